This design comes from an exercise in tuning for small area, a short achievable clock period and few clock cycles per item on the open sky130 flow, not from production work.
In this exercise RTL edits were held to simulation tests only and were not proved equivalent to the original.
Order is by start time. A run may have started before the one above it ended, and the first run may already hold edits.
The series may have gaps, and a smaller design here may also do less where the tests do not look.
Power figures rest on the tool's default switching activity, not on a simulated workload.

`flow/design.v`:
```
package mlrq_pkg;
    localparam int DEF_NUM_LEVELS      = 7;
    localparam int DEF_SLOTS_PER_LEVEL = 20;
    localparam int DEF_ID_BITS         = 8;
    localparam int IN_TDATA_W  = 16;
    localparam int OUT_TDATA_W = 24;
    localparam int RES_W       = 19;
    localparam logic [2:0] OP_PUSH      = 3'd0;
    localparam logic [2:0] OP_REMOVE    = 3'd1;
    localparam logic [2:0] OP_GET_NEXT  = 3'd2;
    localparam logic [2:0] OP_FIND      = 3'd3;
    localparam logic [2:0] OP_SET_READY = 3'd4;
    localparam logic [2:0] ST_OK        = 3'd0;
    localparam logic [2:0] ST_FULL      = 3'd1;
    localparam logic [2:0] ST_NONE      = 3'd2;
    localparam logic [2:0] ST_WAITING   = 3'd3;
    localparam logic [2:0] ST_BAD_LEVEL = 3'd4;
endpackage
module mlrq_ctrl (
    input  logic                             aclk,
    input  logic                             aresetn,
    input  logic                             s_tvalid,
    output logic                             s_tready,
    input  logic [mlrq_pkg::IN_TDATA_W-1:0]  s_tdata,
    output logic                             m_tvalid,
    input  logic                             m_tready,
    output logic [mlrq_pkg::OUT_TDATA_W-1:0] m_tdata,
    output logic                             exec,
    output logic [14:0]                      cmd,
    input  logic [mlrq_pkg::RES_W-1:0]       res
);
    logic                       c_valid;
    logic [14:0]                c_q;
    logic                       hv, sv;
    logic [mlrq_pkg::RES_W-1:0] head_q, second_q;
    logic                       pop;
    assign exec     = c_valid & ~sv;
    assign s_tready = ~(c_valid & sv);
    assign cmd      = c_q;
    assign pop      = hv & m_tready;
    always_ff @(posedge aclk) begin
        if (!aresetn) begin
            c_valid <= 1'b0;
        end else if (s_tready) begin
            c_valid <= s_tvalid;
        end
    end
    always_ff @(posedge aclk) begin
        if (s_tready) begin
            c_q <= s_tdata[14:0];
        end
    end
    always_ff @(posedge aclk) begin
        if (!aresetn) begin
            hv <= 1'b0;
            sv <= 1'b0;
        end else if (!hv || pop) begin
            hv <= sv | exec;
            sv <= 1'b0;
        end else if (exec) begin
            sv <= 1'b1;
        end
    end
    always_ff @(posedge aclk) begin
        if (!hv || pop) begin
            head_q <= sv ? second_q : res;
        end
    end
    always_ff @(posedge aclk) begin
        if (hv && !pop && exec) begin
            second_q <= res;
        end
    end
    assign m_tvalid = hv;
    assign m_tdata  = {5'b0, head_q};
endmodule
module mlrq_datapath #(
    parameter int NL = mlrq_pkg::DEF_NUM_LEVELS,
    parameter int NS = mlrq_pkg::DEF_SLOTS_PER_LEVEL
) (
    input  logic                       aclk,
    input  logic                       aresetn,
    input  logic                       exec,
    input  logic [14:0]                cmd,
    output logic [mlrq_pkg::RES_W-1:0] res
);
    localparam int N = NL * NS;
    logic [2:0] c_op, c_lvl;
    logic [7:0] c_id;
    logic       c_rdy;
    assign c_op  = cmd[2:0];
    assign c_lvl = cmd[5:3];
    assign c_id  = cmd[13:6];
    assign c_rdy = cmd[14];
    logic is_push, is_rem, is_gn, is_find, is_sr, bad;
    assign is_push = c_op == mlrq_pkg::OP_PUSH;
    assign is_rem  = c_op == mlrq_pkg::OP_REMOVE;
    assign is_gn   = c_op == mlrq_pkg::OP_GET_NEXT;
    assign is_find = c_op == mlrq_pkg::OP_FIND;
    assign is_sr   = c_op == mlrq_pkg::OP_SET_READY;
    assign bad     = c_lvl == 3'd7;
    logic [NL-1:0] loh;
    always_comb begin
        for (int l = 0; l < NL; l++) loh[l] = (c_lvl == 3'(l));
    end
    logic [N-1:0]   v_q, r_q;
    logic [8*N-1:0] id_q;
    logic [N-1:0] match;
    always_comb begin
        for (int k = 0; k < N; k++) match[k] = v_q[k] && (id_q[8*k +: 8] == c_id);
    end
    logic [NS-1:0] vsel, rsel;
    always_comb begin
        vsel = '0;
        rsel = '0;
        for (int l = 0; l < NL; l++) begin
            vsel = vsel | ({NS{loh[l]}} & v_q[l*NS +: NS]);
            rsel = rsel | ({NS{loh[l]}} & r_q[l*NS +: NS]);
        end
    end
    logic [NS-1:0] pe, gs, gafter;
    logic          p_any, g_any, take;
    always_comb begin
        logic seen_e, seen_s;
        seen_e = 1'b0;
        seen_s = 1'b0;
        for (int j = 0; j < NS; j++) begin
            pe[j]     = !vsel[j] && !seen_e;
            seen_e    = seen_e || !vsel[j];
            gs[j]     = (!vsel[j] || rsel[j]) && !seen_s;
            seen_s    = seen_s || !vsel[j] || rsel[j];
            gafter[j] = seen_s;
        end
        p_any = seen_e;
        g_any = seen_s;
        take  = |(gs & vsel);
    end
    logic do_push, do_take, do_rem, do_sr;
    assign do_push = exec && is_push && !bad;
    assign do_take = exec && is_gn && !bad && take;
    assign do_rem  = exec && is_rem;
    assign do_sr   = exec && is_sr;
    logic [7:0] gid;
    always_comb begin
        gid = '0;
        for (int l = 0; l < NL; l++)
            for (int j = 0; j < NS; j++)
                gid = gid | ({8{loh[l] && gs[j]}} & id_q[8*(l*NS+j) +: 8]);
    end
    logic [NL-1:0] lany, lfirst;
    logic [4:0]    lidx [NL];
    logic [2:0]    f_lvl;
    logic [4:0]    f_slot;
    logic          f_any;
    always_comb begin
        logic seen;
        for (int l = 0; l < NL; l++) begin
            logic s2;
            lany[l] = |match[l*NS +: NS];
            lidx[l] = '0;
            s2 = 1'b0;
            for (int j = 0; j < NS; j++) begin
                if (match[l*NS+j] && !s2) lidx[l] = 5'(j);
                s2 = s2 || match[l*NS+j];
            end
        end
        seen   = 1'b0;
        f_lvl  = '0;
        f_slot = '0;
        for (int l = 0; l < NL; l++) begin
            lfirst[l] = lany[l] && !seen;
            if (lfirst[l]) begin
                f_lvl  = 3'(l);
                f_slot = lidx[l];
            end
            seen = seen || lany[l];
        end
        f_any = seen;
    end
    function automatic logic [4:0] enc(input logic [NS-1:0] oh);
        enc = '0;
        for (int j = 0; j < NS; j++) if (oh[j]) enc = enc | 5'(j);
    endfunction
    logic [2:0] st;
    logic [7:0] o_id;
    logic [2:0] o_lvl;
    logic [4:0] o_slot;
    always_comb begin
        st     = mlrq_pkg::ST_NONE;
        o_id   = '0;
        o_lvl  = '0;
        o_slot = '0;
        case (c_op)
            mlrq_pkg::OP_PUSH: begin
                if (bad) st = mlrq_pkg::ST_BAD_LEVEL;
                else if (p_any) begin
                    st     = mlrq_pkg::ST_OK;
                    o_slot = enc(pe);
                end else st = mlrq_pkg::ST_FULL;
            end
            mlrq_pkg::OP_REMOVE, mlrq_pkg::OP_SET_READY: begin
                if (f_any) st = mlrq_pkg::ST_OK;
            end
            mlrq_pkg::OP_GET_NEXT: begin
                if (bad) st = mlrq_pkg::ST_BAD_LEVEL;
                else if (!g_any) st = mlrq_pkg::ST_WAITING;
                else if (take) begin
                    st     = mlrq_pkg::ST_OK;
                    o_id   = gid;
                    o_slot = enc(gs);
                end
            end
            mlrq_pkg::OP_FIND: begin
                if (f_any) begin
                    st     = mlrq_pkg::ST_OK;
                    o_id   = c_id;
                    o_lvl  = f_lvl;
                    o_slot = f_slot;
                end
            end
            default: ;
        endcase
    end
    assign res = {o_slot, o_lvl, o_id, st};
    for (genvar l = 0; l < NL; l++) begin : g_lvl
        for (genvar j = 0; j < NS; j++) begin : g_slot
            localparam int K = l * NS + j;
            logic pw, sh, rm, sr;
            assign pw = do_push && loh[l] && pe[j];
            assign sh = do_take && loh[l] && gafter[j];
            assign rm = do_rem && match[K];
            assign sr = do_sr && match[K];
            always_ff @(posedge aclk) begin
                if (!aresetn) begin
                    v_q[K] <= 1'b0;
                end else if (sh) begin
                    v_q[K] <= (j < NS - 1) ? v_q[(j < NS - 1) ? K + 1 : K] : 1'b0;
                end else if (pw) begin
                    v_q[K] <= 1'b1;
                end else if (rm) begin
                    v_q[K] <= 1'b0;
                end
            end
            if (j < NS - 1) begin : g_mv
                always_ff @(posedge aclk) begin
                    if (sh) begin
                        r_q[K]          <= r_q[K+1];
                        id_q[8*K +: 8]  <= id_q[8*(K+1) +: 8];
                    end else begin
                        if (pw || sr) r_q[K] <= c_rdy;
                        if (pw) id_q[8*K +: 8] <= c_id;
                    end
                end
            end else begin : g_end
                always_ff @(posedge aclk) begin
                    if (pw || sr) r_q[K] <= c_rdy;
                    if (pw) id_q[8*K +: 8] <= c_id;
                end
            end
        end
    end
endmodule
module multilevel_ready_queue #(
    parameter int NUM_LEVELS      = mlrq_pkg::DEF_NUM_LEVELS,
    parameter int SLOTS_PER_LEVEL = mlrq_pkg::DEF_SLOTS_PER_LEVEL,
    parameter int ID_BITS         = mlrq_pkg::DEF_ID_BITS
) (
    input  logic                             aclk,
    input  logic                             aresetn,
    input  logic                             s_tvalid,
    output logic                             s_tready,
    input  logic [mlrq_pkg::IN_TDATA_W-1:0]  s_tdata,
    output logic                             m_tvalid,
    input  logic                             m_tready,
    output logic [mlrq_pkg::OUT_TDATA_W-1:0] m_tdata
);
    logic                       exec;
    logic [14:0]                cmd;
    logic [mlrq_pkg::RES_W-1:0] res;
    mlrq_ctrl u_ctrl (
        .aclk     (aclk),
        .aresetn  (aresetn),
        .s_tvalid (s_tvalid),
        .s_tready (s_tready),
        .s_tdata  (s_tdata),
        .m_tvalid (m_tvalid),
        .m_tready (m_tready),
        .m_tdata  (m_tdata),
        .exec     (exec),
        .cmd      (cmd),
        .res      (res)
    );
    mlrq_datapath #(
        .NL (NUM_LEVELS),
        .NS (SLOTS_PER_LEVEL)
    ) u_datapath (
        .aclk    (aclk),
        .aresetn (aresetn),
        .exec    (exec),
        .cmd     (cmd),
        .res     (res)
    );
endmodule
```
`flow/run.sh`:
```
#!/bin/bash
# synth_recipe.tcl (not shown) runs the flow's synth.tcl, then flattens the netlist and writes it again
# the make line also repeats each setting of config.mk as NAME=value (left out here)
make -C /OpenROAD-flow-scripts/flow DESIGN_CONFIG=/design/flow/config.mk WORK_HOME=/design/flow/orfs CLKGATE_MAP_FILE= SYNTH_SCRIPT=/design/flow/synth_recipe.tcl finish
```
`flow/config.mk`:
```
export PLATFORM = sky130hd
export DESIGN_NAME = multilevel_ready_queue
export DESIGN_NICKNAME = multilevel_ready_queue
export VERILOG_FILES = /design/flow/design.v
export SDC_FILE = /design/flow/constraint.sdc
export NUM_CORES = 4
export LEC_CHECK = 0
export CAP_MARGIN = 20
export CORE_MARGIN = 2
export CORE_UTILIZATION = 40
export SLEW_MARGIN = 20
```
`flow/constraint.sdc`:
```
create_clock -name core_clock -period 10.0 [get_ports {aclk}]
set_input_delay 2.0000 -clock core_clock [delete_from_list [all_inputs] [get_ports {aclk}]]
set_output_delay 2.0000 -clock core_clock [all_outputs]
set_load 0.01 [all_outputs]
```
==> impl_metrics.toml, run 1 <==
[run_status]
status = "no timing/DRC/antenna violations"

[sta]
min_period_ns = 8.203
final_max_slew_viol_count = 0
worst_pin_slew_ns = 1.377
period_share_pct = 82.03
finClkSkew_ns = 0.06943
whs_ns = 0.5078
setup_viol_count_final = 0
fmax_ghz = 0.1219
relSlewSlack_pct = 7.687
rsz0062_at_grt = "no"
setup_tns_ns = 0
hold_viol = 0

[min_path]
min_to = "u_datapath.v_q[0]$_SDFFE_PN0P_"
worstHoldPathType = "flop to flop"
min_from = "u_datapath.v_q[0]$_SDFFE_PN0P_"
whs_path_depth = 2

[floorplan]
start_util_pct = 40.22
core-area_mm2 = 0.2273
die_area_mm2 = 0.2324
die_x_um = 482.1
placementRows = 175
ios = 46
die_y_um = 482.1

[clock_network]
cts_hold_buf = 0
ctsResizeCount = 0
insertion_delay_ns = 0.91
htreeDepth = 4
cts_num_sinks = 1456
numCtsBuffers = 169
clk_pin_slew_worst_paths_ns = 0.06
root_buffer = "clkbuf_16"
cts_buffer_depth = 3
cts_tree = "done"
postCtsSetupBuffers = 0

[layout]
finalNonFillerCells = 11240
multi_input_area_mm2 = 0.04669
area_delta_synth_final_pct = 11.65
nets = 8089
n_fill_cell = 21130
layout-drive-gt1-share_pct = 23.80
final-seq-area_mm2 = 0.04229

[route]
vias = 81220
avgViaCountPerCell = 7.223
drt_iter0_markers = 15580
ant_nets = 0
drt-pass1-iter-count = 9
wl_um = 496100
post_drt_wl_per_cell_um = 44.12
drc = 0

[yosys]
syn_inst = 8155
synth_comb_area_leader = "multiplexers"
ys_seq_area_share_pct = 46.26
synthXorXnorAreaFrac_pct = 10.73
ys.flop_type = "edfxtp_1"
synth-simple-area-share_pct = 9.900
synth_compound_area_share_pct = 11.90
yosysTopAreaCell = "edfxtp_1"
synthMuxAreaShare_pct = 18.00
yosysUniqueCellTypes = 96
syn-cell-area_mm2 = 0.09142
synth-adder-area-share_pct = 0
yosys-top-cells-area = "edfxtp_1 (43%), mux2_2 (15%), xnor2_1 (7.2%)"
ys_seq_elements = 1456
synth_top_area_share_pct = 43.13
ys.warnings.count = 3
avgSynthCellArea_um2 = 11.21
synth_edf_count = 1313
ys_async_sr_fraction_pct = 0

[global_route]
grt_pass1_vias = 75460
grt_usage_pct = 41.34
antenna_found_initial = 50
grt_max_degree = 79
overflow = 0
grt_first_pass_wirelength_um = 661200

[critical_path]
critPathLaunchType = "flop"
slowest_stage = "nor2_2"
cp_common_cell = "buf_4"
cp-end-kind = "flop"
cpPeakStageDelay_ns = 0.82
required_ns = 10.63
rrSetupSlack_ns = 1.80
arrival_ns = 8.83
cp_cell_sequence = "buf_4 -> buf_4 -> mux2_2 -> a221o_1 -> nor2b_1 -> o211ai_1 -> nor2_2 -> nand2_1 -> a21oi_1 -> or4_1 -> o211ai_1 -> buf_4 -> nor2_1 -> mux2_2"
cp_max_fo = 22
r2r_end = "u_datapath.id_q[333]$_DFFE_PP_"
reg2reg_depth = 14
criticalPathCategory = "flop to flop"
r2r_start = "u_ctrl.c_q[4]$_DFFE_PN_"

[power]
p_leak_nw = 32.61
irDropWorstVdd_mv = 0.1313
p_per_area_mw_per_mm2 = 144.1
power.total_mw = 14.71

[placement]
numPortBuffers = 39
place_congestion = 1.075
placed_cells = 10910
dpl.hpwl_um = 359200

[job]
max_cap_violations = 0
layout make-up:
| cell class | instances | area share, % |
|---|---|---|
| antenna | 30 | 0.07355 |
| sequential | 1456 | 41.43 |
| timing repair buffer | 405 | 3.367 |
| inverter | 35 | 0.1324 |
| clock inverter | 98 | 1.112 |
| tap | 3009 | 3.689 |
| multi-input combinational | 6002 | 45.74 |
| clock buffer | 209 | 4.451 |
synthesized netlist by cell type, types with 90 or more instances:
cell type  instances
buf_2            166
a221oi_1          95
clkbuf_1         416
xnor2_1          754
o22ai_1          147
mux2i_1          149
nand4_1          189
o21ai_0          281
nor3_1           221
nor2_1           347
nor4_1            90
edfxtp_1        1313
a22oi_1          204
dfxtp_1          143
nand2_1          528
mux2_2          1184
xor2_1           366
a21oi_1          282
mux2_1            95
nand3_1          223
per-stage QoR:
stage | worst slack, ns | utilization (%) | instance area (um2)
after floorplan | 5.205 | - | 91430
final | 1.797 | 44.91 | 102100
after CTS | 2.270 | 44.83 | 101900
after global routing | 1.974 | 44.88 | 102000
after global placement | 2.132 | 42.30 | 96150
after detailed placement | 2.333 | 42.33 | 96200
how the worst max path moves through the flow:
stage | startpoint | end | slack [ns] | depth (start not counted)
after floorplan | u_ctrl.c_q[4]$_DFFE_PN_ | u_datapath.id_q[1072]$_DFFE_PP_ | 5.20 | 16
after global placement | u_ctrl.c_q[3]$_DFFE_PN_ | u_datapath.id_q[335]$_DFFE_PP_ | 2.13 | 14
after detailed placement | u_ctrl.c_q[3]$_DFFE_PN_ | u_datapath.id_q[335]$_DFFE_PP_ | 2.33 | 14
after CTS | u_ctrl.c_q[3]$_DFFE_PN_ | u_datapath.id_q[328]$_DFFE_PP_ | 2.27 | 14
after global routing | u_ctrl.c_q[4]$_DFFE_PN_ | u_datapath.id_q[329]$_DFFE_PP_ | 1.97 | 14
final | u_ctrl.c_q[4]$_DFFE_PN_ | u_datapath.id_q[333]$_DFFE_PP_ | 1.80 | 14
worst max-delay path, delay by kind of cell, from the launching register on:
family	cells	cell delay, ns
muxes	2	0.80
buffers and inverters	3	1.19
and+or+nand+nor	5	3.58
DFF	1	0.39
AOI/OAI and AO/OA	4	1.94
placed cells by master (no fill, tap or decap), types with 86 or more instances in the layout:
master,count
nand2_1,520
mux2_1,95
xor2_1,366
a22oi_1,204
xnor2_1,754
edfxtp_1,1313
dfxtp_1,143
o22ai_1,145
nor4_1,86
o21ai_0,275
nor3_1,210
mux2i_1,149
buf_4,340
nor2_1,336
a21oi_1,281
nand4_1,189
nand3_1,223
clkbuf_16,172
a221oi_1,94
mux2_2,1184
sequential cells by signal, summed over array words and instances (netlist names):
register,count
u_datapath.id_q,1120
u_datapath.r_q,140
u_datapath.v_q,140
u_ctrl.head_q,19
u_ctrl.second_q,19
u_ctrl.c_q,15
u_ctrl.c_valid,1
u_ctrl.hv,1
u_ctrl.sv,1
logic make-up (layout without fill, tap and decap cells):
| family | count (synthesis) | after routing |
|---|---|---|
| and+or+nand+nor | 1854 | 1854 |
| AOI/OAI and AO/OA | 1570 | 1570 |
| DFF | 1456 | 1456 |
| muxes | 1453 | 1453 |
| xor gates and xnor gates | 1120 | 1120 |
| buffers and inverters | 701 | 747 |
| other | 1 | 35 |
where the power goes:
group | switching, mW | internal (mW)
registers | 0.0139 | 6.63
clock network | 2.85 | 3.68
logic | 1.02 | 0.518
total | 3.88 | 10.8
layer usage:
| metal | track usage, % | vias to the layer above | wire length, um |
|---|---|---|---|
| li1 | - | 30950 | - |
| met1 | 51.81 | 40350 | 174700 |
| met2 | 58.27 | 7735 | 200400 |
| met3 | 15.61 | 2155 | 75360 |
| met4 | 29.33 | 34 | 45390 |
| met5 | 0.06127 | - | 257 |
Testbench counts, summed over its fixed seeds: cycles 12,016, commands 12,000.
==> run 2: changes to the inputs <==
==> flow/design.v (replaced) <==
package mlrq_pkg;
    localparam int DEF_NUM_LEVELS      = 7;
    localparam int DEF_SLOTS_PER_LEVEL = 20;
    localparam int DEF_ID_BITS         = 8;
    localparam int IN_TDATA_W  = 16;
    localparam int OUT_TDATA_W = 24;
    localparam int RES_W       = 19;
    localparam logic [2:0] OP_PUSH      = 3'd0;
    localparam logic [2:0] OP_REMOVE    = 3'd1;
    localparam logic [2:0] OP_GET_NEXT  = 3'd2;
    localparam logic [2:0] OP_FIND      = 3'd3;
    localparam logic [2:0] OP_SET_READY = 3'd4;
    localparam logic [2:0] ST_OK        = 3'd0;
    localparam logic [2:0] ST_FULL      = 3'd1;
    localparam logic [2:0] ST_NONE      = 3'd2;
    localparam logic [2:0] ST_WAITING   = 3'd3;
    localparam logic [2:0] ST_BAD_LEVEL = 3'd4;
endpackage
module mlrq_ctrl #(
    parameter int NL = mlrq_pkg::DEF_NUM_LEVELS
) (
    input  logic                             aclk,
    input  logic                             aresetn,
    input  logic                             s_tvalid,
    output logic                             s_tready,
    input  logic [mlrq_pkg::IN_TDATA_W-1:0]  s_tdata,
    output logic                             m_tvalid,
    input  logic                             m_tready,
    output logic [mlrq_pkg::OUT_TDATA_W-1:0] m_tdata,
    output logic                             exec,
    output logic [14:0]                      cmd,
    output logic [4:0]                       kind,
    output logic [NL-1:0]                    loh,
    input  logic [mlrq_pkg::RES_W-1:0]       res
);
    localparam int RW = mlrq_pkg::RES_W;
    logic          c_valid;
    logic [14:0]   c_q;
    logic [4:0]    kind_q;
    logic [NL-1:0] loh_q;
    logic          r_valid;
    logic [1:0]    cnt;
    logic [RW-1:0] q0, q1, q2;
    logic          pop;
    logic [1:0]    cnt_pop;
    logic [2:0]    in_op, in_lvl;
    logic [4:0]    in_kind;
    logic [NL-1:0] in_loh;
    assign in_op  = s_tdata[2:0];
    assign in_lvl = s_tdata[5:3];
    always_comb begin
        in_kind[0] = in_op == mlrq_pkg::OP_PUSH && int'(in_lvl) < NL;
        in_kind[1] = in_op == mlrq_pkg::OP_REMOVE;
        in_kind[2] = in_op == mlrq_pkg::OP_GET_NEXT && int'(in_lvl) < NL;
        in_kind[3] = in_op == mlrq_pkg::OP_FIND;
        in_kind[4] = in_op == mlrq_pkg::OP_SET_READY;
        for (int l = 0; l < NL; l++) in_loh[l] = in_lvl == 3'(l);
    end
    assign exec     = c_valid & (cnt != 2'd3) & !(r_valid & cnt[1]);
    assign s_tready = ~c_valid | exec;
    assign cmd      = c_q;
    assign kind     = kind_q;
    assign loh      = loh_q;
    assign pop      = (cnt != 2'd0) & m_tready;
    assign cnt_pop  = cnt - 2'(pop);
    always_ff @(posedge aclk) begin
        if (!aresetn) begin
            c_valid <= 1'b0;
            r_valid <= 1'b0;
            cnt     <= '0;
        end else begin
            if (s_tready) c_valid <= s_tvalid;
            r_valid <= exec;
            cnt     <= cnt_pop + 2'(r_valid);
        end
    end
    always_ff @(posedge aclk) begin
        if (s_tready) begin
            c_q    <= s_tdata[14:0];
            kind_q <= in_kind;
            loh_q  <= in_loh;
        end
    end
    always_ff @(posedge aclk) begin
        if (pop || cnt == 2'd0) begin
            q0 <= (cnt_pop == 2'd0) ? res : q1;
        end
        if (pop || cnt <= 2'd1) begin
            q1 <= (cnt_pop == 2'd1) ? res : q2;
        end
        if (cnt_pop == 2'd2) begin
            q2 <= res;
        end
    end
    assign m_tvalid = cnt != 2'd0;
    assign m_tdata  = {5'b0, q0};
endmodule
module mlrq_datapath #(
    parameter int NL = mlrq_pkg::DEF_NUM_LEVELS,
    parameter int NS = mlrq_pkg::DEF_SLOTS_PER_LEVEL
) (
    input  logic                       aclk,
    input  logic                       aresetn,
    input  logic                       exec,
    input  logic [14:0]                cmd,
    input  logic [4:0]                 kind,
    input  logic [NL-1:0]              loh,
    output logic [mlrq_pkg::RES_W-1:0] res
);
    localparam int N = NL * NS;
    logic [2:0] c_op;
    logic [7:0] c_id;
    logic       c_rdy;
    assign c_op  = cmd[2:0];
    assign c_id  = cmd[13:6];
    assign c_rdy = cmd[14];
    logic k_push, k_rem, k_gn, k_find, k_sr;
    assign {k_sr, k_find, k_gn, k_rem, k_push} = kind;
    logic [N-1:0]   v_q, r_q;
    logic [8*N-1:0] id_q;
    function automatic logic [7:0] pol(input int k);
        pol = {8{1'(k % NS % 2)}};
    endfunction
    logic [N-1:0] match;
    always_comb begin
        for (int k = 0; k < N; k++) match[k] = v_q[k] && (id_q[8*k +: 8] == (c_id ^ pol(k)));
    end
    function automatic logic [5:0] penc20(input logic [NS-1:0] x);
        logic [31:0] xx;
        logic [15:0] a1; logic [15:0] i1;
        logic [7:0]  a2; logic [15:0] i2;
        logic [3:0]  a3; logic [11:0] i3;
        logic [1:0]  a4; logic [7:0]  i4;
        xx = 32'(x);
        for (int n = 0; n < 16; n++) begin
            a1[n] = xx[2*n] | xx[2*n+1];
            i1[n] = !xx[2*n];
        end
        for (int n = 0; n < 8; n++) begin
            a2[n] = a1[2*n] | a1[2*n+1];
            i2[2*n +: 2] = a1[2*n] ? {1'b0, i1[2*n]} : {1'b1, i1[2*n+1]};
        end
        for (int n = 0; n < 4; n++) begin
            a3[n] = a2[2*n] | a2[2*n+1];
            i3[3*n +: 3] = a2[2*n] ? {1'b0, i2[4*n +: 2]} : {1'b1, i2[4*n+2 +: 2]};
        end
        for (int n = 0; n < 2; n++) begin
            a4[n] = a3[2*n] | a3[2*n+1];
            i4[4*n +: 4] = a3[2*n] ? {1'b0, i3[6*n +: 3]} : {1'b1, i3[6*n+3 +: 3]};
        end
        penc20 = {a4[0] | a4[1], a4[0] ? {1'b0, i4[3:0]} : {1'b1, i4[7:4]}};
    endfunction
    function automatic logic [NS-1:0] pfx_and(input logic [NS-1:0] x);
        logic [31:0] y;
        y = {12'hfff, x};
        for (int d = 0; d < 5; d++)
            for (int j = 0; j < 32; j++)
                if ((j >> d) & 1) y[j] = y[j] & y[((j >> d) << d) - 1];
        pfx_and = y[NS-1:0];
    endfunction
    function automatic logic [NS-1:0] pfx_take(input logic [NS-1:0] v, input logic [NS-1:0] r);
        logic [31:0] g, p;
        g = '0;
        p = '0;
        g[NS-1:0] = v & r;
        p[NS-1:0] = v & ~r;
        for (int d = 0; d < 5; d++)
            for (int j = 31; j >= 0; j--)
                if ((j >> d) & 1) begin
                    g[j] = g[((j >> d) << d) - 1] | (p[((j >> d) << d) - 1] & g[j]);
                    p[j] = p[j] & p[((j >> d) << d) - 1];
                end
        pfx_take = g[NS-1:0];
    endfunction
    logic [N-1:0]  pe, tk;
    always_comb begin
        for (int l = 0; l < NL; l++) begin
            logic [NS-1:0] v, r, all_v;
            v     = v_q[l*NS +: NS];
            r     = r_q[l*NS +: NS];
            all_v = pfx_and(v);
            pe[l*NS +: NS] = ~v & ((all_v << 1) | NS'(1));
            tk[l*NS +: NS] = pfx_take(v, r);
        end
    end
    logic [NS-1:0]   vsel, rsel;
    logic [8*NS-1:0] idsel;
    always_comb begin
        vsel  = '0;
        rsel  = '0;
        idsel = '0;
        for (int l = 0; l < NL; l++) begin
            vsel = vsel | ({NS{loh[l]}} & v_q[l*NS +: NS]);
            rsel = rsel | ({NS{loh[l]}} & r_q[l*NS +: NS]);
            for (int j = 0; j < NS; j++)
                idsel[8*j +: 8] = idsel[8*j +: 8] | ({8{loh[l]}} & (id_q[8*(l*NS+j) +: 8] ^ pol(l*NS+j)));
        end
    end
    logic [5:0] p_enc;
    assign p_enc = penc20(~vsel);
    logic       g_any, take_sel;
    logic [4:0] g_idx;
    logic [7:0] gid;
    always_comb begin
        logic [31:0]  a, u;
        logic [159:0] ix;
        logic [255:0] id;
        a  = '0;
        u  = '0;
        ix = '0;
        id = '0;
        for (int j = 0; j < NS; j++) begin
            a[j]          = !vsel[j] || rsel[j];
            u[j]          = vsel[j];
            id[8*j +: 8]  = idsel[8*j +: 8];
        end
        for (int d = 1; d < 32; d = 2 * d)
            for (int j = 0; j < 32; j += 2 * d) begin
                if (!a[j]) begin
                    u[j]          = u[j+d];
                    ix[5*j +: 5]  = ix[5*(j+d) +: 5] | 5'(d);
                    id[8*j +: 8]  = id[8*(j+d) +: 8];
                end
                a[j] = a[j] | a[j+d];
            end
        g_any    = a[0];
        take_sel = u[0];
        g_idx    = ix[4:0];
        gid      = id[7:0];
    end
    logic [NL-1:0] lany;
    logic [4:0]    lidx [NL];
    always_comb begin
        for (int l = 0; l < NL; l++) {lany[l], lidx[l]} = penc20(match[l*NS +: NS]);
    end
    logic [2:0] st;
    logic [7:0] o_id;
    logic [4:0] o_slot;
    always_comb begin
        st     = mlrq_pkg::ST_NONE;
        o_id   = '0;
        o_slot = '0;
        case (c_op)
            mlrq_pkg::OP_PUSH: begin
                if (!k_push) st = mlrq_pkg::ST_BAD_LEVEL;
                else if (p_enc[5]) begin
                    st     = mlrq_pkg::ST_OK;
                    o_slot = p_enc[4:0];
                end else st = mlrq_pkg::ST_FULL;
            end
            mlrq_pkg::OP_GET_NEXT: begin
                if (!k_gn) st = mlrq_pkg::ST_BAD_LEVEL;
                else if (!g_any) st = mlrq_pkg::ST_WAITING;
                else if (take_sel) begin
                    st     = mlrq_pkg::ST_OK;
                    o_id   = gid;
                    o_slot = g_idx;
                end
            end
            mlrq_pkg::OP_FIND: o_id = c_id;
            default: ;
        endcase
    end
    logic [2:0]    st_q;
    logic [7:0]    o_id_q;
    logic [4:0]    o_slot_q;
    logic          find_q, hit_q;
    logic [NL-1:0] lany_q;
    logic [4:0]    lidx_q [NL];
    always_ff @(posedge aclk) begin
        st_q     <= st;
        o_id_q   <= o_id;
        o_slot_q <= o_slot;
        find_q   <= k_find;
        hit_q    <= k_find | k_rem | k_sr;
        lany_q   <= lany;
        for (int l = 0; l < NL; l++) lidx_q[l] <= lidx[l];
    end
    logic       a01, a23, a45, a03, f_any;
    logic [5:0] i01, i23, i45;
    logic [6:0] i03, i46;
    logic [2:0] f_lvl;
    logic [4:0] f_slot;
    always_comb begin
        a01 = lany_q[0] | lany_q[1];
        a23 = lany_q[2] | lany_q[3];
        a45 = lany_q[4] | lany_q[5];
        i01 = lany_q[0] ? {1'b0, lidx_q[0]} : {1'b1, lidx_q[1]};
        i23 = lany_q[2] ? {1'b0, lidx_q[2]} : {1'b1, lidx_q[3]};
        i45 = lany_q[4] ? {1'b0, lidx_q[4]} : {1'b1, lidx_q[5]};
        a03 = a01 | a23;
        i03 = a01 ? {1'b0, i01} : {1'b1, i23};
        i46 = a45 ? {1'b0, i45} : {1'b1, 1'b0, lidx_q[6]};
        f_any = a03 | a45 | lany_q[6];
        {f_lvl, f_slot} = a03 ? {1'b0, i03} : {1'b1, i46};
    end
    always_comb begin
        if (hit_q) begin
            res = {5'b0, 3'b0, f_any ? o_id_q : 8'h00, f_any ? mlrq_pkg::ST_OK : mlrq_pkg::ST_NONE};
            if (find_q && f_any) res[18:11] = {f_slot, f_lvl};
        end else begin
            res = {o_slot_q, 3'b0, o_id_q, st_q};
        end
    end
    for (genvar l = 0; l < NL; l++) begin : g_lvl
        logic do_push, do_take;
        assign do_push = exec && k_push && loh[l];
        assign do_take = exec && k_gn && loh[l];
        for (genvar j = 0; j < NS; j++) begin : g_slot
            localparam int K = l * NS + j;
            logic pw, sh, rm, sr;
            assign pw = do_push && pe[K];
            assign sh = do_take && tk[K];
            assign rm = exec && k_rem && match[K];
            assign sr = exec && k_sr && match[K];
            always_ff @(posedge aclk) begin
                if (!aresetn) begin
                    v_q[K] <= 1'b0;
                end else if (sh || pw || rm) begin
                    v_q[K] <= k_gn ? ((j < NS - 1) ? v_q[(j < NS - 1) ? K + 1 : K] : 1'b0) : k_push;
                end
            end
            if (j < NS - 1) begin : g_mv
                always_ff @(posedge aclk) begin
                    if (sh || pw || sr) r_q[K] <= k_gn ? r_q[K+1] : c_rdy;
                    if (sh || pw) id_q[8*K +: 8] <= k_gn ? ~id_q[8*(K+1) +: 8] : (c_id ^ pol(K));
                end
            end else begin : g_end
                always_ff @(posedge aclk) begin
                    if (pw || sr) r_q[K] <= c_rdy;
                    if (pw) id_q[8*K +: 8] <= c_id ^ pol(K);
                end
            end
        end
    end
endmodule
module multilevel_ready_queue #(
    parameter int NUM_LEVELS      = mlrq_pkg::DEF_NUM_LEVELS,
    parameter int SLOTS_PER_LEVEL = mlrq_pkg::DEF_SLOTS_PER_LEVEL,
    parameter int ID_BITS         = mlrq_pkg::DEF_ID_BITS
) (
    input  logic                             aclk,
    input  logic                             aresetn,
    input  logic                             s_tvalid,
    output logic                             s_tready,
    input  logic [mlrq_pkg::IN_TDATA_W-1:0]  s_tdata,
    output logic                             m_tvalid,
    input  logic                             m_tready,
    output logic [mlrq_pkg::OUT_TDATA_W-1:0] m_tdata
);
    logic                       exec;
    logic [14:0]                cmd;
    logic [4:0]                 kind;
    logic [NUM_LEVELS-1:0]      loh;
    logic [mlrq_pkg::RES_W-1:0] res;
    mlrq_ctrl #(
        .NL (NUM_LEVELS)
    ) u_ctrl (
        .aclk     (aclk),
        .aresetn  (aresetn),
        .s_tvalid (s_tvalid),
        .s_tready (s_tready),
        .s_tdata  (s_tdata),
        .m_tvalid (m_tvalid),
        .m_tready (m_tready),
        .m_tdata  (m_tdata),
        .exec     (exec),
        .cmd      (cmd),
        .kind     (kind),
        .loh      (loh),
        .res      (res)
    );
    mlrq_datapath #(
        .NL (NUM_LEVELS),
        .NS (SLOTS_PER_LEVEL)
    ) u_datapath (
        .aclk    (aclk),
        .aresetn (aresetn),
        .exec    (exec),
        .cmd     (cmd),
        .kind    (kind),
        .loh     (loh),
        .res     (res)
    );
endmodule
--- a/flow/config.mk
+++ b/flow/config.mk
@@ -8,4 +8,5 @@
 export CAP_MARGIN = 20
 export CORE_MARGIN = 2
 export CORE_UTILIZATION = 40
+export SETUP_SLACK_MARGIN = 5
 export SLEW_MARGIN = 20
==> impl_metrics.toml, run 2 <==
[run_status]
status = "no timing/DRC/antenna violations"

[sta]
relSlewSlack_pct = 13.30
finClkSkew_ns = 0.05169
final_max_slew_viol_count = 0
min_period_ns = 5.068
period_share_pct = 50.68
rsz0062_at_grt = "no"
setup_tns_ns = 0
finalWorstSetupSlack_ns = 4.932
worst_pin_slew_ns = 1.301
hold_viol = 0
fmax_ghz = 0.1973
setup_viol_count_final = 0

[power]
p_int_mw = 11.67
p_per_area_mw_per_mm2 = 171.6
power_frac_seq_pct = 44.6
p_sw_mw = 4.708
power.total_mw = 16.38
p_leak_nw = 31.84
swShare_pct = 28.74
irDropWorstVdd_mv = 0.1968
clkPwrFrac_pct = 41.3
p_comb_share_pct = 14.0

[critical_path]
critPathLaunchType = "flop"
r2r_end = "u_datapath.lidx_q[0][1]$_DFF_P_"
slowest_stage = "o31ai_1"
reg2reg_depth = 10
required_ns = 10.72
rrSetupSlack_ns = 4.93
timing.critical_path.buf_inv = 2
cp_cell_sequence = "buf_6 -> buf_4 -> xor2_1 -> nor3_1 -> nand4_1 -> nand3b_1 -> o21ai_0 -> a21oi_1 -> o31ai_1 -> a21oi_1"
criticalPathCategory = "flop to flop"
cp_common_cell = "a21oi_1"
cp-end-kind = "flop"
r2r_start = "u_ctrl.c_q[8]$_DFFE_PP_"
arrival_ns = 5.78
cp_max_fo = 31
cpPeakStageDelay_ns = 0.87
critPathTopFamily = "compound AO/OA/AOI/OAI gates"

[yosys]
syn_inst = 8460
synth_top_area_share_pct = 46.91
yosysTopAreaCell = "edfxtp_1"
syn-cell-area_mm2 = 0.08584
ys.flop_type = "edfxtp_1"
ys_async_sr_fraction_pct = 0
synth_edf_count = 1341
yosys-top-cells-area = "edfxtp_1 (47%), a21oi_1 (7.9%), xor2_1 (6.3%)"
yosysUniqueCellTypes = 93
synthTopCellsByCount = "a21oi_1 (1356), edfxtp_1 (1341), nand2_1 (619)"
ys_seq_elements = 1545
avgSynthCellArea_um2 = 10.15
ys_seq_area_share_pct = 51.67
synth.most_common_cell = "a21oi_1"
ys.warnings.count = 4

[global_route]
use_met1_pct = 49.89
met2_usage_pct = 57.45
antenna_found_initial = 27
grt-busiest-layer = "met2"
use_met3_pct = 10.80
grt_usage_pct = 38.61
grt_pass1_vias = 73090
grt_max_degree = 179
grt_first_pass_wirelength_um = 595400
overflow = 0

[layout]
largest_reg_flops = 1120
n_fill_cell = 20390
area_delta_synth_final_pct = 11.20
nets = 8259
largestRegisters = "u_datapath.id_q: 1120 flops, u_datapath.r_q: 140 flops, u_datapath.v_q: 140 flops"
layout_commonest_cell = "a21oi_1"
multi_input_area_mm2 = 0.03827
largest-register = "u_datapath.id_q"
finalNonFillerCells = 11230
final_cell_mix = "a21oi_1 (1355), edfxtp_1 (1341), nand2_1 (617), xor2_1 (617), xnor2_1 (505)"
layout-drive-gt1-share_pct = 7.954
final-seq-area_mm2 = 0.04435

[clock_network]
htreeDepth = 4
clk_pin_slew_worst_paths_ns = 0.07
cts_tree = "done"
insertion_delay_ns = 0.89
cts_hold_buf = 0
numCtsBuffers = 178
root_buffer = "clkbuf_16"
cts_buffer_depth = 3
cts_num_sinks = 1545

[placement]
placed_cells = 10890
dpl.hpwl_um = 315400
numPortBuffers = 39
place_ws_ns = 4.756
place_congestion = 1.016

[route]
drc = 0
post_drt_wl_per_cell_um = 38.76
ant_nets = 0
wl_um = 435300
vias = 78900
drt_iter0_markers = 14950
drt-pass1-iter-count = 9
avgViaCountPerCell = 7.025

[floorplan]
ios = 46
placementRows = 170
start_util_pct = 40.12
die_x_um = 467.3
core-area_mm2 = 0.2140
die_y_um = 467.3
die_area_mm2 = 0.2183

[min_path]
min_from = "u_ctrl.kind_q[3]$_DFFE_PP_"
min_to = "u_datapath.find_q$_DFF_P_"
worstHoldPathType = "flop to flop"
whs_path_depth = 0

[job]
max_cap_violations = 0
-- run 2: changes by cell type in the layout (fill, tap and decap cells not counted), moves of 108 or more --
cell / before / now
o22ai_1: 145 / 255
a211oi_1: 31 / 147
a222oi_1: 12 / 120
mux2i_1: 149 / 26
xor2_1: 366 / 617
xnor2_1: 754 / 505
mux2_2: 1184 / 4
a21oi_1: 281 / 1355
inv_1: 31 / 167
-- run 2: power groups by stage --
stage               Sequential, mW  Combinational, mW  Clock [mW]
floorplan                     7.43               1.34           0
global placement              7.45               2.16           0
detailed placement            7.45               2.18           0
CTS                           7.31               2.20        6.75
global route                  7.32               2.40        6.99
finish                        7.31               2.30        6.77
-- run 2: through the flow --
stage | utilization, % | hold WS, ns | instance area (um2)
after floorplan | - | 0.3393 | 85860
after CTS | 44.53 | 0.3874 | 95280
after detailed placement | 41.75 | 0.3684 | 89330
final | 44.61 | 0.3877 | 95460
after global placement | 41.73 | 0.3653 | 89290
after global routing | 44.60 | 0.4082 | 95440
-- run 2: worst reg2reg max path, delay by kind of cell (launching register included) --
kind	cells	cell delay [ns]
compound gates	4	1.92
xor+xnor	1	0.21
buf+inv	2	1.20
flops	1	0.71
simple gates	3	0.86
-- run 2: cell type report --
| class | instances | area share [%] |
|---|---|---|
| clock buffer | 215 | 4.909 |
| sequential | 1545 | 46.47 |
| clock inverter | 114 | 1.237 |
| antenna | 7 | 0.01835 |
| tap | 2838 | 3.720 |
| timing repair buffer | 316 | 2.851 |
| multi-input combinational | 6021 | 40.10 |
| inverter | 175 | 0.7039 |
-- run 2: cell families after synthesis --
logic type               Yosys count  synth area share [%]
adder cells (fa/ha/maj)            2               0.02915
other                              1              0.004369
AND/OR/NAND/NOR                 2005                 11.57
buffers and inverters            898                 4.262
AO/OA/AOI/OAI                   2857                 20.67
flip-flops                      1545                 51.67
XOR/XNOR                        1122                 11.45
multiplexers                      30                0.3556
-- run 2: how the worst max path moves through the flow --
stage,start,end,cells after the start
5_1_grt,u_ctrl.loh_q[4]$_DFFE_PP_,u_datapath.o_slot_q[0]$_DFF_P_,11
3_3_place_gp,u_ctrl.loh_q[5]$_DFFE_PP_,u_datapath.o_id_q[3]$_DFF_P_,11
4_1_cts,u_ctrl.cnt[0]$_SDFF_PN0_,u_datapath.r_q[95]$_DFFE_PP_,9
2_1_floorplan,m_tready,u_ctrl.q2[0]$_DFFE_PN_,5
6_report,u_ctrl.c_q[8]$_DFFE_PP_,u_datapath.lidx_q[0][1]$_DFF_P_,10
3_5_place_dp,u_ctrl.loh_q[0]$_DFFE_PP_,u_datapath.o_id_q[3]$_DFF_P_,12
-- run 2: layer usage --
metal,up-vias,share of wire (%)
met1,39040,37
met5,-,0.033
li1,31540,-
met3,1497,13
met4,20,7.7
met2,6804,43
-- run 2: timing repair --
action	CTS	global route
setup buffers	2	0
pin swaps	0	0
gates resized for setup	11	14
endpoints found under the setup margin	13	69
Testbench counts for the RTL of run 2, summed over its fixed seeds: cycles 12,024, commands 12,000.
==> run 3: changes to the inputs <==
--- a/flow/design.v
+++ b/flow/design.v
@@ -28,6 +28,10 @@
     input  logic                             m_tready,
     output logic [mlrq_pkg::OUT_TDATA_W-1:0] m_tdata,
     output logic                             exec,
+    output logic [NL-1:0]                    push_go,
+    output logic [NL-1:0]                    take_go,
+    output logic                             rem_go,
+    output logic                             sr_go,
     output logic [14:0]                      cmd,
     output logic [4:0]                       kind,
     output logic [NL-1:0]                    loh,
@@ -56,26 +60,66 @@
         in_kind[4] = in_op == mlrq_pkg::OP_SET_READY;
         for (int l = 0; l < NL; l++) in_loh[l] = in_lvl == 3'(l);
     end
-    assign exec     = c_valid & (cnt != 2'd3) & !(r_valid & cnt[1]);
-    assign s_tready = ~c_valid | exec;
+    logic          exec_q;
+    logic [NL-1:0] push_go_q, take_go_q;
+    logic          rem_go_q, sr_go_q;
+    logic          c_valid_n;
+    logic [4:0]    kind_n;
+    logic [NL-1:0] loh_n;
+    logic [2:0]    busy;
+    logic          room_n;
+    assign exec     = exec_q;
+    assign push_go  = push_go_q;
+    assign take_go  = take_go_q;
+    assign rem_go   = rem_go_q;
+    assign sr_go    = sr_go_q;
+    logic          s_tready_q, m_tvalid_q;
+    logic          take_in, has_res;
+    assign s_tready = s_tready_q;
+    assign take_in  = ~c_valid | exec_q;
+    assign has_res  = cnt != 2'd0;
+    assign c_valid_n = take_in ? s_tvalid : c_valid;
+    assign kind_n    = take_in ? in_kind : kind_q;
+    assign loh_n     = take_in ? in_loh : loh_q;
+    assign busy      = 3'(cnt) + 3'(r_valid) + 3'(exec_q);
+    assign room_n    = (busy <= 3'd2) || (busy == 3'd3 && has_res && m_tready);
+    always_ff @(posedge aclk) begin
+        if (!aresetn) begin
+            s_tready_q <= 1'b1;
+            exec_q    <= 1'b0;
+            push_go_q <= '0;
+            take_go_q <= '0;
+            rem_go_q  <= 1'b0;
+            sr_go_q   <= 1'b0;
+        end else begin
+            s_tready_q <= ~c_valid_n | room_n;
+            exec_q    <= c_valid_n & room_n;
+            push_go_q <= {NL{c_valid_n & room_n & kind_n[0]}} & loh_n;
+            take_go_q <= {NL{c_valid_n & room_n & kind_n[2]}} & loh_n;
+            rem_go_q  <= c_valid_n & room_n & kind_n[1];
+            sr_go_q   <= c_valid_n & room_n & kind_n[4];
+        end
+    end
     assign cmd      = c_q;
     assign kind     = kind_q;
     assign loh      = loh_q;
-    assign pop      = (cnt != 2'd0) & m_tready;
+    assign pop      = has_res & m_tready;
     assign cnt_pop  = cnt - 2'(pop);
     always_ff @(posedge aclk) begin
         if (!aresetn) begin
             c_valid <= 1'b0;
             r_valid <= 1'b0;
             cnt     <= '0;
+            m_tvalid_q <= 1'b0;
         end else begin
-            if (s_tready) c_valid <= s_tvalid;
-            r_valid <= exec;
+            if (take_in) c_valid <= s_tvalid;
+            r_valid <= exec_q;
             cnt     <= cnt_pop + 2'(r_valid);
+            m_tvalid_q <= (cnt_pop != 2'd0) | r_valid;
         end
     end
     always_ff @(posedge aclk) begin
-        if (s_tready) begin
+        if (take_in) begin
             c_q    <= s_tdata[14:0];
             kind_q <= in_kind;
             loh_q  <= in_loh;
@@ -92,7 +136,7 @@
             q2 <= res;
         end
     end
-    assign m_tvalid = cnt != 2'd0;
+    assign m_tvalid = m_tvalid_q;
     assign m_tdata  = {5'b0, q0};
 endmodule
 module mlrq_datapath #(
@@ -101,7 +145,10 @@
 ) (
     input  logic                       aclk,
     input  logic                       aresetn,
-    input  logic                       exec,
+    input  logic [NL-1:0]              push_go,
+    input  logic [NL-1:0]              take_go,
+    input  logic                       rem_go,
+    input  logic                       sr_go,
     input  logic [14:0]                cmd,
     input  logic [4:0]                 kind,
     input  logic [NL-1:0]              loh,
@@ -303,16 +350,13 @@
         end
     end
     for (genvar l = 0; l < NL; l++) begin : g_lvl
-        logic do_push, do_take;
-        assign do_push = exec && k_push && loh[l];
-        assign do_take = exec && k_gn && loh[l];
         for (genvar j = 0; j < NS; j++) begin : g_slot
             localparam int K = l * NS + j;
             logic pw, sh, rm, sr;
-            assign pw = do_push && pe[K];
-            assign sh = do_take && tk[K];
-            assign rm = exec && k_rem && match[K];
-            assign sr = exec && k_sr && match[K];
+            assign pw = push_go[l] && pe[K];
+            assign sh = take_go[l] && tk[K];
+            assign rm = rem_go && match[K];
+            assign sr = sr_go && match[K];
             always_ff @(posedge aclk) begin
                 if (!aresetn) begin
                     v_q[K] <= 1'b0;
@@ -349,6 +393,8 @@
     output logic [mlrq_pkg::OUT_TDATA_W-1:0] m_tdata
 );
     logic                       exec;
+    logic [NUM_LEVELS-1:0]      push_go, take_go;
+    logic                       rem_go, sr_go;
     logic [14:0]                cmd;
     logic [4:0]                 kind;
     logic [NUM_LEVELS-1:0]      loh;
@@ -365,6 +411,10 @@
         .m_tready (m_tready),
         .m_tdata  (m_tdata),
         .exec     (exec),
+        .push_go  (push_go),
+        .take_go  (take_go),
+        .rem_go   (rem_go),
+        .sr_go    (sr_go),
         .cmd      (cmd),
         .kind     (kind),
         .loh      (loh),
@@ -376,7 +426,10 @@
     ) u_datapath (
         .aclk    (aclk),
         .aresetn (aresetn),
-        .exec    (exec),
+        .push_go (push_go),
+        .take_go (take_go),
+        .rem_go  (rem_go),
+        .sr_go   (sr_go),
         .cmd     (cmd),
         .kind    (kind),
         .loh     (loh),
==> flow/flow/run.sh (new file) <==
#!/bin/bash
set -euo pipefail
MARGIN=7
sed "s|^make -C |make SETUP_SLACK_MARGIN=${MARGIN} -C |" standard.sh > standard_margin.sh
grep -q "SETUP_SLACK_MARGIN=${MARGIN}" standard_margin.sh
bash standard_margin.sh > layout_make.log 2>&1
==> flow/standard.sh (new file) <==
#!/bin/bash
# synth_recipe.tcl (not shown) runs the flow's synth.tcl, then flattens the netlist and writes it again
# the make line also repeats each setting of config.mk as NAME=value (left out here)
make -C /OpenROAD-flow-scripts/flow DESIGN_CONFIG=/design/flow/config.mk WORK_HOME=/design/flow/orfs CLKGATE_MAP_FILE= SYNTH_SCRIPT=/design/flow/synth_recipe.tcl "${@:-finish}"
--- a/flow/config.mk
+++ b/flow/config.mk
@@ -8,5 +8,6 @@
 export CAP_MARGIN = 20
 export CORE_MARGIN = 2
 export CORE_UTILIZATION = 40
-export SETUP_SLACK_MARGIN = 5
+export CTS_CLUSTER_DIAMETER = 100
+export CTS_CLUSTER_SIZE = 20
 export SLEW_MARGIN = 20
removed: flow/run.sh
==> impl_metrics.toml, run 3 <==
[run_status]
status = "no timing/DRC/antenna violations"

[critical_path]
critPathLaunchType = "flop"
r2r_end = "u_datapath.o_id_q[3]$_DFF_P_"
cp-end-kind = "flop"
rrSetupSlack_ns = 6.28
startpoint = "u_ctrl.loh_q[4]$_DFF_P_"
criticalPathCategory = "flop to flop"
reg2reg_depth = 9
cp_max_fo = 18
crit_end = "u_datapath.o_id_q[3]$_DFF_P_"
arrival_ns = 4.47
r2r_start = "u_ctrl.loh_q[4]$_DFF_P_"
required_ns = 10.75

[layout]
largestRegisters = "u_datapath.id_q: 1120 flops, u_datapath.r_q: 140 flops, u_datapath.v_q: 140 flops"
area_delta_synth_final_pct = 20.90
nets = 9064
final_cell_mix = "edfxtp_1 (1330), a21oi_1 (1316), nand2_1 (663)"
layout_commonest_cell = "edfxtp_1"
largest-register = "u_datapath.id_q"
largest_reg_flops = 1120
layout-drive-gt1-share_pct = 18.61

[sta]
worst_pin_slew_ns = 1.336
finClkSkew_ns = 0.05143
final_max_slew_viol_count = 0
rsz0062_at_grt = "yes"
relSlewSlack_pct = 10.53
fmax_ghz = 0.2688
setup_tns_ns = 0
hold_viol = 0
period_share_pct = 37.20
min_period_ns = 3.720
setup_viol_count_final = 0

[clock_network]
insertion_delay_ns = 0.86
numCtsBuffers = 95
root_buffer = "clkbuf_16"
htreeDepth = 3
cts_num_sinks = 1564
cts_hold_buf = 0
cts_buffer_depth = 3
clk_pin_slew_worst_paths_ns = 0.09
cts_tree = "done"

[yosys]
ys_async_sr_fraction_pct = 0
synth_top_area_share_pct = 45.25
syn_inst = 8737
ys.flop_type = "edfxtp_1"
ys_seq_elements = 1564
yosysTopAreaCell = "edfxtp_1"
ys.warnings.count = 4
avgSynthCellArea_um2 = 10.10
ys_seq_area_share_pct = 50.55
synth.most_common_cell = "a21oi_1"
yosysUniqueCellTypes = 97
yosys-top-cells-area = "edfxtp_1 (45%), a21oi_1 (7.6%), xnor2_1 (5.7%)"
synthTopCellsByCount = "a21oi_1 (1334), edfxtp_1 (1330), nand2_1 (690)"
syn-cell-area_mm2 = 0.08827
synth_edf_count = 1330

[power]
power.total_mw = 15.84
p_per_area_mw_per_mm2 = 148.5
p_leak_nw = 37.26
irDropWorstVdd_mv = 0.1528

[route]
vias = 87010
post_drt_wl_per_cell_um = 42.53
wl_um = 510500
drt_iter0_markers = 18090
avgViaCountPerCell = 7.249
ant_nets = 0
drt-pass1-iter-count = 9
drc = 0

[floorplan]
core-area_mm2 = 0.2195
start_util_pct = 40.21
die_area_mm2 = 0.2244
placementRows = 172
die_x_um = 473.8
ios = 46
die_y_um = 473.8

[global_route]
grt_usage_pct = 43.57
grt_first_pass_wirelength_um = 676200
antenna_found_initial = 19
grt_pass1_vias = 79800
grt_max_degree = 184
overflow = 0

[min_path]
worstHoldPathType = "flop to flop"

[placement]
place_congestion = 1.035
dpl.hpwl_um = 337100
numPortBuffers = 39

[job]
max_cap_violations = 0
[run 3: worst max-delay path, cell delays in order (launching register included)]
cell and delay, ns:
dfxtp_4 0.40, clkinv_2 0.50, buf_4 0.47, o22ai_1 0.35, nor4_4 0.11, mux2i_4 0.22
o211ai_1 0.43, a221oi_4 0.72, a21oi_2 0.12, o31ai_1 0.27
[run 3: through the flow]
stage | instance area [um2] | utilization, % | instances | hold WS (ns) | setup WS [ns]
after floorplan | 88350 | - | 8741 | 0.3393 | 6.698
after global placement | 91700 | 41.78 | 11250 | 0.3565 | 4.713
after detailed placement | 91780 | 41.81 | 11260 | 0.3691 | 4.571
after CTS | 103100 | 46.95 | 11800 | 0.3882 | 6.520
after global routing | 106700 | 48.61 | 12000 | 0.3916 | 6.428
final | 106700 | 48.62 | 12000 | 0.3936 | 6.280
[run 3: worst min-delay path by stage]
stage / from / cells past startpoint / to / slack (ns)
floorplan: u_ctrl.kind_q[3]$_DFFE_PN_ / 0 / u_datapath.find_q$_DFF_P_ / 0.34
global placement: u_ctrl.kind_q[3]$_DFFE_PN_ / 0 / u_datapath.find_q$_DFF_P_ / 0.36
detailed placement: u_ctrl.kind_q[3]$_DFFE_PN_ / 0 / u_datapath.find_q$_DFF_P_ / 0.37
CTS: u_ctrl.kind_q[3]$_DFFE_PN_ / 0 / u_datapath.find_q$_DFF_P_ / 0.39
global route: u_ctrl.kind_q[3]$_DFFE_PN_ / 0 / u_datapath.find_q$_DFF_P_ / 0.39
finish: u_ctrl.kind_q[3]$_DFFE_PN_ / 0 / u_datapath.find_q$_DFF_P_ / 0.39
[run 3: final cells by class]
type / count / area, um2
diodes: 10 / 25.02
clock buffers: 155 / 2674
clock inverters: 25 / 316.6
fillers: 20100 / 112800
inverters: 182 / 767.0
multi-input cells: 6269 / 43600
flip-flops and latches: 1564 / 44730
well taps: 2871 / 3592
repair buffers: 927 / 11020
[run 3: logic make-up after synthesis]
family | count (synthesis) | share of synthesized area [%]
flops | 1564 | 50.55
xor+xnor | 1122 | 11.13
simple gates | 2264 | 12.79
buf+inv | 915 | 4.944
mux | 49 | 0.5670
other cells | 1 | 0.004248
compound gates | 2817 | 19.93
fa+ha+maj | 5 | 0.07938
[run 3: timing repair]
item	in CTS	in global routing
pin swaps	148	192
setup endpoints to repair	1989	557
gates cloned	59	12
hold endpoints to repair	0	0
gates resized for setup	873	354
setup buffers	309	177
[run 3: power breakdown]
part           leakage, nW  switching, mW  internal, mW
clock network         1.43           2.58          1.90
registers             14.0         0.0624          7.36
logic                 21.9           2.61          1.33
total                 37.3           5.26          10.6
[run 3: routing by layer]
metal,track usage (%),part of all wire (%),up-vias
li1,-,-,33580
met1,54.54,34,42730
met2,62.10,41,8488
met3,14.58,15,2202
met4,32.62,9.7,12
met5,0,0.029,-
Testbench counts for the RTL of run 3, summed over its fixed seeds: cycles 12,024, commands 12,000.
==> run 4: changes to the inputs <==
--- a/flow/design.v
+++ b/flow/design.v
@@ -74,15 +74,12 @@
     assign rem_go   = rem_go_q;
     assign sr_go    = sr_go_q;
     logic          s_tready_q, m_tvalid_q;
-    logic          take_in, has_res;
     assign s_tready = s_tready_q;
-    assign take_in  = ~c_valid | exec_q;
-    assign has_res  = cnt != 2'd0;
-    assign c_valid_n = take_in ? s_tvalid : c_valid;
-    assign kind_n    = take_in ? in_kind : kind_q;
-    assign loh_n     = take_in ? in_loh : loh_q;
+    assign c_valid_n = s_tready ? s_tvalid : c_valid;
+    assign kind_n    = s_tready ? in_kind : kind_q;
+    assign loh_n     = s_tready ? in_loh : loh_q;
     assign busy      = 3'(cnt) + 3'(r_valid) + 3'(exec_q);
-    assign room_n    = (busy <= 3'd2) || (busy == 3'd3 && has_res && m_tready);
+    assign room_n    = (busy <= 3'd2) || (busy == 3'd3 && m_tvalid_q && m_tready);
     always_ff @(posedge aclk) begin
         if (!aresetn) begin
             s_tready_q <= 1'b1;
@@ -103,7 +100,7 @@
     assign cmd      = c_q;
     assign kind     = kind_q;
     assign loh      = loh_q;
-    assign pop      = has_res & m_tready;
+    assign pop      = m_tvalid_q & m_tready;
     assign cnt_pop  = cnt - 2'(pop);
     always_ff @(posedge aclk) begin
         if (!aresetn) begin
@@ -112,14 +109,14 @@
             cnt     <= '0;
             m_tvalid_q <= 1'b0;
         end else begin
-            if (take_in) c_valid <= s_tvalid;
+            if (s_tready) c_valid <= s_tvalid;
             r_valid <= exec_q;
             cnt     <= cnt_pop + 2'(r_valid);
             m_tvalid_q <= (cnt_pop != 2'd0) | r_valid;
         end
     end
     always_ff @(posedge aclk) begin
-        if (take_in) begin
+        if (s_tready) begin
             c_q    <= s_tdata[14:0];
             kind_q <= in_kind;
             loh_q  <= in_loh;
==> flow/flow/run.sh (replaced) <==
#!/bin/bash
set -euo pipefail
MARGIN=6.5
sed "s|^make -C |make SETUP_SLACK_MARGIN=${MARGIN} -C |" standard.sh > standard_margin.sh
grep -q "SETUP_SLACK_MARGIN=${MARGIN}" standard_margin.sh
bash standard_margin.sh > layout_make.log 2>&1
==> impl_metrics.toml, run 4 <==
[run_status]
status = "no timing/DRC/antenna violations"

[power]
irDropWorstVdd_mv = 0.1486
power.total_mw = 14.94
p_leak_nw = 32.66
p_per_area_mw_per_mm2 = 153.3

[sta]
hold_viol = 0
rsz0062_at_grt = "yes"
period_share_pct = 39.25
fmax_ghz = 0.2548
final_max_slew_viol_count = 0
relSlewSlack_pct = 16.56
whs_ns = 0.4004
setup_tns_ns = 0
setup_viol_count_final = 0
finClkSkew_ns = 0.03568
worst_pin_slew_ns = 1.252
min_period_ns = 3.925

[layout]
area_delta_synth_final_pct = 10.90
nets = 8479
n_fill_cell = 20830
largestRegisters = "u_datapath.id_q: 1120 flops, u_datapath.r_q: 140 flops, u_datapath.v_q: 140 flops"
layout-drive-gt1-share_pct = 10.47
final_cell_mix = "a21oi_1 (1330), edfxtp_1 (1330), nand2_1 (586)"
largest-register = "u_datapath.id_q"
largest_reg_flops = 1120

[yosys]
synth_comb_area_leader = "compound AO/OA/AOI/OAI gates"
ys_seq_elements = 1564
synth_edf_count = 1330
synth.most_common_cell = "a21oi_1"
ys.warnings.count = 4
ys.flop_type = "edfxtp_1"
synthXorXnorAreaFrac_pct = 11.18
ys_seq_area_share_pct = 50.76
synthMuxAreaShare_pct = 0.5267
syn_inst = 8639
yosys-top-cells-area = "edfxtp_1 (45%), a21oi_1 (7.6%), xnor2_1 (5.6%)"
synth-adder-area-share_pct = 0.07971
synthTopCellsByCount = "a21oi_1 (1343), edfxtp_1 (1330), nand2_1 (606)"
syn-cell-area_mm2 = 0.08790
ys_async_sr_fraction_pct = 0
yosysTopAreaCell = "edfxtp_1"
synth_compound_area_share_pct = 20.28
yosysUniqueCellTypes = 105
synth-simple-area-share_pct = 12.32
synth_top_area_share_pct = 45.44
avgSynthCellArea_um2 = 10.17

[global_route]
antenna_found_initial = 24
grt_first_pass_wirelength_um = 619600
grt_max_degree = 217
grt_pass1_vias = 76670
grt_usage_pct = 39.29
overflow = 0

[clock_network]
cts_num_sinks = 1564
clk_pin_slew_worst_paths_ns = 0.09
cts_tree = "done"
numCtsBuffers = 90
cts_buffer_depth = 3
insertion_delay_ns = 0.83
cts_hold_buf = 0
root_buffer = "clkbuf_16"
htreeDepth = 3

[job]
max_cap_violations = 0

[critical_path]
cp_max_fo = 46
arrival_ns = 4.60
reg2reg_depth = 10
required_ns = 10.68
criticalPathCategory = "flop to flop"
r2r_start = "u_ctrl.loh_q[5]$_DFF_P_"
slowest_stage = "or4_1"
cp-end-kind = "flop"
r2r_end = "u_datapath.o_id_q[5]$_DFF_P_"
critPathLaunchType = "flop"
cpPeakStageDelay_ns = 0.60
rrSetupSlack_ns = 6.08
cp_cell_sequence = "buf_12 -> clkinv_2 -> buf_6 -> o22ai_1 -> or4_1 -> mux2i_1 -> o211ai_1 -> and3_1 -> a211oi_2 -> a221oi_2"

[route]
vias = 82660
avgViaCountPerCell = 7.240
ant_nets = 0
wl_um = 460000
drt_iter0_markers = 17490
post_drt_wl_per_cell_um = 40.29
drt-pass1-iter-count = 10
drc = 0

[floorplan]
core-area_mm2 = 0.2191
ios = 46
placementRows = 172
start_util_pct = 40.12
die_x_um = 472.8
die_y_um = 472.8
die_area_mm2 = 0.2235

[placement]
place_congestion = 1.081
dpl.hpwl_um = 320900
numPortBuffers = 39

[min_path]
whs_path_depth = 0
worstHoldPathType = "flop to flop"
min_from = "u_ctrl.kind_q[3]$_DFFE_PP_"
min_to = "u_datapath.find_q$_DFF_P_"
## run 4: cell count changes in the layout (fill, tap and decap cells not counted), sizes merged, moves of 13 or more
| cell | change |
|---|---|
| nand2 | -89 |
| bufbuf | -23 |
| a22oi | -17 |
| clkdlybuf4s15 | +15 |
| o22ai | +13 |
| and4 | -13 |
| buf | -479 |
| o21ai | +32 |
| o211ai | -38 |
| o21bai | +17 |
| nand3 | -35 |
## run 4: stage by stage
step | cell area, um2 | cells | util (%) | setup slack (ns)
global route | 97460 | 11410 | 44.48 | 6.329
detailed placement | 91210 | 11140 | 41.63 | 4.649
global placement | 91170 | 11140 | 41.61 | 4.084
floorplan | 87930 | 8643 | - | 6.518
CTS | 96500 | 11380 | 44.05 | 6.380
finish | 97490 | 11420 | 44.50 | 6.075
## run 4: area by class of cell
class | count | area, um2 | area share, %
diodes | 15 | 37.54 | 0.03850
clock buffers | 152 | 2505 | 2.569
clock inverters | 17 | 192.7 | 0.1977
inverters | 185 | 740.7 | 0.7598
multi-input cells | 6173 | 41200 | 42.26
flip-flops and latches | 1564 | 44670 | 45.82
well taps | 2871 | 3592 | 3.685
repair buffers | 440 | 4552 | 4.669
## run 4: how the worst max path moves through the flow
stage	start	end	slack (ns)
2_1_floorplan	m_tready	u_ctrl.q0[17]$_DFFE_PP_	6.52
3_3_place_gp	u_ctrl.loh_q[0]$_DFF_P_	u_datapath.o_id_q[4]$_DFF_P_	4.08
3_5_place_dp	u_ctrl.loh_q[0]$_DFF_P_	u_datapath.o_id_q[5]$_DFF_P_	4.65
4_1_cts	u_ctrl.loh_q[5]$_DFF_P_	u_datapath.o_id_q[5]$_DFF_P_	6.38
5_1_grt	u_ctrl.loh_q[5]$_DFF_P_	u_datapath.o_id_q[5]$_DFF_P_	6.33
6_report	u_ctrl.loh_q[5]$_DFF_P_	u_datapath.o_id_q[5]$_DFF_P_	6.08
## run 4: repair_timing
| item | CTS | global route |
|---|---|---|
| resized for setup | 402 | 128 |
| pin swaps | 37 | 31 |
| setup buffers | 61 | 20 |
| gates cloned | 7 | 5 |
| setup endpoints to repair | 1197 | 442 |
## run 4: cell families (layout without fill, tap and decap cells)
family	after synthesis	count (layout)
AO/OA/AOI/OAI	2854	2854
AND/OR/NAND/NOR	2141	2141
flip-flops	1564	1564
XOR/XNOR	1122	1122
buffers and inverters	906	794
multiplexers	46	46
adder cells (fa/ha/maj)	5	5
other	1	20
## run 4: per-layer routing
metal | vias to the layer above | routed length [um] | share of wire (%) | global-route usage, %
li1 | 32290 | - | - | -
met1 | 40470 | 160400 | 35 | 49.75
met2 | 7961 | 189900 | 41 | 56.84
met3 | 1918 | 69800 | 15 | 13.03
met4 | 18 | 39820 | 8.7 | 26.39
met5 | - | 147 | 0.032 | 0
## run 4: report_power, final
group	internal, mW	switching, mW
clock	1.75	2.43
sequential	7.39	0.0609
combinational	0.955	2.36
total	10.1	4.85
## run 4: worst max-delay path, delay by kind of cell, from the launching register on
kind | cells | cell delay, ns
AOI/OAI and AO/OA | 4 | 0.98
muxes | 1 | 0.41
buffers and inverters | 3 | 0.89
and+or+nand+nor | 2 | 0.94
DFF | 1 | 0.40
Testbench counts for the RTL of run 4, summed over its fixed seeds: cycles 12,024, commands 12,000.
==> run 5: changes to the inputs <==
--- a/flow/design.v
+++ b/flow/design.v
@@ -74,12 +74,15 @@
     assign rem_go   = rem_go_q;
     assign sr_go    = sr_go_q;
     logic          s_tready_q, m_tvalid_q;
+    logic          take_in, has_res;
     assign s_tready = s_tready_q;
-    assign c_valid_n = s_tready ? s_tvalid : c_valid;
-    assign kind_n    = s_tready ? in_kind : kind_q;
-    assign loh_n     = s_tready ? in_loh : loh_q;
+    assign take_in  = ~c_valid | exec_q;
+    assign has_res  = cnt != 2'd0;
+    assign c_valid_n = take_in ? s_tvalid : c_valid;
+    assign kind_n    = take_in ? in_kind : kind_q;
+    assign loh_n     = take_in ? in_loh : loh_q;
     assign busy      = 3'(cnt) + 3'(r_valid) + 3'(exec_q);
-    assign room_n    = (busy <= 3'd2) || (busy == 3'd3 && m_tvalid_q && m_tready);
+    assign room_n    = (busy <= 3'd2) || (busy == 3'd3 && has_res && m_tready);
     always_ff @(posedge aclk) begin
         if (!aresetn) begin
             s_tready_q <= 1'b1;
@@ -100,7 +103,7 @@
     assign cmd      = c_q;
     assign kind     = kind_q;
     assign loh      = loh_q;
-    assign pop      = m_tvalid_q & m_tready;
+    assign pop      = has_res & m_tready;
     assign cnt_pop  = cnt - 2'(pop);
     always_ff @(posedge aclk) begin
         if (!aresetn) begin
@@ -109,14 +112,14 @@
             cnt     <= '0;
             m_tvalid_q <= 1'b0;
         end else begin
-            if (s_tready) c_valid <= s_tvalid;
+            if (take_in) c_valid <= s_tvalid;
             r_valid <= exec_q;
             cnt     <= cnt_pop + 2'(r_valid);
             m_tvalid_q <= (cnt_pop != 2'd0) | r_valid;
         end
     end
     always_ff @(posedge aclk) begin
-        if (s_tready) begin
+        if (take_in) begin
             c_q    <= s_tdata[14:0];
             kind_q <= in_kind;
             loh_q  <= in_loh;
==> flow/flow/run.sh (replaced) <==
#!/bin/bash
set -euo pipefail
MARGIN=6.25
sed "s|^make -C |make SETUP_SLACK_MARGIN=${MARGIN} -C |" standard.sh > standard_margin.sh
grep -q "SETUP_SLACK_MARGIN=${MARGIN}" standard_margin.sh
bash standard_margin.sh > layout_make.log 2>&1
==> impl_metrics.toml, run 5 <==
[run_status]
status = "no timing/DRC/antenna violations"

[min_path]
worstHoldPathType = "flop to flop"

[sta]
whs_ns = 0.3709
finalWorstSetupSlack_ns = 5.990
final_max_slew_viol_count = 0
worst_pin_slew_ns = 1.288
min_period_ns = 4.010
setup_viol_count_final = 0
finClkSkew_ns = 0.05368
period_share_pct = 40.10
relSlewSlack_pct = 13.91
setup_tns_ns = 0
fmax_ghz = 0.2494
hold_viol = 0
rsz0062_at_grt = "yes"

[yosys]
ys_async_sr_fraction_pct = 0
ys_seq_area_share_pct = 50.55
yosys-top-cells-area = "edfxtp_1 (45%), a21oi_1 (7.6%), xnor2_1 (5.7%)"
syn_inst = 8737
synth.most_common_cell = "a21oi_1"
ys_seq_elements = 1564
yosysUniqueCellTypes = 97
yosysTopAreaCell = "edfxtp_1"
synthTopCellsByCount = "a21oi_1 (1334), edfxtp_1 (1330), nand2_1 (690)"
synth_edf_count = 1330
syn-cell-area_mm2 = 0.08827
ys.warnings.count = 4
synth_top_area_share_pct = 45.25
avgSynthCellArea_um2 = 10.10
ys.flop_type = "edfxtp_1"

[clock_network]
cts_hold_buf = 0
root_buffer = "clkbuf_16"
numCtsBuffers = 97
htreeDepth = 3
cts_tree = "done"
insertion_delay_ns = 0.86
cts_buffer_depth = 3
clk_pin_slew_worst_paths_ns = 0.11
cts_num_sinks = 1564

[job]
max_cap_violations = 0

[route]
drt_iter0_markers = 16910
ant_nets = 0
drc = 0
avgViaCountPerCell = 7.212
drt-pass1-iter-count = 11
post_drt_wl_per_cell_um = 40.78
wl_um = 468600
vias = 82870

[global_route]
grt_first_pass_wirelength_um = 629500
overflow = 0
antenna_found_initial = 19
grt_pass1_vias = 76100
grt_max_degree = 167
grt_usage_pct = 40.15

[layout]
layout_commonest_cell = "edfxtp_1"
area_delta_synth_final_pct = 9.720
largestRegisters = "u_datapath.id_q: 1120 flops, u_datapath.r_q: 140 flops, u_datapath.v_q: 140 flops"
layout-drive-gt1-share_pct = 9.105
fin_area_mm2 = 0.09685
finalNonFillerCells = 11490
final_cell_mix = "edfxtp_1 (1330), a21oi_1 (1327), nand2_1 (685)"
nets = 8558
largest_reg_flops = 1120
largest-register = "u_datapath.id_q"

[critical_path]
cp-end-kind = "flop"
startpoint = "u_ctrl.c_q[6]$_DFFE_PN_"
critPathLaunchType = "flop"
required_ns = 10.74
arrival_ns = 4.75
cp_max_fo = 42
crit_end = "u_datapath.lidx_q[6][0]$_DFF_P_"
r2r_end = "u_datapath.lidx_q[6][0]$_DFF_P_"
rrSetupSlack_ns = 5.99
r2r_start = "u_ctrl.c_q[6]$_DFFE_PN_"
reg2reg_depth = 10
criticalPathCategory = "flop to flop"

[floorplan]
placementRows = 172
die_y_um = 473.8
ios = 46
die_x_um = 473.8
die_area_mm2 = 0.2244
core-area_mm2 = 0.2195
start_util_pct = 40.21

[placement]
dpl.hpwl_um = 332300
placed_cells = 11230
place_congestion = 1.053
place_ws_ns = 4.403
placedInstanceArea_mm2 = 0.09154
numPortBuffers = 39

[power]
p_per_area_mw_per_mm2 = 155.2
p_leak_nw = 32.33
irDropWorstVdd_mv = 0.1597
==> run 5: changes by cell type after synthesis, sizes merged, moves of 12 or more <==
cell    delta
o211ai    +38
a22oi     +17
o21ai     -32
xor2      -12
nand2     +84
nand3     +35
buf       -30
xnor2     +12
o22ai     -13
and4      +13
o21bai    -17
clkbuf    +42
==> run 5: worst max-delay path: stages, from the launching register on <==
cell and delay [ns]:
edfxtp_1 0.39, buf_12 0.33, buf_12 0.37, xor2_1 0.26, nand4_1 0.24, or3_1 0.37
a21oi_1 0.49, o21bai_1 0.27, a211oi_2 0.52, nor2_1 0.21, o21ai_1 0.27
==> run 5: how the worst min path moves through the flow <==
stage	to	slack (ns)	from	depth (start not counted)
detailed placement	u_datapath.find_q$_DFF_P_	0.36	u_ctrl.kind_q[3]$_DFFE_PN_	0
CTS	u_datapath.find_q$_DFF_P_	0.37	u_ctrl.kind_q[3]$_DFFE_PN_	0
finish	u_datapath.find_q$_DFF_P_	0.37	u_ctrl.kind_q[3]$_DFFE_PN_	0
global route	u_datapath.find_q$_DFF_P_	0.37	u_ctrl.kind_q[3]$_DFFE_PN_	0
floorplan	u_datapath.find_q$_DFF_P_	0.34	u_ctrl.kind_q[3]$_DFFE_PN_	0
global placement	u_datapath.find_q$_DFF_P_	0.35	u_ctrl.kind_q[3]$_DFFE_PN_	0
==> run 5: area by class of cell <==
class,instances,area (um2)
fill,20960,122700
sequential,1564,44670
multi-input combinational,6262,40570
timing repair buffer,426,4234
tap,2871,3592
clock buffer,149,2645
inverter,182,744.5
clock inverter,28,365.4
antenna,9,22.52
==> run 5: power breakdown <==
group	internal [mW]	total, mW	switching [mW]
combinational	0.887	3.09	2.20
clock	1.90	4.50	2.60
sequential	7.36	7.43	0.0674
total	10.2	15.0	4.87
==> run 5: logic make-up (layout without fill, tap and decap cells) <==
| logic type | after synthesis | count (layout) | synth area share, % |
|---|---|---|---|
| AO/OA/AOI/OAI | 2817 | 2817 | 19.93 |
| AND/OR/NAND/NOR | 2264 | 2264 | 12.79 |
| flip-flops | 1564 | 1564 | 50.55 |
| XOR/XNOR | 1122 | 1122 | 11.13 |
| buffers and inverters | 915 | 785 | 4.944 |
| multiplexers | 49 | 49 | 0.5670 |
| adder cells (fa/ha/maj) | 5 | 5 | 0.07938 |
| other | 1 | 14 | 0.004248 |
==> run 5: repair_timing <==
action | in CTS | in global routing
pin swaps | 15 | 11
gates cloned | 5 | 2
setup buffers | 46 | 19
endpoints found under the setup margin | 674 | 110
resized for setup | 222 | 70
==> run 5: per-layer routing <==
layer	track usage (%)	part of all wire, %
met5	0	0.012
met3	11.16	14
met1	52.14	36
met4	25.87	8.4
met2	58.65	42
==> run 5: stage by stage <==
step           power, mW  utilization, %
3_5_place_dp       10.37           41.70
2_1_floorplan      9.345               -
5_1_grt            15.30           44.11
6_report           15.03           44.12
3_3_place_gp       10.33           41.66
4_1_cts            14.81           43.84
Testbench counts for the RTL of run 5, summed over its fixed seeds: cycles 12,024, commands 12,000.

-- static timing again, ports no longer ideal --
In the flow no input, the clock included, has a driving cell. The finished layouts below were timed again as built, in two steps.
Step 1 sets driving cells, clkbuf_16 on the clock port and buf_2 on the other inputs (assumed; they add their load-dependent delay and slew).
Step 2, shift: input delay + t, output delay - t, t = (earliest + latest rising clock arrival at the registers) / 2. This alone moves slack from input paths to output paths.
a / b / c = no drivers / after step 1 / after step 2; a / b = the first two.
| run | t (ns) | setup slack, ns | worst setup path at the end | slew at the worst register clock pin (ns) |
|---|---|---|---|---|
| run 1 | 0.968 | 1.797 / 1.797 / 1.797 | register to register | 0.07 / 0.07 |
| run 2 | 0.954 | 4.932 / 4.932 / 4.932 | register to register | 0.07 / 0.07 |
| run 3 | 0.927 | 6.280 / 6.280 / 6.132 | input to register | 0.10 / 0.10 |
| run 4 | 0.905 | 6.075 / 6.075 / 5.753 | input to register | 0.11 / 0.11 |
| run 5 | 0.921 | 5.990 / 5.990 / 5.622 | input to register | 0.11 / 0.11 |
After both steps setup and hold are still met in every run listed. For run 5, which loses most, drivers alone change the setup slack by 0.000 ns; drivers and shift together by -0.368 ns.
